From an optimization exercise on the open Yosys and OpenROAD flow, aimed at small area; shortcuts taken in it are not production practice.
Where RTL was checked, it was by simulation tests only, not by an equivalence proof against the original.
The runs stand in the order in which they began. Some may have run side by side, so a run need not build on the results above it, and the first need not be the original design.
Not every run is shown, and edits may drop behaviour that the tests do not exercise.
The RTL of runs 3, 10 and 13 was laid out without a check of its function.
No driver is modelled on the clock port, so clocking that relies on it looks cheaper here than on a real chip.

[design/flow/config.mk]
export PLATFORM = sky130hd
export DESIGN_NAME = ibuf_rdreq_mgmt
export DESIGN_NICKNAME = ibuf_rdreq_mgmt
export VERILOG_FILES = /design/flow/design.v
export SDC_FILE = /design/flow/constraint.sdc
export NUM_CORES = 4
export LEC_CHECK = 0
export CAP_MARGIN = 20
export CORE_MARGIN = 2
export CORE_UTILIZATION = 40
export SLEW_MARGIN = 20
[design/flow/constraint.sdc]
create_clock -name core_clock -period 8.0 [get_ports {clk}]
set_input_delay 1.6000 -clock core_clock [delete_from_list [all_inputs] [get_ports {clk}]]
set_output_delay 1.6000 -clock core_clock [all_outputs]
set_load 0.01 [all_outputs]
[design/flow/design.v]
`timescale 1ns/1ps
module ibuf_rdreq_mgmt #(
  parameter int unsigned BW       = 9,
  parameter int unsigned TAG_W    = 5,
  parameter int unsigned MX_OS_RQ = 4
) (
  input  logic             clk,
  input  logic             rst,
  input  logic [2:0]       cfg_max_rd_req_size,
  input  logic [63:0]      lbuf_addr,
  input  logic [31:0]      lbuf_len,
  input  logic             lbuf_en,
  output logic             lbuf_dn,
  input  logic [BW:0]      cons,
  output logic [BW:0]      committed_prod,
  output logic             rd,
  output logic [63:0]      hst_addr,
  output logic [9:0]       rd_qw,
  input  logic             rd_ack,
  input  logic [TAG_W-1:0] rd_tag,
  input  logic [TAG_W-1:0] cpl_tag,
  output logic [BW-1:0]    cpl_base,
  input  logic             cpl_vld,
  input  logic             cpl_last,
  output logic             err
);
  localparam int unsigned NTags = 1 << TAG_W;
  localparam int unsigned PtrW  = (MX_OS_RQ > 1) ? $clog2(MX_OS_RQ) : 1;
  localparam int unsigned CntW  = $clog2(MX_OS_RQ + 1);
  typedef logic [BW:0] ptr_t;
  typedef enum logic [2:0] {
    StIdle,
    StWaitOs,
    StCalc,
    StWaitSpace,
    StReq,
    StUpd,
    StDrain,
    StDone
  } state_e;
  state_e           state_q;
  logic [9:0]       mx_qw_q, mx_qw_d;
  logic [31:0]      left_q;
  logic [63:0]      addr_q;
  logic [9:0]       chunk_q, chunk_calc;
  logic             rd_q;
  logic             lbuf_dn_q;
  ptr_t             iprod_q;
  ptr_t             committed_q;
  logic             err_q;
  logic [TAG_W-1:0] fifo_q [MX_OS_RQ];
  logic [PtrW-1:0]  wr_ptr_q, rd_ptr_q;
  logic [CntW-1:0]  os_cnt_q;
  logic [9:0]       len_q  [NTags];
  logic [BW-1:0]    base_q [NTags];
  logic [NTags-1:0] done_q;
  logic [NTags-1:0] outst_q;
  logic [TAG_W-1:0] head_tag;
  logic             commit;
  logic             push;
  logic             cpl_ok;
  logic             os_room;
  logic [9:0]       bnd_qw;
  ptr_t             used_qw;
  logic [BW+1:0]    free_qw;
  logic             space_ok;
  function automatic logic [PtrW-1:0] ptr_inc(input logic [PtrW-1:0] p);
    ptr_inc = (p == PtrW'(MX_OS_RQ - 1)) ? {PtrW{1'b0}} : p + PtrW'(1);
  endfunction
  always_comb begin
    unique case (cfg_max_rd_req_size)
      3'd0:    mx_qw_d = 10'd16;
      3'd1:    mx_qw_d = 10'd32;
      3'd2:    mx_qw_d = 10'd64;
      3'd3:    mx_qw_d = 10'd128;
      3'd4:    mx_qw_d = 10'd256;
      default: mx_qw_d = 10'd512;
    endcase
  end
  assign bnd_qw = 10'd512 - {1'b0, addr_q[11:3]};
  always_comb begin
    chunk_calc = mx_qw_q;
    if (left_q < 32'(chunk_calc)) begin
      chunk_calc = left_q[9:0];
    end
    if (bnd_qw < chunk_calc) begin
      chunk_calc = bnd_qw;
    end
  end
  assign used_qw  = iprod_q - cons;
  assign free_qw  = {2'b01, {BW{1'b0}}} - {1'b0, used_qw};
  assign space_ok = 32'(chunk_q) <= 32'(free_qw);
  assign head_tag = fifo_q[rd_ptr_q];
  assign commit   = (os_cnt_q != '0) && done_q[head_tag];
  assign push     = (state_q == StReq) && rd_ack;
  assign cpl_ok   = outst_q[cpl_tag] && !done_q[cpl_tag];
  assign os_room  = os_cnt_q < CntW'(MX_OS_RQ);
  always_ff @(posedge clk or negedge rst) begin
    if (!rst) begin
      state_q   <= StIdle;
      mx_qw_q   <= 10'd16;
      left_q    <= '0;
      addr_q    <= '0;
      chunk_q   <= '0;
      rd_q      <= 1'b0;
      lbuf_dn_q <= 1'b0;
      iprod_q   <= '0;
    end else begin
      mx_qw_q <= mx_qw_d;
      unique case (state_q)
        StIdle: begin
          addr_q <= lbuf_addr;
          left_q <= lbuf_len;
          if (lbuf_en) begin
            if (lbuf_len == '0) begin
              state_q   <= StDone;
              lbuf_dn_q <= 1'b1;
            end else begin
              state_q <= StWaitOs;
            end
          end
        end
        StWaitOs: begin
          if (os_room) begin
            state_q <= StCalc;
          end
        end
        StCalc: begin
          chunk_q <= chunk_calc;
          state_q <= StWaitSpace;
        end
        StWaitSpace: begin
          if (space_ok) begin
            rd_q    <= 1'b1;
            state_q <= StReq;
          end
        end
        StReq: begin
          if (rd_ack) begin
            rd_q    <= 1'b0;
            iprod_q <= iprod_q + ptr_t'(chunk_q);
            addr_q  <= addr_q + {51'b0, chunk_q, 3'b0};
            left_q  <= left_q - {22'b0, chunk_q};
            state_q <= StUpd;
          end
        end
        StUpd: begin
          state_q <= (left_q != '0) ? StWaitOs : StDrain;
        end
        StDrain: begin
          if (os_cnt_q == '0) begin
            state_q   <= StDone;
            lbuf_dn_q <= 1'b1;
          end
        end
        StDone: begin
          lbuf_dn_q <= 1'b0;
          state_q   <= StIdle;
        end
        default: state_q <= StIdle;
      endcase
    end
  end
  always_ff @(posedge clk or negedge rst) begin
    if (!rst) begin
      for (int i = 0; i < MX_OS_RQ; i++) begin
        fifo_q[i] <= '0;
      end
      wr_ptr_q    <= '0;
      rd_ptr_q    <= '0;
      os_cnt_q    <= '0;
      for (int i = 0; i < NTags; i++) begin
        len_q[i]  <= '0;
        base_q[i] <= '0;
      end
      done_q      <= '0;
      outst_q     <= '0;
      committed_q <= '0;
      err_q       <= 1'b0;
    end else begin
      if (commit) begin
        committed_q       <= committed_q + ptr_t'(len_q[head_tag]);
        done_q[head_tag]  <= 1'b0;
        outst_q[head_tag] <= 1'b0;
        rd_ptr_q          <= ptr_inc(rd_ptr_q);
      end
      if (cpl_vld) begin
        if (!cpl_ok) begin
          err_q <= 1'b1;
        end else if (cpl_last) begin
          done_q[cpl_tag] <= 1'b1;
        end
      end
      if (push) begin
        fifo_q[wr_ptr_q] <= rd_tag;
        wr_ptr_q         <= ptr_inc(wr_ptr_q);
        len_q[rd_tag]    <= chunk_q;
        base_q[rd_tag]   <= iprod_q[BW-1:0];
        outst_q[rd_tag]  <= 1'b1;
        done_q[rd_tag]   <= 1'b0;
      end
      if (push && !commit) begin
        os_cnt_q <= os_cnt_q + CntW'(1);
      end else if (!push && commit) begin
        os_cnt_q <= os_cnt_q - CntW'(1);
      end
    end
  end
  assign lbuf_dn        = lbuf_dn_q;
  assign committed_prod = committed_q;
  assign rd             = rd_q;
  assign hst_addr       = addr_q;
  assign rd_qw          = chunk_q;
  assign cpl_base       = base_q[cpl_tag];
  assign err            = err_q;
endmodule
[design/flow/run.sh]
#!/bin/bash
# synth_recipe.tcl (not shown) runs the flow's synth.tcl, then flattens the netlist and writes it again
# the make line also repeats each setting of config.mk as NAME=value (left out here)
make -C /OpenROAD-flow-scripts/flow DESIGN_CONFIG=/design/flow/config.mk WORK_HOME=/design/flow/orfs CLKGATE_MAP_FILE= SYNTH_SCRIPT=/design/flow/synth_recipe.tcl finish
==> results.cfg, run 1 <==
[routing]
drtIter0Drc = 3473
ant_nets = 0
via_per_inst = 6.09
wl_um = 155000
dr.pass1.iters = 6
vias = 34700
wl_per_cell_um = 27.2
drc = 0

[clocking]
cts_hold_buf = 0
cts_root_buf = clkbuf_16
clock_sinks = 837
cts_tree = done
ctsHtreeMaxLevel = 3
post_cts_buffers = 0
cts_buffer_depth = 3
path_clk_slew_ns = 0.06
ctsResizeCount = 0
insertion_delay_ns = 0.69
cts_inserted_buffers = 95

[grt]
antenna_found_initial = 9
grt_usage_pct = 28.4
grt_max_degree = 167
grt_pass1_wl_um = 230000
grt_overflow = 0
grt_pass1_vias = 33900

[synthesis]
synth_seq_area_share_pct = 49.8
synth_seq_cells = 837
synth_compound_area_share_pct = 16.0
synthSimpleGateAreaFrac_pct = 13.3
syn-instance-count = 4014
synthArstFlopShare_pct = 100
syn_area_um2 = 42100
synth_most_common_cell = dfrtp_1
synthMuxAreaShare_pct = 13.6
ys_top_cells_by_count = dfrtp_1 (836), nand2_1 (573), mux2_2 (430)
synth_top_cell_by_area = dfrtp_1
synth_top_area_share_pct = 49.7
synth-xor-area-share_pct = 1.12
yosys_most_used_dff = dfrtp_1
synth_cell_types = 84
syn_avg_cell_area_um2 = 10.5
synth_edf_count = 0
synth_comb_area_leader = compound AO/OA/AOI/OAI gates
yosysWarnings = 4
synth_adder_area_share_pct = 3.08
netlist_top_cells_area = dfrtp_1 (50%), mux2_2 (12%), nand2_1 (5.1%)

[floorplanning]
fp-row-count = 118
die-area_um2 = 108000
num_io_pins = 221
core_um2 = 104000
dieHeight_um = 328
die_w_um = 328
initial_core_util_pct = 40.5

[sta]
maxSlewHeadroom_pct = 10.5
period_share_pct = 91.7
rsz0062_at_grt = false
min_period_ns = 7.33
fin_hold_ws_ns = 0.471
fin_worst_skew_ns = 0.0282
fmax_mhz = 136
finalSetupTns_ns = 0
finalMaxSlewViolations = 0
finalHoldViolations = 0
setup_viol_count_final = 0
tightest_slew_ns = 1.34

[hold_path]
hold_end = err_q
hold_path_class = reg -> reg
holdCritStartpoint = err_q
hold_depth = 1

[placed_design]
dp.cells = 5509
hpwl_um = 105000
port_buffers = 220
gp_congestion = 0.945

[critical_path]
arrival_ns = 5.73
crit_path_end_kind = primary output
crit_fanout = 10
critPathKind = in -> out
start_kind = primary input
ff2ff_setup_slack_ns = 1.32
reg2reg_to = committed_q[9]
cp.required_ns = 6.40
rr_worst_depth = 20
reg2reg_from = rd_ptr_q[0]

[finish]
fillers = 9723
drive_gt1_share_pct = 18.6
fin_cells = 5692
final-seq-area_um2 = 20900
area_growth_pct = 17.7
multi_input_area_um2 = 19900
fin_nets = 4451

[run_status]
status = no timing/DRC/antenna violations

[job]
cap_violations = 0
[through the flow]
stage	instance area, um^2	setup WS (ns)	util [%]
after floorplan	42100	2.22	-
after global placement	46200	0.867	44.5
after detailed placement	46200	0.785	44.5
after CTS	49500	0.764	47.6
after global routing	49500	0.543	47.7
final	49500	0.668	47.7
[sequential cells by signal (all words and copies together) (netlist names), 2 cells and up]
register     cells
committed_q     10
outst_q         32
state_q          3
done_q          32
base_q         288
iprod_q         10
left_q          32
addr_q          64
os_cnt_q         3
chunk_q         10
mx_qw_q          6
len_q          320
rd_ptr_q         2
fifo_q          20
wr_ptr_q         2
[kinds of logic after synthesis]
logic type | count (synthesis)
and+or+nand+nor | 1189
AOI/OAI and AO/OA | 985
DFF | 837
muxes | 512
buffers and inverters | 337
adders and majority gates | 100
xor gates and xnor gates | 54
[cells in the final DEF (no fill, tap or decap), types with 95 or more instances in the layout]
cell and instances:
a22oi_1 136, nor2_1 158, dfrtp_1 836, mux2_2 430
o21ai_0 314, buf_4 131, clkdlybuf4s50_1 219, clkbuf_16 95
nand2_1 571
[worst max-delay path, stage by stage]
cell	delay, ns
clkdlybuf4s50_1	0.61
clkinv_1	0.31
ha_1	0.41
nand2b_1	0.17
nor2_1	0.06
ha_1	0.45
nor3_1	0.27
nand3_1	0.12
nor2_2	0.36
nor4_1	0.15
a21oi_1	0.55
clkdlybuf4s50_1	0.67
[area by class of cell]
| cell class | instances | area share [%] |
|---|---|---|
| multi-input combinational | 2840 | 40.2 |
| antenna | 7 | 0.0354 |
| sequential | 837 | 42.3 |
| tap | 1380 | 3.48 |
| timing repair buffer | 355 | 6.60 |
| clock buffer | 130 | 5.51 |
| inverter | 97 | 0.735 |
| clock inverter | 46 | 1.15 |
[per-layer routing]
layer,wire length [um],GRT usage (%)
met2,69300,43.7
met3,13200,5.59
met1,66600,39.6
met5,95,0
met4,5680,10.8
[worst max path at each step]
stage	from	end	slack [ns]	depth (start not counted)
2_1_floorplan	cpl_tag[1]	cpl_base[1]	2.22	15
3_3_place_gp	cpl_tag[0]	cpl_base[0]	0.87	12
3_5_place_dp	cpl_tag[0]	cpl_base[0]	0.78	12
4_1_cts	cpl_tag[0]	cpl_base[0]	0.76	12
5_1_grt	cpl_tag[0]	cpl_base[0]	0.54	12
6_report	cpl_tag[0]	cpl_base[0]	0.67	12
Power of run 1 is not shown: the default activity estimate is doubtful for this run.
==> inputs of run 2 (changes only) <==
==> design/flow/design.v (replaced) <==
`timescale 1ns/1ps
module ibuf_rdreq_mgmt #(
  parameter int unsigned BW       = 9,
  parameter int unsigned TAG_W    = 5,
  parameter int unsigned MX_OS_RQ = 4
) (
  input  logic             clk,
  input  logic             rst,
  input  logic [2:0]       cfg_max_rd_req_size,
  input  logic [63:0]      lbuf_addr,
  input  logic [31:0]      lbuf_len,
  input  logic             lbuf_en,
  output logic             lbuf_dn,
  input  logic [BW:0]      cons,
  output logic [BW:0]      committed_prod,
  output logic             rd,
  output logic [63:0]      hst_addr,
  output logic [9:0]       rd_qw,
  input  logic             rd_ack,
  input  logic [TAG_W-1:0] rd_tag,
  input  logic [TAG_W-1:0] cpl_tag,
  output logic [BW-1:0]    cpl_base,
  input  logic             cpl_vld,
  input  logic             cpl_last,
  output logic             err
);
  localparam int unsigned NSlot = 4;
  typedef logic [BW:0] ptr_t;
  typedef enum logic [2:0] {
    StIdle,
    StWaitOs,
    StCalc,
    StWaitSpace,
    StReq,
    StUpd,
    StDrain,
    StDone
  } state_e;
  state_e           state_q, state_d;
  logic [63:3]      addr_q;
  logic [31:0]      left_q;
  ptr_t             iprod_q;
  logic             err_q;
  logic [TAG_W-1:0] tag_q   [NSlot];
  ptr_t             start_q [NSlot];
  logic [NSlot-1:0] vld_q;
  logic [NSlot-1:0] done_q;
  logic [1:0]       wr_ptr_q, rd_ptr_q;
  logic             idle, fire, commit;
  logic [9:0]       mx_qw, bnd_qw, chunk;
  logic [63:3]      addr_d;
  logic [31:0]      left_d;
  ptr_t             used_qw;
  logic [NSlot-1:0] match, pend;
  always_comb begin
    unique case (cfg_max_rd_req_size)
      3'd0:    mx_qw = 10'd16;
      3'd1:    mx_qw = 10'd32;
      3'd2:    mx_qw = 10'd64;
      3'd3:    mx_qw = 10'd128;
      3'd4:    mx_qw = 10'd256;
      default: mx_qw = 10'd512;
    endcase
  end
  assign bnd_qw = 10'd512 - {1'b0, addr_q[11:3]};
  always_comb begin
    chunk = mx_qw;
    if (left_q < 32'(chunk)) begin
      chunk = left_q[9:0];
    end
    if (bnd_qw < chunk) begin
      chunk = bnd_qw;
    end
  end
  assign idle   = (state_q == StIdle);
  assign fire   = (state_q == StReq) && rd_ack;
  assign commit = vld_q[rd_ptr_q] && done_q[rd_ptr_q];
  assign addr_d = idle ? lbuf_addr[63:3] : addr_q + 61'(fire ? chunk : 10'd0);
  assign left_d = idle ? lbuf_len : left_q - 32'(fire ? chunk : 10'd0);
  assign used_qw = iprod_q - cons;
  always_comb begin
    state_d = state_q;
    unique case (state_q)
      StIdle:      if (lbuf_en) state_d = (left_d == '0) ? StDone : StWaitOs;
      StWaitOs:    if (!vld_q[wr_ptr_q]) state_d = StCalc;
      StCalc:      state_d = StWaitSpace;
      StWaitSpace: if ({1'b0, chunk} + {1'b0, used_qw} <= 11'd512) state_d = StReq;
      StReq:       if (rd_ack) state_d = StUpd;
      StUpd:       state_d = (left_d != '0) ? StWaitOs : StDrain;
      StDrain:     if (vld_q == '0) state_d = StDone;
      default:     state_d = StIdle;
    endcase
  end
  always_ff @(posedge clk or negedge rst) begin
    if (!rst) begin
      state_q <= StIdle;
      iprod_q <= '0;
    end else begin
      state_q <= state_d;
      if (fire) begin
        iprod_q <= iprod_q + ptr_t'(chunk);
      end
    end
  end
  always_ff @(posedge clk) begin
    addr_q <= addr_d;
    left_q <= left_d;
  end
  for (genvar i = 0; i < NSlot; i++) begin : g_slot
    assign match[i] = vld_q[i] && (tag_q[i] == cpl_tag);
    assign pend[i]  = match[i] && !done_q[i];
    always_ff @(posedge clk) begin
      if (fire && wr_ptr_q == 2'(i)) begin
        tag_q[i]   <= rd_tag;
        start_q[i] <= iprod_q;
        done_q[i]  <= 1'b0;
      end else if (cpl_vld && cpl_last && pend[i]) begin
        done_q[i]  <= 1'b1;
      end
    end
    always_ff @(posedge clk or negedge rst) begin
      if (!rst) begin
        vld_q[i] <= 1'b0;
      end else if (fire && wr_ptr_q == 2'(i)) begin
        vld_q[i] <= 1'b1;
      end else if (commit && rd_ptr_q == 2'(i)) begin
        vld_q[i] <= 1'b0;
      end
    end
  end
  always_ff @(posedge clk or negedge rst) begin
    if (!rst) begin
      wr_ptr_q <= '0;
      rd_ptr_q <= '0;
      err_q    <= 1'b0;
    end else begin
      if (fire) begin
        wr_ptr_q <= wr_ptr_q + 2'd1;
      end
      if (commit) begin
        rd_ptr_q <= rd_ptr_q + 2'd1;
      end
      if (cpl_vld && pend == '0) begin
        err_q <= 1'b1;
      end
    end
  end
  always_comb begin
    cpl_base = '0;
    for (int i = 0; i < NSlot; i++) begin
      if (match[i]) cpl_base = cpl_base | start_q[i][BW-1:0];
    end
  end
  assign lbuf_dn        = (state_q == StDone);
  assign committed_prod = vld_q[rd_ptr_q] ? start_q[rd_ptr_q] : iprod_q;
  assign rd             = (state_q == StReq);
  assign hst_addr       = {addr_q, 3'b000};
  assign rd_qw          = chunk;
  assign err            = err_q;
endmodule
==> run 2 against run 1 <==
Net effect:
- sequential cell count decreased by 658
- sequential share of layout area down 15 points
- synthesized area shrank 73%
- via count is 71% lower
- fmax fell by 5.1%
- global-route usage down 5.9 points
- register-to-register slack got worse by 0.17 ns
- worst setup slack worse by 0.39 ns
- synthesized cell count is 69% lower
- final area shrank 68%
==> results.cfg, run 2 <==
[routing]
wl_um = 32900
drc = 0
via_per_inst = 5.22
dr.pass1.iters = 7
wl_per_cell_um = 16.9
vias = 10200
drtIter0Drc = 545
ant_nets = 0

[finish]
final_common_cell = clkdlybuf4s50_1
area_growth_pct = 40.2
final_util_pct = 56.7
drive_gt1_share_pct = 17.0
top_register = addr_q
antennaDiodeCount = 0
fin_nets = 1765
largest_register_ffs = 61
fillers = 2527
reg_top3 = addr_q (61), start_q (40), left_q (32)
mostFrequentLayoutCells = clkdlybuf4s50_1 (210), nand2_1 (163), buf_4 (131), o21ai_0 (108), dfxtp_1 (97)

[hold_path]
hold_path_class = reg -> reg

[floorplanning]
initial_core_util_pct = 40.4
dieHeight_um = 171
fp-row-count = 61
num_io_pins = 221
die-area_um2 = 29300
die_w_um = 171
core_um2 = 27600

[grt]
grt_use_met3_pct = 6.32
antenna_found_initial = 1
grt_max_degree = 99
grt_overflow = 0
gr-max-usage-layer = met2
grt_usage_pct = 22.5
grt_pass1_vias = 10100
use_met2_pct = 38.2
grt_pass1_wl_um = 51900
use_met1_pct = 27.9

[sta]
tightest_slew_ns = 1.02
finalMaxSlewViolations = 0
finalHoldViolations = 0
setup_viol_count_final = 0
maxSlewHeadroom_pct = 32.3
finalSetupTns_ns = 0
fin_worst_skew_ns = 0.0163
period_share_pct = 96.5
min_period_ns = 7.72
fmax_mhz = 129

[synthesis]
netlist_top_cells_area = dfxtp_1 (17%), edfxtp_1 (16%), ha_1 (8.3%)
yosysWarnings = 3
synth_edf_count = 60
syn_avg_cell_area_um2 = 8.98
synth_most_common_cell = nand2_1
synth_top_area_share_pct = 17.4
syn_area_um2 = 11200
synth_cell_types = 77
ys_top_cells_by_count = nand2_1 (171), o21ai_0 (117), dfxtp_1 (97)
synthArstFlopShare_pct = 12.3
syn-instance-count = 1244
synth_seq_area_share_pct = 38.5
synth_top_cell_by_area = dfxtp_1
yosys_most_used_dff = dfxtp_1
synth_seq_cells = 179

[critical_path]
critPathKind = in -> reg
slowest_delay_ns = 0.41
cp.required_ns = 8.37
arrival_ns = 8.10
cp_common_cell = buf_4
slowest_stage = a2111oi_4
start_kind = primary input
crit_fanout = 8
crit_path_end_kind = flip-flop

[placed_design]
port_buffers = 214
hpwl_um = 24100
gp_congestion = 0.848

[clocking]
clock_sinks = 179
cts_tree = done
ctsHtreeMaxLevel = 4
insertion_delay_ns = 0.44
path_clk_slew_ns = 0.08
cts_buffer_depth = 2
cts_inserted_buffers = 17
cts_root_buf = clkbuf_16

[job]
cap_violations = 0

[run_status]
status = no timing/DRC/antenna violations
[run 2: cells by family (layout without fill, tap and decap cells)]
| kind of cell | Yosys count | after routing | share of synthesized area (%) |
|---|---|---|---|
| DFF | 179 | 179 | 38.5 |
| xor gates and xnor gates | 127 | 127 | 9.96 |
| adders and majority gates | 79 | 79 | 9.19 |
| buffers and inverters | 115 | 443 | 4.02 |
| AOI/OAI and AO/OA | 314 | 314 | 18.1 |
| muxes | 18 | 18 | 2.06 |
| and+or+nand+nor | 411 | 411 | 18.2 |
| other | 1 | 3 | 0.0336 |
[run 2: what timing repair did]
action,CTS,global route
hold buffers,0,0
pin swaps,11,28
cloned,1,0
setup buffers,3,14
endpoints found under the setup margin,3,30
gates resized for setup,28,64
[run 2: layout make-up]
| type | instances | area [um^2] | share of cell area (%) |
|---|---|---|---|
| tap | 378 | 473 | 3.02 |
| inverter | 61 | 229 | 1.46 |
| sequential | 179 | 4290 | 27.4 |
| clock buffer | 17 | 425 | 2.72 |
| timing repair buffer | 350 | 3180 | 20.3 |
| clock inverter | 15 | 213 | 1.36 |
| multi-input combinational | 952 | 6840 | 43.7 |
[run 2: final timing paths]
check / end / cells after the start / startpoint / slack, ns
min reg2reg: done_q[2] / 2 / done_q[2] / 0.48
min: done_q[2] / 2 / done_q[2] / 0.48
max: state_q[2] / 32 / cfg_max_rd_req_size[2] / 0.28
min in group asynchronous: iprod_q[4] / 1 / rst / 1.14
max reg2reg: state_q[2] / 28 / left_q[25] / 1.15
max in group asynchronous: wr_ptr_q[1] / 1 / rst / 6.47
[run 2: worst max-delay path: cells and delay by family]
family	cells	cell delay [ns]
AO/OA/AOI/OAI	10	1.97
adder cells (fa/ha/maj)	3	0.83
multiplexers	1	0.26
AND/OR/NAND/NOR	12	2.40
buffers and inverters	6	0.99
[run 2: through the flow]
stage	cells	worst slack, ns	hold slack (ns)	instance area (um^2)
floorplan	1246	0.0496	0.442	11200
global placement	1903	-0.883	0.461	14500
detailed placement	1903	-0.799	0.467	14500
CTS	1939	0.0188	0.479	15300
global route	1952	-0.00728	0.506	15700
finish	1952	0.276	0.480	15700
[run 2: layer usage]
| metal | part of all wire [%] | up-vias |
|---|---|---|
| met4 | 1.5 | 2 |
| met5 | 0.033 | - |
| met2 | 47 | 269 |
| met3 | 6.3 | 35 |
| li1 | - | 5114 |
| met1 | 45 | 4760 |
Power of run 2 is not shown: the default activity estimate is doubtful for this run.
==> inputs of run 3 (changes only) <==
--- a/design/flow/design.v
+++ b/design/flow/design.v
@@ -37,7 +37,18 @@
     StDone
   } state_e;
+  function automatic logic [64:0] rca(input logic [63:0] a, input logic [63:0] b,
+                                      input logic ci);
+    logic c;
+    c = ci;
+    for (int i = 0; i < 64; i++) begin
+      rca[i] = a[i] ^ b[i] ^ c;
+      c      = (a[i] & b[i]) | (c & (a[i] ^ b[i]));
+    end
+    rca[64] = c;
+  endfunction
   state_e           state_q, state_d;
   logic [63:3]      addr_q;
-  logic [31:0]      left_q;
+  logic [31:0]      nleft_q;  
+  logic [31:0]      left;
   ptr_t             iprod_q;
   logic             err_q;
@@ -47,45 +58,51 @@
   logic [NSlot-1:0] done_q;
   logic [1:0]       wr_ptr_q, rd_ptr_q;
-  logic             idle, fire, commit;
-  logic [9:0]       mx_qw, bnd_qw, chunk;
+  logic             idle, upd, fire, commit;
+  logic [9:0]       mx_qw, bnd_qw, lim_qw, chunk, step;
+  logic             bnd_lt, last, space_ok;
+  logic [8:0]       a;
+  logic [64:0]      addr_sum, left_sum, lim_cmp, iprod_sum, used_sum, space_sum;
   logic [63:3]      addr_d;
-  logic [31:0]      left_d;
-  ptr_t             used_qw;
+  logic [31:0]      nleft_d;
   logic [NSlot-1:0] match, pend;
+  assign a    = addr_q[11:3];
+  assign left = ~nleft_q;
   always_comb begin
     unique case (cfg_max_rd_req_size)
-      3'd0:    mx_qw = 10'd16;
-      3'd1:    mx_qw = 10'd32;
-      3'd2:    mx_qw = 10'd64;
-      3'd3:    mx_qw = 10'd128;
-      3'd4:    mx_qw = 10'd256;
-      default: mx_qw = 10'd512;
+      3'd0: begin mx_qw = 10'd16;  bnd_lt = (&a[8:4]) && (a[3:0] != '0); end
+      3'd1: begin mx_qw = 10'd32;  bnd_lt = (&a[8:5]) && (a[4:0] != '0); end
+      3'd2: begin mx_qw = 10'd64;  bnd_lt = (&a[8:6]) && (a[5:0] != '0); end
+      3'd3: begin mx_qw = 10'd128; bnd_lt = (&a[8:7]) && (a[6:0] != '0); end
+      3'd4: begin mx_qw = 10'd256; bnd_lt = a[8] && (a[7:0] != '0); end
+      default: begin mx_qw = 10'd512; bnd_lt = (a != '0); end
     endcase
   end
-  assign bnd_qw = 10'd512 - {1'b0, addr_q[11:3]};
-  always_comb begin
-    chunk = mx_qw;
-    if (left_q < 32'(chunk)) begin
-      chunk = left_q[9:0];
-    end
-    if (bnd_qw < chunk) begin
-      chunk = bnd_qw;
-    end
-  end
+  assign bnd_qw = 10'(rca({55'd0, ~a}, 64'd0, 1'b1));
+  assign lim_qw = bnd_lt ? bnd_qw : mx_qw;
+  assign lim_cmp = rca(64'(lim_qw), {54'd0, ~left[9:0]}, 1'b1);
+  assign last    = (left[31:10] == '0) && lim_cmp[10];
+  assign chunk   = last ? left[9:0] : lim_qw;
   assign idle   = (state_q == StIdle);
+  assign upd    = (state_q == StUpd);
   assign fire   = (state_q == StReq) && rd_ack;
   assign commit = vld_q[rd_ptr_q] && done_q[rd_ptr_q];
-  assign addr_d = idle ? lbuf_addr[63:3] : addr_q + 61'(fire ? chunk : 10'd0);
-  assign left_d = idle ? lbuf_len : left_q - 32'(fire ? chunk : 10'd0);
-  assign used_qw = iprod_q - cons;
+  assign step      = upd ? chunk : 10'd0;
+  assign addr_sum  = rca(64'(addr_q), 64'(step), 1'b0);
+  assign left_sum  = rca(64'(nleft_q), 64'(step), 1'b0);
+  assign iprod_sum = rca(64'(iprod_q), 64'(step), 1'b0);
+  assign addr_d    = idle ? lbuf_addr[63:3] : addr_sum[60:0];
+  assign nleft_d   = idle ? ~lbuf_len : left_sum[31:0];
+  assign used_sum  = rca(64'(iprod_q), {54'd0, ~cons}, 1'b1);
+  assign space_sum = rca(64'(chunk), 64'(used_sum[9:0]), 1'b0);
+  assign space_ok  = !space_sum[10] && !(space_sum[9] && (space_sum[8:0] != '0));
   always_comb begin
     state_d = state_q;
     unique case (state_q)
-      StIdle:      if (lbuf_en) state_d = (left_d == '0) ? StDone : StWaitOs;
+      StIdle:      if (lbuf_en) state_d = (lbuf_len == '0) ? StDone : StWaitOs;
       StWaitOs:    if (!vld_q[wr_ptr_q]) state_d = StCalc;
       StCalc:      state_d = StWaitSpace;
-      StWaitSpace: if ({1'b0, chunk} + {1'b0, used_qw} <= 11'd512) state_d = StReq;
+      StWaitSpace: if (space_ok) state_d = StReq;
       StReq:       if (rd_ack) state_d = StUpd;
-      StUpd:       state_d = (left_d != '0) ? StWaitOs : StDrain;
+      StUpd:       state_d = last ? StDrain : StWaitOs;
       StDrain:     if (vld_q == '0) state_d = StDone;
       default:     state_d = StIdle;
@@ -98,12 +115,10 @@
     end else begin
       state_q <= state_d;
-      if (fire) begin
-        iprod_q <= iprod_q + ptr_t'(chunk);
-      end
+      iprod_q <= iprod_sum[BW:0];
     end
   end
   always_ff @(posedge clk) begin
     addr_q <= addr_d;
-    left_q <= left_d;
+    nleft_q <= nleft_d;
   end
   for (genvar i = 0; i < NSlot; i++) begin : g_slot
==> run 3 against run 2 <==
Net effect:
- now fails the layout checks on negative setup slack
- critical path depth is 51 higher
- final area is 7.5% lower
- core utilization is 4.7 points higher
- sequential share of layout area is 2.2 points higher
- final cell count is 20% lower
- global-route usage is 1.8 points lower
- synthesized cell count is 25% lower
- count of clock-buffer cells in the layout stayed put
==> results.cfg, run 3 <==
[critical_path]
crit_path_end_kind = flip-flop
cp_common_cell = ha_4
crit_buf_inv = 7
crit_fanout = 7
slowest_delay_ns = 0.43
start_kind = primary input
reg2reg_from = addr_q[3]
cp-startpoint = cfg_max_rd_req_size[1]
slowest_stage = o41a_1
arrival_ns = 15.25
critPathKind = in -> reg
cp.required_ns = 8.29
path_delay_family = adder cells

[synthesis]
synth_seq_area_share_pct = 44.4
syn_area_um2 = 9680
synth_top_area_share_pct = 20.1
syn-instance-count = 931
synth_most_common_cell = nand2_1
synth_edf_count = 60
synth_cell_types = 64
synth_top_cell_by_area = dfxtp_1
yosysWarnings = 3
synth_seq_cells = 179
yosys_most_used_dff = dfxtp_1
synthArstFlopShare_pct = 12.3
ys_top_cells_by_count = nand2_1 (239), ha_1 (101), dfxtp_1 (97)
syn_avg_cell_area_um2 = 10.4
netlist_top_cells_area = dfxtp_1 (20%), edfxtp_1 (19%), ha_1 (13%)

[clocking]
path_clk_slew_ns = 0.07
cts_inserted_buffers = 17
cts_buffer_depth = 2
cts_hold_buf = 0
insertion_delay_ns = 0.43
cts_tree = done
cts_root_buf = clkbuf_16
clock_sinks = 179
ctsHtreeMaxLevel = 4

[grt]
grt_pass1_vias = 7856
grt_pass1_wl_um = 41200
grt_overflow = 0
grt_usage_pct = 20.7
antenna_found_initial = 0
grt_max_degree = 65

[sta]
tightest_slew_ns = 0.956
min_period_ns = 14.95
period_share_pct = 187
maxSlewHeadroom_pct = 36.2
fmax_mhz = 66.9
rsz0062_at_grt = true
finalHoldViolations = 0
fin_worst_skew_ns = 0.0150
finalMaxSlewViolations = 0
setup_viol_count_final = 68
fin_ws_ns = -6.95

[placed_design]
dp_slack_ns = -8.44
port_buffers = 214
hpwl_um = 20000
gp_congestion = 0.871

[floorplanning]
die_w_um = 160
dieHeight_um = 160
fp-row-count = 56
initial_core_util_pct = 41.0
die-area_um2 = 25500
core_um2 = 23600
num_io_pins = 221

[finish]
largest_register_ffs = 61
drive_gt1_share_pct = 24.5
antennaDiodeCount = 0
top_register = addr_q
area_growth_pct = 49.6
mostFrequentLayoutCells = nand2_1 (210), clkdlybuf4s50_1 (210), buf_4 (98), dfxtp_1 (97), edfxtp_1 (60)
reg_top3 = addr_q (61), start_q (40), nleft_q (32)
fin_nets = 1495

[run_status]
status = finished with violations
so_faults = negative setup slack

[hold_path]
hold_path_class = reg -> reg
holdCritStartpoint = err_q

[routing]
wl_um = 26200
drc = 0
drtIter0Drc = 483
dr.pass1.iters = 5
via_per_inst = 4.93
ant_nets = 0
wl_per_cell_um = 16.8
vias = 7679

[job]
cap_violations = 0
## run 3: cell count changes after synthesis, sizes merged, moves of 13 or more
| cell | previous run | this run |
|---|---|---|
| nand2 | 171 | 239 |
| o21ai | 118 | 50 |
| xor2 | 85 | 19 |
| nor2 | 63 | 16 |
| a21oi | 59 | 16 |
| fa | 5 | 43 |
| xnor2 | 42 | 9 |
| ha | 74 | 101 |
| o211ai | 24 | 1 |
| nor3 | 21 | 3 |
| nand3 | 26 | 12 |
| clkbuf | 42 | 29 |
## run 3: cell type report
class	instances	area [um^2]
fill	2009	9130
timing repair buffer	314	2890
clock inverter	15	230
inverter	53	211
multi-input combinational	661	6030
clock buffer	17	425
tap	319	399
sequential	179	4290
## run 3: repair_timing
| item | in CTS | in global routing |
|---|---|---|
| pin swaps | 23 | 18 |
| gates resized for setup | 29 | 40 |
| setup buffers | 3 | 0 |
| endpoints found under the hold margin | 0 | 0 |
| setup endpoints to repair | 81 | 76 |
## run 3: layer usage
metal  share of wire [%]  vias up  wire (um)  track usage (%)
met5                   0        -          0                0
met4                 2.4        0        633             7.69
met3                 5.1       38       1330             4.53
met2                  49      203      12900             35.3
met1                  43     3622      11300             25.6
li1                    -     3816          -                -
## run 3: kinds of logic after synthesis
group | Yosys count | synth area share [%]
AND/OR/NAND/NOR | 337 | 15.6
flip-flops | 179 | 44.4
adder cells (fa/ha/maj) | 145 | 22.1
AO/OA/AOI/OAI | 127 | 8.76
buffers and inverters | 93 | 3.88
XOR/XNOR | 28 | 2.61
multiplexers | 21 | 2.70
other | 1 | 0.0387
## run 3: worst paths after layout
check / end / slack, ns / cells after the start
hold reg to reg: err_q / 0.48 / 1
hold / removal: err_q / 0.48 / 1
min in group asynchronous: iprod_q[9] / 1.15 / 1
setup / recovery: addr_q[63] / -6.95 / 83
max in group asynchronous: vld_q[3] / 6.46 / 1
setup reg to reg: addr_q[63] / -6.79 / 85
## run 3: worst register-to-register path, delay by kind of cell (launching register included)
family / cells / cell delay, ns
adder cells (fa/ha/maj): 69 / 12.29
flip-flops: 1 / 0.33
XOR/XNOR: 1 / 0.13
AO/OA/AOI/OAI: 3 / 0.46
AND/OR/NAND/NOR: 6 / 1.09
buffers and inverters: 5 / 0.23
multiplexers: 1 / 0.07
## run 3: per-stage QoR
stage / hold slack (ns) / util [%] / std cells / TNS [ns] / area, um^2
final: 0.475 / 61.3 / 1558 / -204.81 / 14500
after global routing: 0.515 / 61.3 / 1558 / -227.65 / 14500
after CTS: 0.478 / 60.9 / 1559 / -212.99 / 14400
after detailed placement: 0.461 / 57.7 / 1524 / -309.51 / 13600
after global placement: 0.454 / 57.7 / 1524 / -293.71 / 13600
after floorplan: 0.442 / - / 933 / -238.19 / 10500
Power of run 3 is not shown: the default activity estimate is doubtful for this run.
==> inputs of run 4 (changes only) <==
--- a/design/flow/design.v
+++ b/design/flow/design.v
@@ -37,20 +37,11 @@
     StDone
   } state_e;
-  function automatic logic [64:0] rca(input logic [63:0] a, input logic [63:0] b,
-                                      input logic ci);
-    logic c;
-    c = ci;
-    for (int i = 0; i < 64; i++) begin
-      rca[i] = a[i] ^ b[i] ^ c;
-      c      = (a[i] & b[i]) | (c & (a[i] ^ b[i]));
-    end
-    rca[64] = c;
-  endfunction
   state_e           state_q, state_d;
   logic [63:3]      addr_q;
-  logic [31:0]      nleft_q;  
-  logic [31:0]      left;
+  logic [31:0]      left_q;
   ptr_t             iprod_q;
   logic             err_q;
+  logic             last_q;      
+  logic             blt_q;       
   logic [TAG_W-1:0] tag_q   [NSlot];
   ptr_t             start_q [NSlot];
@@ -59,41 +50,66 @@
   logic [1:0]       wr_ptr_q, rd_ptr_q;
   logic             idle, upd, fire, commit;
-  logic [9:0]       mx_qw, bnd_qw, lim_qw, chunk, step;
-  logic             bnd_lt, last, space_ok;
-  logic [8:0]       a;
-  logic [64:0]      addr_sum, left_sum, lim_cmp, iprod_sum, used_sum, space_sum;
-  logic [63:3]      addr_d;
-  logic [31:0]      nleft_d;
+  logic [8:0]       a, hmask, bsel, bnd_qw, a_nxt;
+  logic [9:0]       mx_qw, chunk, lsum;
+  logic             hi_ones, blt, last, space_ok;
+  logic [22:0]      lz;          
+  logic [51:0]      ao;          
+  logic [8:0]       anz;         
+  logic [8:0]       at;          
+  logic [63:3]      addr_nxt, addr_d;
+  logic [31:0]      left_nxt, left_d;
+  ptr_t             ipc, space;
   logic [NSlot-1:0] match, pend;
-  assign a    = addr_q[11:3];
-  assign left = ~nleft_q;
+  assign a = addr_q[11:3];
   always_comb begin
     unique case (cfg_max_rd_req_size)
-      3'd0: begin mx_qw = 10'd16;  bnd_lt = (&a[8:4]) && (a[3:0] != '0); end
-      3'd1: begin mx_qw = 10'd32;  bnd_lt = (&a[8:5]) && (a[4:0] != '0); end
-      3'd2: begin mx_qw = 10'd64;  bnd_lt = (&a[8:6]) && (a[5:0] != '0); end
-      3'd3: begin mx_qw = 10'd128; bnd_lt = (&a[8:7]) && (a[6:0] != '0); end
-      3'd4: begin mx_qw = 10'd256; bnd_lt = a[8] && (a[7:0] != '0); end
-      default: begin mx_qw = 10'd512; bnd_lt = (a != '0); end
+      3'd0:    begin mx_qw = 10'd16;  hmask = 9'b111110000; end
+      3'd1:    begin mx_qw = 10'd32;  hmask = 9'b111100000; end
+      3'd2:    begin mx_qw = 10'd64;  hmask = 9'b111000000; end
+      3'd3:    begin mx_qw = 10'd128; hmask = 9'b110000000; end
+      3'd4:    begin mx_qw = 10'd256; hmask = 9'b100000000; end
+      default: begin mx_qw = 10'd512; hmask = 9'b000000000; end
     endcase
   end
-  assign bnd_qw = 10'(rca({55'd0, ~a}, 64'd0, 1'b1));
-  assign lim_qw = bnd_lt ? bnd_qw : mx_qw;
-  assign lim_cmp = rca(64'(lim_qw), {54'd0, ~left[9:0]}, 1'b1);
-  assign last    = (left[31:10] == '0) && lim_cmp[10];
-  assign chunk   = last ? left[9:0] : lim_qw;
+  assign hi_ones = &(a | ~hmask);
+  assign blt     = hi_ones && ((a & ~hmask) != '0);
+  assign bsel = blt ? a : hmask;
+  assign lsum = {1'b0, left_q[8:0]} + {1'b0, bsel};
+  assign last = ((left_q[31:9] == 23'd0) && (!lsum[9] || (lsum[8:0] == '0))) ||
+                ((left_q[31:9] == 23'd1) && !lsum[9] && (lsum[8:0] == '0));
+  always_comb begin
+    for (int i = 0; i < 9; i++) begin
+      anz[i]    = (i == 0) ? 1'b0 : (anz[i-1] || a[i-1]);
+      bnd_qw[i] = a[i] ^ anz[i];
+    end
+  end
+  assign chunk = last_q ? left_q[9:0] : (blt_q ? {1'b0, bnd_qw} : mx_qw);
   assign idle   = (state_q == StIdle);
   assign upd    = (state_q == StUpd);
   assign fire   = (state_q == StReq) && rd_ack;
   assign commit = vld_q[rd_ptr_q] && done_q[rd_ptr_q];
-  assign step      = upd ? chunk : 10'd0;
-  assign addr_sum  = rca(64'(addr_q), 64'(step), 1'b0);
-  assign left_sum  = rca(64'(nleft_q), 64'(step), 1'b0);
-  assign iprod_sum = rca(64'(iprod_q), 64'(step), 1'b0);
-  assign addr_d    = idle ? lbuf_addr[63:3] : addr_sum[60:0];
-  assign nleft_d   = idle ? ~lbuf_len : left_sum[31:0];
-  assign used_sum  = rca(64'(iprod_q), {54'd0, ~cons}, 1'b1);
-  assign space_sum = rca(64'(chunk), 64'(used_sum[9:0]), 1'b0);
-  assign space_ok  = !space_sum[10] && !(space_sum[9] && (space_sum[8:0] != '0));
+  always_comb begin
+    for (int i = 0; i < 9; i++) begin
+      at[i]    = (i == 0) ? 1'b1 : (at[i-1] && (a[i-1] || !hmask[i-1]));
+      a_nxt[i] = hmask[i] ? (a[i] ^ (upd && at[i])) : (a[i] && !(upd && blt_q));
+    end
+    for (int j = 0; j < 52; j++) begin
+      ao[j]             = (j == 0) ? 1'b1 : (ao[j-1] && addr_q[12+j-1]);
+      addr_nxt[12+j]    = addr_q[12+j] ^ (upd && hi_ones && ao[j]);
+    end
+    addr_nxt[11:3] = a_nxt;
+  end
+  always_comb begin
+    for (int j = 0; j < 23; j++) begin
+      lz[j]           = (j == 0) ? 1'b1 : (lz[j-1] && !left_q[9+j-1]);
+      left_nxt[9+j]   = left_q[9+j] ^ (upd && !lsum[9] && lz[j]);
+    end
+    left_nxt[8:0] = upd ? lsum[8:0] : left_q[8:0];
+  end
+  assign addr_d = idle ? lbuf_addr[63:3] : addr_nxt;
+  assign left_d = idle ? lbuf_len : left_nxt;
+  assign ipc      = iprod_q + ptr_t'(chunk);
+  assign space    = ipc - cons;
+  assign space_ok = (space != '0) && (!space[9] || (space[8:0] == '0));
   always_comb begin
     state_d = state_q;
@@ -104,5 +120,5 @@
       StWaitSpace: if (space_ok) state_d = StReq;
       StReq:       if (rd_ack) state_d = StUpd;
-      StUpd:       state_d = last ? StDrain : StWaitOs;
+      StUpd:       state_d = last_q ? StDrain : StWaitOs;
       StDrain:     if (vld_q == '0) state_d = StDone;
       default:     state_d = StIdle;
@@ -115,10 +131,14 @@
     end else begin
       state_q <= state_d;
-      iprod_q <= iprod_sum[BW:0];
+      if (upd) begin
+        iprod_q <= ipc;
+      end
     end
   end
   always_ff @(posedge clk) begin
     addr_q <= addr_d;
-    nleft_q <= nleft_d;
+    left_q <= left_d;
+    last_q <= last;
+    blt_q  <= blt;
   end
   for (genvar i = 0; i < NSlot; i++) begin : g_slot
--- a/design/flow/config.mk
+++ b/design/flow/config.mk
@@ -6,6 +6,7 @@
 export NUM_CORES = 4
 export LEC_CHECK = 0
-export CAP_MARGIN = 20
+export CAP_MARGIN = 0
 export CORE_MARGIN = 2
-export CORE_UTILIZATION = 40
-export SLEW_MARGIN = 20
+export CORE_UTILIZATION = 60
+export GPL_TIMING_DRIVEN = 0
+export SLEW_MARGIN = 0
==> run 4 against run 3 <==
Net effect:
- now clean on timing, DRC and antenna
- non-clock buffer count shrank 45
- core utilization grew 18 points
- final cell count grew 0.83%
- die area shrank 30%
==> results.cfg, run 4 <==
[run_status]
status = no timing/DRC/antenna violations

[floorplanning]
die_w_um = 134
initial_core_util_pct = 61.1
core_um2 = 16500
fp-row-count = 47
die-area_um2 = 17900
num_io_pins = 221
dieHeight_um = 134

[synthesis]
syn-instance-count = 1103
ys_top_cells_by_count = nand2_1 (210), o21ai_0 (105), dfxtp_1 (90)
synth_adder_area_share_pct = 6.07
netlist_top_cells_area = edfxtp_1 (21%), dfxtp_1 (18%), nand2_1 (7.8%)
syn_avg_cell_area_um2 = 9.16
synth_seq_cells = 181
synth_cell_types = 72
yosys_most_used_dff = dfxtp_1
synth_edf_count = 69
synthArstFlopShare_pct = 12.2
synthMuxAreaShare_pct = 2.64
synth_top_area_share_pct = 20.5
synth_seq_area_share_pct = 43.8
synthSimpleGateAreaFrac_pct = 19.6
syn_area_um2 = 10100
synth_top_cell_by_area = edfxtp_1
synth_comb_area_leader = simple AND/OR/NAND/NOR gates
synth_most_common_cell = nand2_1
synth_compound_area_share_pct = 14.1
yosysWarnings = 3
synth-xor-area-share_pct = 9.85

[hold_path]
holdCritStartpoint = left_q[31]
hold_path_class = reg -> reg

[clocking]
cts_root_buf = clkbuf_16
cts_tree = done
ctsHtreeMaxLevel = 4
ctsResizeCount = 0
cts_inserted_buffers = 17
path_clk_slew_ns = 0.07
cts_hold_buf = 0
cts_buffer_depth = 2
post_cts_buffers = 0
clock_sinks = 181
insertion_delay_ns = 0.44

[placed_design]
gp_congestion = 0.943
port_buffers = 214
dp.cells = 1539
hpwl_um = 20700
placed_area_um2 = 12500

[sta]
finalHoldViolations = 0
rsz0062_at_grt = false
fmax_mhz = 150
tightest_slew_ns = 1.20
finalMaxSlewViolations = 0
maxSlewHeadroom_pct = 19.8
fin_worst_skew_ns = 0.0196
period_share_pct = 83.1
finalSetupTns_ns = 0
min_period_ns = 6.65
setup_viol_count_final = 0

[grt]
grt_pass1_wl_um = 44700
grt_pass1_vias = 8875
gr-max-usage-layer = met2
antenna_found_initial = 0
use_met1_pct = 40.2
grt_usage_pct = 31.7
grt_use_met3_pct = 7.72
grt_overflow = 0
use_met2_pct = 53.1
grt_max_degree = 23

[critical_path]
reg2reg_from = addr_q[3]
crit_path_end_kind = flip-flop
critPathKind = in -> reg
start_kind = primary input
cp-startpoint = cfg_max_rd_req_size[1]
arrival_ns = 6.97
cp.required_ns = 8.32
crit_fanout = 10

[finish]
largest_register_ffs = 61
fin_area_um2 = 13100
antennaDiodeCount = 0
fin_nets = 1510
final_util_pct = 79.4
fillers = 1138
final_common_cell = clkdlybuf4s50_1
fin_cells = 1571
drive_gt1_share_pct = 5.55
top_register = addr_q
mostFrequentLayoutCells = clkdlybuf4s50_1 (214), nand2_1 (210), o21ai_0 (105), dfxtp_1 (90)
area_growth_pct = 29.8
reg_top3 = addr_q (61), start_q (40), left_q (32)

[routing]
drtIter0Drc = 739
vias = 9153
dr.pass1.iters = 5
wl_per_cell_um = 17.9
ant_nets = 0
wl_um = 28100
drc = 0
via_per_inst = 5.83

[job]
cap_violations = 0
[run 4: final timing paths]
check                             end  slack, ns  cells past startpoint
setup / recovery           state_q[2]       1.35                     21
hold / removal                 last_q       0.46                      1
setup reg to reg           state_q[2]       2.49                     21
hold reg to reg                last_q       0.46                      1
max in group asynchronous  state_q[1]       5.48                      1
min in group asynchronous  iprod_q[0]       1.80                      1
[run 4: cells by family (layout without fill, tap and decap cells)]
| group | Yosys count | count (layout) |
|---|---|---|
| compound gates | 234 | 234 |
| xor+xnor | 112 | 112 |
| fa+ha+maj | 48 | 48 |
| buf+inv | 97 | 343 |
| flops | 181 | 181 |
| mux | 21 | 21 |
| other cells | 1 | 3 |
| simple gates | 409 | 409 |
[run 4: routing by layer]
metal | up-vias | share of wire (%)
met3 | 50 | 8.7
li1 | 4384 | -
met5 | - | 0
met2 | 416 | 47
met1 | 4303 | 42
met4 | 0 | 2.3
[run 4: worst max-delay path, cell delays in order]
cell and delay (ns):
clkdlybuf4s50_1 0.45, clkbuf_1 0.24, nor2_1 0.32, nand2_1 0.18, nor2_1 0.14, a21oi_1 0.05
o21ai_0 0.35, ha_1 0.37, nand3_1 0.12, o211ai_1 0.12, or4_1 0.45, nand2_1 0.10
xnor2_1 0.18, ha_1 0.33, or2_2 0.31, a211o_1 0.29, a221o_1 0.37, or4_1 0.41
o211a_1 0.19, xnor2_1 0.18, a32o_1 0.22
[run 4: final cells by class]
cell class	count	area (um^2)	area share, %
buffer	55	234	1.78
multi-input combinational	827	5290	40.4
clock inverter	13	134	1.02
clock buffer	19	454	3.46
sequential	181	4420	33.7
tap	220	275	2.10
inverter	42	158	1.20
timing repair buffer	214	2140	16.3
[run 4: stage by stage]
stage                     worst slack, ns  hold WS, ns
final                                1.35        0.460
after detailed placement             1.03        0.441
after global placement               1.18        0.435
after global routing                 1.10        0.458
after floorplan                      2.09        0.419
after CTS                            1.45        0.449
Power of run 4 is not shown: the default activity estimate is doubtful for this run.
==> inputs of run 5 (changes only) <==
==> design/flow/flow/run.sh (new file) <==
#!/bin/bash
# Layout: the standard flow (standard synthesis unchanged), with plain buf_1 cells as the
# port buffers and a clock tree of clkbuf_8 cells without dummy loads.
set -euo pipefail
bash standard.sh \
  "BUFFER_PORTS_ARGS=-buffer_cell sky130_fd_sc_hd__buf_1" \
  "CTS_ARGS=-sink_clustering_enable -repair_clock_nets -dont_use_dummy_load -buf_list sky130_fd_sc_hd__clkbuf_8" \
  finish > make_finish.log 2>&1
==> design/flow/standard.sh (new file) <==
#!/bin/bash
# synth_recipe.tcl (not shown) runs the flow's synth.tcl, then flattens the netlist and writes it again
# the make line also repeats each setting of config.mk as NAME=value (left out here)
make -C /OpenROAD-flow-scripts/flow DESIGN_CONFIG=/design/flow/config.mk WORK_HOME=/design/flow/orfs CLKGATE_MAP_FILE= SYNTH_SCRIPT=/design/flow/synth_recipe.tcl "${@:-finish}"
removed: design/flow/run.sh
==> run 5 against run 4 <==
Net effect:
- synthesized area did not move
- global-route usage fell by 2.4 points
- synthesized cell count did not move
- non-clock buffer count did not move
- wire length fell by 8.2%
- worst setup slack improved by 0.48 ns
- clock skew rose by 0.018 ns
- largest cell class unchanged
- first-iteration DRC count fell by 14%
- die area did not move
==> results.cfg, run 5 <==
[routing]
ant_nets = 0
via_per_inst = 5.62
wl_um = 25800
met3_length_um = 1780
drt-met1-wl_um = 11700
top_layer = met4
drc = 0
drtIter0Drc = 635
wl_per_cell_um = 16.6
vias = 8743
dr.pass1.iters = 7
met2_length_um = 11900

[grt]
grt_usage_pct = 29.3
grt_overflow = 0
antenna_found_initial = 0
grt_pass1_wl_um = 41700
grt_max_degree = 23
grt_pass1_vias = 8331

[sta]
tightest_slew_ns = 1.12
maxSlewHeadroom_pct = 23.2
finalHoldViolations = 0
rsz0062_at_grt = false
finalSetupTns_ns = 0
setup_viol_count_final = 0
finalMaxSlewViolations = 0
fmax_mhz = 162
fin_worst_skew_ns = 0.0371
min_period_ns = 6.17
period_share_pct = 77.1
fin_ws_ns = 1.83

[floorplanning]
die_w_um = 134
die-area_um2 = 17900
core_um2 = 16500
dieHeight_um = 134
fp-row-count = 47
num_io_pins = 221
initial_core_util_pct = 61.1

[hold_path]
holdCritStartpoint = left_q[31]
hold_depth = 1
hold_path_class = reg -> reg
hold_end = last_q

[critical_path]
slowest_delay_ns = 0.45
path_delay_family = simple AND/OR/NAND/NOR gates
crit_path_end_kind = flip-flop
crit_fanout = 10
worst-path-stages = 21
crit_buf_inv = 2
arrival_ns = 6.51
cp.required_ns = 8.34
rr_worst_depth = 21
critPathKind = in -> reg
path_cells = buf_1 -> clkbuf_1 -> nor2_1 -> nand2_1 -> nor2_1 -> a21oi_1 -> o21ai_0 -> ha_1 -> nand3_1 -> o211ai_1 -> or4_1 -> nand2_1 -> xnor2_1 -> ha_1 -> or2_2 -> a211o_1 -> a221o_1 -> or4_1 -> o211a_1 -> xnor2_1 -> a32o_1
slowest_stage = or4_1
reg2reg_to = state_q[2]
start_kind = primary input
reg2reg_from = addr_q[3]
ff2ff_setup_slack_ns = 2.55

[clocking]
cts_buffer_depth = 2
cts_hold_buf = 0
ctsResizeCount = 0
ctsHtreeMaxLevel = 4
path_clk_slew_ns = 0.10
cts_root_buf = clkbuf_8
clock_sinks = 181
insertion_delay_ns = 0.46
cts_inserted_buffers = 17
post_cts_buffers = 0
cts_tree = done

[synthesis]
syn_area_um2 = 10100
synth_seq_cells = 181
synthArstFlopShare_pct = 12.2
synth_top_area_share_pct = 20.5
synth_most_common_cell = nand2_1
synth_cell_types = 72
yosys_most_used_dff = dfxtp_1
syn_avg_cell_area_um2 = 9.16
synth_top_cell_by_area = edfxtp_1
synth_seq_area_share_pct = 43.8
netlist_top_cells_area = edfxtp_1 (21%), dfxtp_1 (18%), nand2_1 (7.8%)
synth_edf_count = 69
syn-instance-count = 1103
yosysWarnings = 3
ys_top_cells_by_count = nand2_1 (210), o21ai_0 (105), dfxtp_1 (90)

[finish]
top_register = addr_q
drive_gt1_share_pct = 4.64
fillers = 1439
multi_input_area_um2 = 5290
antennaDiodeCount = 0
final-seq-area_um2 = 4420
reg_top3 = addr_q (61), start_q (40), left_q (32)
final_util_pct = 69.1
area_growth_pct = 13.1
largest_register_ffs = 61
mostFrequentLayoutCells = buf_1 (215), nand2_1 (210), o21ai_0 (105), dfxtp_1 (90)
final_common_cell = buf_1
fin_nets = 1510

[run_status]
status = no timing/DRC/antenna violations

[placed_design]
hpwl_um = 19300
gp_congestion = 0.908
dp_slack_ns = 1.35
port_buffers = 214

[job]
cap_violations = 0
## run 5: kinds of logic after synthesis
logic type      synth area share, %
mux                            2.64
buf+inv                        3.88
fa+ha+maj                      6.07
flops                          43.8
simple gates                   19.6
other cells                  0.0371
xor+xnor                       9.85
compound gates                 14.1
## run 5: final cells by class
class,instances,share of cell area [%]
Buffer,55,2.05
Tap cell,220,2.41
Clock buffer,17,2.05
Timing Repair Buffer,214,7.04
Multi-Input combinational cell,827,46.3
Inverter,42,1.38
Sequential cell,181,38.7
## run 5: worst register-to-register path, stage by stage, from the launching register on
cell and delay [ns]:
dfxtp_1 0.41, inv_1 0.07, ha_1 0.21, ha_1 0.18
ha_1 0.18, ha_1 0.18, ha_1 0.19, ha_1 0.27
a32oi_1 0.16, o21ai_0 0.16, ha_1 0.26, or4_1 0.52
nand2_1 0.10, xnor2_1 0.18, ha_1 0.33, or2_2 0.31
a211o_1 0.30, a221o_1 0.38, or4_1 0.40, o211a_1 0.20
xnor2_1 0.18, a32o_1 0.21
## run 5: worst max path at each step
stage                                 from          to  slack [ns]
floorplan           cfg_max_rd_req_size[1]  state_q[2]        2.09
global placement    cfg_max_rd_req_size[1]  state_q[2]        1.50
detailed placement  cfg_max_rd_req_size[1]  state_q[2]        1.35
CTS                 cfg_max_rd_req_size[1]  state_q[2]        1.85
global route        cfg_max_rd_req_size[1]  state_q[0]        1.47
finish              cfg_max_rd_req_size[1]  state_q[2]        1.83
## run 5: through the flow
step / cells / area [um^2] / hold WS (ns)
2_1_floorplan: 1105 / 10100 / 0.419
3_3_place_gp: 1539 / 11200 / 0.447
3_5_place_dp: 1539 / 11200 / 0.447
4_1_cts: 1556 / 11400 / 0.463
5_1_grt: 1556 / 11400 / 0.471
6_report: 1556 / 11400 / 0.476
## run 5: per-layer routing
layer | track usage, % | vias to the layer above
li1 | - | 4361
met4 | 7.74 | 0
met2 | 47.7 | 297
met5 | 0 | -
met1 | 39.9 | 4055
met3 | 6.39 | 30
Power of run 5 is not shown: the default activity estimate is doubtful for this run.
==> inputs of run 6 (changes only) <==
==> design/flow/run.sh (new file) <==
#!/bin/bash
# synth_recipe.tcl (not shown) runs the flow's synth.tcl, then flattens the netlist and writes it again
# the make line also repeats each setting of config.mk as NAME=value (left out here)
make -C /OpenROAD-flow-scripts/flow DESIGN_CONFIG=/design/flow/config.mk WORK_HOME=/design/flow/orfs CLKGATE_MAP_FILE= SYNTH_SCRIPT=/design/flow/synth_recipe.tcl finish
--- a/design/flow/config.mk
+++ b/design/flow/config.mk
@@ -6,7 +6,6 @@
 export NUM_CORES = 4
 export LEC_CHECK = 0
-export CAP_MARGIN = 0
+export CAP_MARGIN = 20
 export CORE_MARGIN = 2
-export CORE_UTILIZATION = 60
-export GPL_TIMING_DRIVEN = 0
-export SLEW_MARGIN = 0
+export CORE_UTILIZATION = 40
+export SLEW_MARGIN = 20
removed: design/flow/flow/run.sh
removed: design/flow/standard.sh
==> run 6 against run 5 <==
Net effect:
- final area grew 14%
- non-clock buffer count fell by 49
- via count shrank 4.1%
- synthesized area stayed put
- core utilization fell by 17 points
- global-route usage fell by 8.8 points
==> results.cfg, run 6 <==
[run_status]
status = no timing/DRC/antenna violations

[routing]
drtIter0Drc = 554
ant_nets = 0
vias = 8382
dr.pass1.iters = 5
wl_per_cell_um = 16.6
via_per_inst = 5.14
wl_um = 27000
drc = 0

[floorplanning]
initial_core_util_pct = 40.5
fp-row-count = 58
die-area_um2 = 26500
core_um2 = 25000
num_io_pins = 221
dieHeight_um = 163
die_w_um = 163

[sta]
setup_viol_count_final = 0
fmax_mhz = 155
rsz0062_at_grt = false
min_period_ns = 6.46
finalHoldViolations = 0
finalSetupTns_ns = 0
period_share_pct = 80.8
tightest_slew_ns = 0.963
maxSlewHeadroom_pct = 35.6
fin_worst_skew_ns = 0.0188
finalMaxSlewViolations = 0
fin_ws_ns = 1.54

[clocking]
ctsHtreeMaxLevel = 4
cts_inserted_buffers = 17
clock_sinks = 181
ctsResizeCount = 0
cts_root_buf = clkbuf_16
post_cts_buffers = 0
insertion_delay_ns = 0.44
cts_tree = done
cts_buffer_depth = 2
cts_hold_buf = 0
path_clk_slew_ns = 0.07

[critical_path]
crit_fanout = 20
cp.required_ns = 8.31
start_kind = primary input
rr_worst_depth = 21
crit_path_end_kind = flip-flop
critPathKind = in -> reg
ff2ff_setup_slack_ns = 2.72
arrival_ns = 6.78
reg2reg_from = addr_q[3]
reg2reg_to = state_q[2]

[synthesis]
synth_edf_count = 69
yosysWarnings = 3
syn-instance-count = 1103
synth_most_common_cell = nand2_1
synth_seq_cells = 181
ys_top_cells_by_count = nand2_1 (210), o21ai_0 (105), dfxtp_1 (90)
netlist_top_cells_area = edfxtp_1 (21%), dfxtp_1 (18%), nand2_1 (7.8%)
synth_top_area_share_pct = 20.5
synth_seq_area_share_pct = 43.8
yosys_most_used_dff = dfxtp_1
syn_area_um2 = 10100
synth_cell_types = 72
synth_top_cell_by_area = edfxtp_1
syn_avg_cell_area_um2 = 9.16
synthArstFlopShare_pct = 12.2

[finish]
top_register = addr_q
fillers = 2332
reg_top3 = addr_q (61), start_q (40), left_q (32)
antennaDiodeCount = 0
largest_register_ffs = 61
final_common_cell = clkdlybuf4s50_1
final_util_pct = 52.3
drive_gt1_share_pct = 5.38
area_growth_pct = 29.4
multi_input_area_um2 = 5300
final-seq-area_um2 = 4420
fin_nets = 1461
mostFrequentLayoutCells = clkdlybuf4s50_1 (214), nand2_1 (210), o21ai_0 (105), dfxtp_1 (90)

[grt]
grt_pass1_vias = 8090
grt_max_degree = 84
use_met2_pct = 33.9
grt_usage_pct = 20.5
grt_pass1_wl_um = 42600
use_met1_pct = 27.1
gr-max-usage-layer = met2
grt_use_met3_pct = 4.48
grt_overflow = 0
antenna_found_initial = 0

[hold_path]
hold_end = last_q
holdCritStartpoint = left_q[31]
hold_path_class = reg -> reg
hold_depth = 1

[placed_design]
hpwl_um = 20000
port_buffers = 214
dp_slack_ns = 1.14
gp_congestion = 0.856

[job]
cap_violations = 0
run 6: cell counts after synthesis:
No cell type changed its count.
run 6: final cells by class:
type                       count  area share [%]
sequential                   181            33.9
clock inverter                13            1.18
multi-input combinational    827            40.5
inverter                      42            1.21
clock buffer                  19            3.31
timing repair buffer         220            16.7
tap                          330            3.16
run 6: worst max path at each step:
stage	slack [ns]	startpoint	endpoint
detailed placement	1.14	cfg_max_rd_req_size[2]	state_q[2]
global placement	1.24	cfg_max_rd_req_size[2]	state_q[2]
CTS	1.59	cfg_max_rd_req_size[2]	state_q[2]
finish	1.54	cfg_max_rd_req_size[2]	state_q[2]
global route	1.14	cfg_max_rd_req_size[2]	state_q[2]
floorplan	2.09	cfg_max_rd_req_size[1]	state_q[2]
run 6: stage by stage:
| step | cell area, um^2 | hold slack, ns | instances |
|---|---|---|---|
| after global routing | 13100 | 0.470 | 1632 |
| after CTS | 13100 | 0.447 | 1632 |
| after floorplan | 10100 | 0.419 | 1105 |
| after global placement | 12500 | 0.431 | 1600 |
| final | 13100 | 0.448 | 1632 |
| after detailed placement | 12500 | 0.436 | 1600 |
run 6: metal layers:
metal | wire [um] | vias to the layer above
li1 | - | 4271
met5 | 0 | -
met3 | 1470 | 24
met2 | 12600 | 202
met1 | 12500 | 3885
met4 | 395 | 0
run 6: cell families (layout without fill, tap and decap cells):
group                      after synthesis  in the layout  synth area share (%)
AOI/OAI and AO/OA                      234            234                  14.1
and+or+nand+nor                        409            409                  19.6
muxes                                   21             21                  2.64
xor gates and xnor gates               112            112                  9.85
adders and majority gates               48             48                  6.07
other                                    1              3                0.0371
buffers and inverters                   97            294                  3.88
DFF                                    181            181                  43.8
run 6: worst max-delay path: stages:
cell and delay (ns):
clkdlybuf4s50_1 0.74, nor2_1 0.36, nand2_1 0.17, nor2_1 0.12, a21oi_1 0.05, o21ai_0 0.28, ha_1 0.35, nand3_1 0.11
o211ai_1 0.10, or4_1 0.45, nand2_1 0.10, xnor2_1 0.14, ha_1 0.30, or2_2 0.31, a211o_1 0.29, a221o_1 0.38
or4_1 0.41, o211a_1 0.16, xnor2_1 0.16, a32o_1 0.21
Power of run 6 is not shown: the default activity estimate is doubtful for this run.
==> inputs of run 7 (changes only) <==
--- a/design/flow/design.v
+++ b/design/flow/design.v
@@ -37,6 +37,19 @@
     StDone
   } state_e;
+  function automatic logic [51:0] inc52(input logic [51:0] x, input logic ci);
+    logic cb, t;
+    cb = ci;
+    for (int b = 0; b < 52; b += 8) begin
+      t = cb;
+      for (int i = b; i < b + 8 && i < 52; i++) begin
+        inc52[i] = x[i] ^ t;
+        t        = t & x[i];
+      end
+      cb = cb & (&x[b +: 8]);
+    end
+  endfunction
   state_e           state_q, state_d;
   logic [63:3]      addr_q;
+  logic [31:0]      nleft_q;     
   logic [31:0]      left_q;
   ptr_t             iprod_q;
@@ -53,13 +66,12 @@
   logic [9:0]       mx_qw, chunk, lsum;
   logic             hi_ones, blt, last, space_ok;
-  logic [22:0]      lz;          
-  logic [51:0]      ao;          
   logic [8:0]       anz;         
   logic [8:0]       at;          
   logic [63:3]      addr_nxt, addr_d;
-  logic [31:0]      left_nxt, left_d;
+  logic [31:0]      nleft_nxt, nleft_d;
   ptr_t             ipc, space;
   logic [NSlot-1:0] match, pend;
-  assign a = addr_q[11:3];
+  assign a      = addr_q[11:3];
+  assign left_q = ~nleft_q;
   always_comb begin
     unique case (cfg_max_rd_req_size)
@@ -94,19 +106,11 @@
       a_nxt[i] = hmask[i] ? (a[i] ^ (upd && at[i])) : (a[i] && !(upd && blt_q));
     end
-    for (int j = 0; j < 52; j++) begin
-      ao[j]             = (j == 0) ? 1'b1 : (ao[j-1] && addr_q[12+j-1]);
-      addr_nxt[12+j]    = addr_q[12+j] ^ (upd && hi_ones && ao[j]);
-    end
+    addr_nxt[63:12] = inc52(addr_q[63:12], upd && hi_ones);
     addr_nxt[11:3] = a_nxt;
   end
-  always_comb begin
-    for (int j = 0; j < 23; j++) begin
-      lz[j]           = (j == 0) ? 1'b1 : (lz[j-1] && !left_q[9+j-1]);
-      left_nxt[9+j]   = left_q[9+j] ^ (upd && !lsum[9] && lz[j]);
-    end
-    left_nxt[8:0] = upd ? lsum[8:0] : left_q[8:0];
-  end
+  assign nleft_nxt[31:9] = 23'(inc52(52'(nleft_q[31:9]), upd && !lsum[9]));
+  assign nleft_nxt[8:0]  = upd ? ~lsum[8:0] : nleft_q[8:0];
   assign addr_d = idle ? lbuf_addr[63:3] : addr_nxt;
-  assign left_d = idle ? lbuf_len : left_nxt;
+  assign nleft_d = idle ? ~lbuf_len : nleft_nxt;
   assign ipc      = iprod_q + ptr_t'(chunk);
   assign space    = ipc - cons;
@@ -138,5 +142,5 @@
   always_ff @(posedge clk) begin
     addr_q <= addr_d;
-    left_q <= left_d;
+    nleft_q <= nleft_d;
     last_q <= last;
     blt_q  <= blt;
==> design/flow/flow/run.sh (new file) <==
#!/bin/bash
# Layout: the standard flow (standard synthesis unchanged), with plain buf_1 cells as the
# port buffers and a clock tree of clkbuf_4 and clkbuf_8 cells without dummy loads.
set -euo pipefail
bash standard.sh \
  "BUFFER_PORTS_ARGS=-buffer_cell sky130_fd_sc_hd__buf_1" \
  "CTS_ARGS=-sink_clustering_enable -repair_clock_nets -dont_use_dummy_load -buf_list {sky130_fd_sc_hd__clkbuf_4 sky130_fd_sc_hd__clkbuf_8} -sink_clustering_size 50" \
  finish > make_finish.log 2>&1
==> design/flow/standard.sh (new file) <==
#!/bin/bash
# synth_recipe.tcl (not shown) runs the flow's synth.tcl, then flattens the netlist and writes it again
# the make line also repeats each setting of config.mk as NAME=value (left out here)
make -C /OpenROAD-flow-scripts/flow DESIGN_CONFIG=/design/flow/config.mk WORK_HOME=/design/flow/orfs CLKGATE_MAP_FILE= SYNTH_SCRIPT=/design/flow/synth_recipe.tcl "${@:-finish}"
--- a/design/flow/config.mk
+++ b/design/flow/config.mk
@@ -6,6 +6,6 @@
 export NUM_CORES = 4
 export LEC_CHECK = 0
-export CAP_MARGIN = 20
+export CAP_MARGIN = 0
 export CORE_MARGIN = 2
-export CORE_UTILIZATION = 40
-export SLEW_MARGIN = 20
+export CORE_UTILIZATION = 50
+export SLEW_MARGIN = 0
removed: design/flow/run.sh
==> run 7 against run 6 <==
Net effect:
- final cell count decreased by 8.5%
- core utilization rose by 4.9 points
- non-clock buffer count stayed put
- worst setup slack improved by 0.51 ns
- highest routed layer unchanged
==> results.cfg, run 7 <==
[floorplanning]
initial_core_util_pct = 50.9
dieHeight_um = 144
die-area_um2 = 20900
num_io_pins = 221
core_um2 = 19400
fp-row-count = 51
die_w_um = 144

[sta]
fin_worst_skew_ns = 0.0377
finalSetupTns_ns = 0
period_share_pct = 74.4
fmax_mhz = 168
finalHoldViolations = 0
min_period_ns = 5.95
maxSlewHeadroom_pct = 35.5
tightest_slew_ns = 0.967
finalMaxSlewViolations = 0
rsz0062_at_grt = false
setup_viol_count_final = 0

[routing]
via_per_inst = 5.21
ant_nets = 0
drc = 0
wl_um = 23400
wl_per_cell_um = 15.6
dr.pass1.iters = 8
vias = 7785
drtIter0Drc = 350

[grt]
antenna_found_initial = 0
grt_overflow = 0
grt_pass1_wl_um = 37200
grt_usage_pct = 22.9
grt_max_degree = 86
grt_pass1_vias = 7502

[job]
cap_violations = 0

[placed_design]
port_buffers = 214
gp_congestion = 0.816
hpwl_um = 17500

[clocking]
clock_sinks = 181
insertion_delay_ns = 0.47
ctsResizeCount = 0
post_cts_buffers = 0
cts_inserted_buffers = 17
cts_root_buf = clkbuf_8
cts_hold_buf = 0
cts_tree = done
ctsHtreeMaxLevel = 4
path_clk_slew_ns = 0.08
cts_buffer_depth = 2

[critical_path]
crit_path_end_kind = flip-flop
crit_fanout = 14
cp.required_ns = 8.38
start_kind = primary input
arrival_ns = 6.34
critPathKind = in -> reg

[finish]
top_register = addr_q
largest_register_ffs = 61
final_common_cell = nand2_1
antennaDiodeCount = 0
reg_top3 = addr_q (61), start_q (40), nleft_q (32)
fillers = 1905
mostFrequentLayoutCells = nand2_1 (245), buf_1 (214), ha_1 (108), dfxtp_1 (90), o21ai_0 (72)
drive_gt1_share_pct = 4.31
area_growth_pct = 12.6
fin_nets = 1466

[synthesis]
synthArstFlopShare_pct = 12.2
synth_cell_types = 59
netlist_top_cells_area = edfxtp_1 (21%), dfxtp_1 (18%), ha_1 (14%)
synth_edf_count = 69
syn_avg_cell_area_um2 = 9.52
synth_seq_cells = 181
synth_top_cell_by_area = edfxtp_1
ys_top_cells_by_count = nand2_1 (245), ha_1 (108), dfxtp_1 (90)
synth_top_area_share_pct = 21.0
yosys_most_used_dff = dfxtp_1
syn_area_um2 = 9870
syn-instance-count = 1036
yosysWarnings = 5
synth_seq_area_share_pct = 44.8
synth_most_common_cell = nand2_1

[run_status]
status = no timing/DRC/antenna violations

[hold_path]
hold_path_class = reg -> reg
-- run 7: logic make-up after synthesis --
| kind of cell | after synthesis | share of synthesized area, % |
|---|---|---|
| simple gates | 389 | 17.6 |
| compound gates | 186 | 12.1 |
| flops | 181 | 44.8 |
| fa+ha+maj | 111 | 14.2 |
| buf+inv | 94 | 3.69 |
| xor+xnor | 49 | 4.49 |
| mux | 25 | 3.08 |
| other cells | 1 | 0.0380 |
-- run 7: path summary, 6_finish.rpt --
kind / startpoint / endpoint / slack, ns / cells past startpoint
setup reg to reg: addr_q[3] / state_q[0] / 2.44 / 24
min in group asynchronous: rst / err_q / 1.11 / 2
hold / removal: done_q[3] / done_q[3] / 0.48 / 2
max in group asynchronous: rst / iprod_q[4] / 6.61 / 2
hold reg to reg: done_q[3] / done_q[3] / 0.48 / 2
setup / recovery: cfg_max_rd_req_size[1] / state_q[0] / 2.05 / 19
-- run 7: worst max-delay path, stage by stage --
cell and delay, ns:
buf_1 0.41, or3_1 0.30, nor2_1 0.06, a211oi_1 0.22
a21oi_1 0.08, ha_1 0.39, nand4_1 0.13, nand4b_1 0.14
xor2_1 0.25, ha_1 0.33, o21ai_0 0.23, mux2i_1 0.11
a2111oi_0 0.38, nand3b_1 0.17, mux2_2 0.29, a211oi_1 0.35
xnor3_1 0.46, nor2_1 0.19, o221a_2 0.21
-- run 7: routing by layer --
| metal | wire length [um] | GRT usage [%] | vias up | part of all wire (%) |
|---|---|---|---|---|
| li1 | - | - | 4025 | - |
| met1 | 10400 | 29.1 | 3555 | 44 |
| met2 | 11300 | 38.8 | 178 | 48 |
| met3 | 1320 | 5.26 | 27 | 5.6 |
| met4 | 399 | 7.31 | 0 | 1.7 |
| met5 | 0 | 0 | - | 0 |
-- run 7: layout make-up --
cell class / count / area [um^2] / area share (%)
multi-input cells: 763 / 5100 / 45.9
inverters: 48 / 180 / 1.62
clock buffers: 17 / 234 / 2.11
flip-flops and latches: 181 / 4420 / 39.8
repair buffers: 220 / 848 / 7.63
well taps: 265 / 332 / 2.98
-- run 7: metrics by stage --
step	instance area (um^2)	util (%)	hold slack, ns	instances	worst slack [ns]
3_5_place_dp	10900	56.1	0.465	1477	1.52
4_1_cts	11100	57.3	0.477	1494	2.00
6_report	11100	57.3	0.477	1494	2.05
3_3_place_gp	10900	56.1	0.452	1477	1.51
5_1_grt	11100	57.3	0.496	1494	1.46
2_1_floorplan	9870	-	0.442	1038	2.25
Power of run 7 is not shown: the default activity estimate is doubtful for this run.
==> inputs of run 8 (changes only) <==
==> design/flow/flow/run.sh (replaced) <==
#!/bin/bash
# Layout: the standard flow (standard synthesis unchanged), with plain buf_1 cells as the
# port buffers and a clock tree of clkbuf_8 cells without dummy loads.
set -euo pipefail
bash standard.sh \
  "BUFFER_PORTS_ARGS=-buffer_cell sky130_fd_sc_hd__buf_1" \
  "CTS_ARGS=-sink_clustering_enable -repair_clock_nets -dont_use_dummy_load -buf_list sky130_fd_sc_hd__clkbuf_8 -sink_clustering_size 30" \
  finish > make_finish.log 2>&1
==> run 8 against run 7 <==
Net effect:
- via count unchanged
- still clean
- register-to-register slack about the same
- final cell count unchanged
- die area unchanged
- highest routed layer unchanged
==> results.cfg, run 8 <==
[run_status]
status = no timing/DRC/antenna violations

[clocking]
cts_tree = done
ctsResizeCount = 0
path_clk_slew_ns = 0.08
cts_root_buf = clkbuf_8
cts_inserted_buffers = 17
clock_sinks = 181
cts_hold_buf = 0
post_cts_buffers = 0
insertion_delay_ns = 0.47
cts_buffer_depth = 2
ctsHtreeMaxLevel = 4

[floorplanning]
fp-row-count = 51
initial_core_util_pct = 50.9
core_um2 = 19400
num_io_pins = 221
die-area_um2 = 20900
die_w_um = 144
dieHeight_um = 144

[grt]
antenna_found_initial = 0
grt_pass1_wl_um = 37200
grt_pass1_vias = 7502
grt_usage_pct = 22.9
grt_overflow = 0
grt_max_degree = 86

[synthesis]
syn-instance-count = 1036
yosysWarnings = 5
syn_area_um2 = 9870
synthArstFlopShare_pct = 12.2
synth_top_cell_by_area = edfxtp_1
netlist_top_cells_area = edfxtp_1 (21%), dfxtp_1 (18%), ha_1 (14%)
yosys_most_used_dff = dfxtp_1
synth_top_area_share_pct = 21.0
synth_seq_area_share_pct = 44.8
synth_most_common_cell = nand2_1
synth_cell_types = 59
syn_avg_cell_area_um2 = 9.52
synth_edf_count = 69
ys_top_cells_by_count = nand2_1 (245), ha_1 (108), dfxtp_1 (90)
synth_seq_cells = 181

[placed_design]
hpwl_um = 17500
dp_slack_ns = 1.52
port_buffers = 214
gp_congestion = 0.816

[finish]
top_register = addr_q
drive_gt1_share_pct = 4.31
antennaDiodeCount = 0
final_util_pct = 57.3
fin_nets = 1466
final-seq-area_um2 = 4420
area_growth_pct = 12.6
largest_register_ffs = 61
multi_input_area_um2 = 5100
fillers = 1905
mostFrequentLayoutCells = nand2_1 (245), buf_1 (214), ha_1 (108), dfxtp_1 (90), o21ai_0 (72)
final_common_cell = nand2_1
reg_top3 = addr_q (61), start_q (40), nleft_q (32)

[critical_path]
cp.required_ns = 8.38
crit_path_end_kind = flip-flop
arrival_ns = 6.34
crit_fanout = 14
critPathKind = in -> reg
start_kind = primary input

[routing]
drc = 0
wl_um = 23400
vias = 7785
drtIter0Drc = 350
ant_nets = 0
dr.pass1.iters = 8
via_per_inst = 5.21
wl_per_cell_um = 15.6

[sta]
tightest_slew_ns = 0.967
fin_worst_skew_ns = 0.0377
finalHoldViolations = 0
setup_viol_count_final = 0
fin_ws_ns = 2.05
rsz0062_at_grt = false
maxSlewHeadroom_pct = 35.5
min_period_ns = 5.95
period_share_pct = 74.4
fmax_mhz = 168
finalSetupTns_ns = 0
finalMaxSlewViolations = 0

[job]
cap_violations = 0

[hold_path]
hold_path_class = reg -> reg
==> run 8: cell counts in the layout (fill, tap and decap cells not counted) <==
No cell type changed its count.
==> run 8: worst paths after layout <==
| check | from | end | slack (ns) | cells past startpoint |
|---|---|---|---|---|
| worst max-delay path | cfg_max_rd_req_size[1] | state_q[0] | 2.05 | 19 |
| worst min-delay path | done_q[3] | done_q[3] | 0.48 | 2 |
| worst max register to register | addr_q[3] | state_q[0] | 2.44 | 24 |
| worst min register to register | done_q[3] | done_q[3] | 0.48 | 2 |
| max in group asynchronous | rst | iprod_q[4] | 6.61 | 2 |
| min in group asynchronous | rst | err_q | 1.11 | 2 |
==> run 8: metrics by stage <==
stage / instances / hold WS (ns) / instance area, um^2
3_3_place_gp: 1477 / 0.452 / 10900
5_1_grt: 1494 / 0.496 / 11100
3_5_place_dp: 1477 / 0.465 / 10900
6_report: 1494 / 0.477 / 11100
2_1_floorplan: 1038 / 0.442 / 9870
4_1_cts: 1494 / 0.477 / 11100
==> run 8: logic make-up (layout without fill, tap and decap cells) <==
logic type	after synthesis	count (layout)	share of synthesized area (%)
adders and majority gates	111	111	14.2
AOI/OAI and AO/OA	186	186	12.1
and+or+nand+nor	389	389	17.6
xor gates and xnor gates	49	49	4.49
other	1	3	0.0380
buffers and inverters	94	285	3.69
muxes	25	25	3.08
DFF	181	181	44.8
==> run 8: layout make-up <==
cell class,count,share of cell area (%)
sequential,181,39.8
inverter,48,1.62
tap,265,2.98
timing repair buffer,220,7.63
clock buffer,17,2.11
multi-input combinational,763,45.9
==> run 8: worst max-delay path, stage by stage <==
cell,delay [ns]
buf_1,0.41
or3_1,0.30
nor2_1,0.06
a211oi_1,0.22
a21oi_1,0.08
ha_1,0.39
nand4_1,0.13
nand4b_1,0.14
xor2_1,0.25
ha_1,0.33
o21ai_0,0.23
mux2i_1,0.11
a2111oi_0,0.38
nand3b_1,0.17
mux2_2,0.29
a211oi_1,0.35
xnor3_1,0.46
nor2_1,0.19
o221a_2,0.21
==> run 8: layer usage <==
metal / vias up / track usage [%] / wire length [um]
li1: 4025 / - / -
met1: 3555 / 29.1 / 10400
met2: 178 / 38.8 / 11300
met3: 27 / 5.26 / 1320
met4: 0 / 7.31 / 399
met5: - / 0 / 0
Power of run 8 is not shown: the default activity estimate is doubtful for this run.
==> inputs of run 9 (changes only) <==
==> design/flow/flow/run.sh (replaced) <==
#!/bin/bash
# Layout: the standard flow (standard synthesis unchanged), with plain buf_1 cells as the
# port buffers and a clock tree of clkbuf_8 cells without dummy loads.
set -euo pipefail
bash standard.sh \
  "BUFFER_PORTS_ARGS=-buffer_cell sky130_fd_sc_hd__buf_1" \
  "CTS_ARGS=-sink_clustering_enable -repair_clock_nets -dont_use_dummy_load -buf_list sky130_fd_sc_hd__clkbuf_8 -sink_clustering_size 50 -sink_clustering_max_diameter 200" \
  finish > make_finish.log 2>&1
==> run 9 against run 8 <==
Net effect:
- final cell count unchanged
- critical endpoint unchanged
- first-iteration DRC count unchanged
- final area unchanged
- clock skew unchanged
- hold slack unchanged
- largest cell class unchanged
- critical path type unchanged
==> results.cfg, run 9 <==
[placed_design]
placed_area_um2 = 10900
gp_congestion = 0.816
dp.cells = 1477
hpwl_um = 17500
port_buffers = 214

[synthesis]
synth_seq_area_share_pct = 44.8
synth_cell_types = 59
syn_avg_cell_area_um2 = 9.52
ys_top_cells_by_count = nand2_1 (245), ha_1 (108), dfxtp_1 (90)
yosysWarnings = 5
yosys_most_used_dff = dfxtp_1
synth_edf_count = 69
synth_most_common_cell = nand2_1
netlist_top_cells_area = edfxtp_1 (21%), dfxtp_1 (18%), ha_1 (14%)
synth_seq_cells = 181
syn-instance-count = 1036
syn_area_um2 = 9870
synth_top_area_share_pct = 21.0
synthArstFlopShare_pct = 12.2
synth_top_cell_by_area = edfxtp_1

[hold_path]
holdCritStartpoint = done_q[3]
hold_end = done_q[3]
hold_depth = 2
hold_path_class = reg -> reg

[routing]
dr.pass1.iters = 8
vias = 7785
via_per_inst = 5.21
wl_um = 23400
drc = 0
drtIter0Drc = 350
ant_nets = 0
wl_per_cell_um = 15.6

[floorplanning]
initial_core_util_pct = 50.9
core_um2 = 19400
die-area_um2 = 20900
die_w_um = 144
dieHeight_um = 144
num_io_pins = 221
fp-row-count = 51

[grt]
grt_overflow = 0
grt_max_degree = 86
antenna_found_initial = 0
grt_pass1_vias = 7502
grt_usage_pct = 22.9
grt_pass1_wl_um = 37200

[critical_path]
reg2reg_to = state_q[0]
critPathKind = in -> reg
crit_fanout = 14
arrival_ns = 6.34
cp-startpoint = cfg_max_rd_req_size[1]
start_kind = primary input
rr_worst_depth = 24
reg2reg_from = addr_q[3]
ff2ff_setup_slack_ns = 2.44
crit_path_end_kind = flip-flop
cp.required_ns = 8.38

[clocking]
post_cts_buffers = 0
path_clk_slew_ns = 0.08
cts_root_buf = clkbuf_8
ctsHtreeMaxLevel = 4
cts_tree = done
cts_hold_buf = 0
cts_inserted_buffers = 17
ctsResizeCount = 0
insertion_delay_ns = 0.47
clock_sinks = 181
cts_buffer_depth = 2

[finish]
fin_nets = 1466
mostFrequentLayoutCells = nand2_1 (245), buf_1 (214), ha_1 (108), dfxtp_1 (90), o21ai_0 (72)
fin_cells = 1494
final_util_pct = 57.3
antennaDiodeCount = 0
fin_area_um2 = 11100
fillers = 1905
drive_gt1_share_pct = 4.31
top_register = addr_q
multi_input_area_um2 = 5100
reg_top3 = addr_q (61), start_q (40), nleft_q (32)
area_growth_pct = 12.6
final_common_cell = nand2_1
final-seq-area_um2 = 4420
largest_register_ffs = 61

[sta]
period_share_pct = 74.4
fin_worst_skew_ns = 0.0377
fmax_mhz = 168
maxSlewHeadroom_pct = 35.5
tightest_slew_ns = 0.967
finalHoldViolations = 0
finalMaxSlewViolations = 0
finalSetupTns_ns = 0
setup_viol_count_final = 0
rsz0062_at_grt = false
min_period_ns = 5.95

[run_status]
status = no timing/DRC/antenna violations

[job]
cap_violations = 0
[run 9: cell counts after synthesis]
No cell type changed its count.
[run 9: kinds of logic after synthesis]
group / count (synthesis) / share of synthesized area [%]
fa+ha+maj: 111 / 14.2
flops: 181 / 44.8
other cells: 1 / 0.0380
compound gates: 186 / 12.1
simple gates: 389 / 17.6
buf+inv: 94 / 3.69
mux: 25 / 3.08
xor+xnor: 49 / 4.49
[run 9: critical path, cell delays in order]
cell and delay (ns):
buf_1 0.41, or3_1 0.30, nor2_1 0.06, a211oi_1 0.22, a21oi_1 0.08, ha_1 0.39
nand4_1 0.13, nand4b_1 0.14, xor2_1 0.25, ha_1 0.33, o21ai_0 0.23, mux2i_1 0.11
a2111oi_0 0.38, nand3b_1 0.17, mux2_2 0.29, a211oi_1 0.35, xnor3_1 0.46, nor2_1 0.19
o221a_2 0.21
[run 9: worst max path at each step]
stage                       endpoint  slack, ns  cells after the start
after detailed placement  state_q[0]       1.52                     19
after floorplan           state_q[0]       2.25                     20
final                     state_q[0]       2.05                     19
after global routing      state_q[0]       1.46                     19
after CTS                 state_q[0]       2.00                     19
after global placement    state_q[0]       1.51                     19
[run 9: final cells by class]
cell class                      instances  area share (%)
Clock buffer                           17            2.11
Inverter                               48            1.62
Multi-Input combinational cell        763            45.9
Sequential cell                       181            39.8
Tap cell                              265            2.98
Timing Repair Buffer                  220            7.63
[run 9: per-stage QoR]
| step | hold slack (ns) | setup WS (ns) |
|---|---|---|
| finish | 0.477 | 2.05 |
| global placement | 0.452 | 1.51 |
| detailed placement | 0.465 | 1.52 |
| CTS | 0.477 | 2.00 |
| floorplan | 0.442 | 2.25 |
| global route | 0.496 | 1.46 |
[run 9: routing by layer]
layer	vias to the layer above	part of all wire, %	wire [um]	track usage (%)
met1	3555	44	10400	29.1
li1	4025	-	-	-
met3	27	5.6	1320	5.26
met5	-	0	0	0
met4	0	1.7	399	7.31
met2	178	48	11300	38.8
Power of run 9 is not shown: the default activity estimate is doubtful for this run.
==> inputs of run 10 (changes only) <==
--- a/design/flow/design.v
+++ b/design/flow/design.v
@@ -37,16 +37,4 @@
     StDone
   } state_e;
-  function automatic logic [51:0] inc52(input logic [51:0] x, input logic ci);
-    logic cb, t;
-    cb = ci;
-    for (int b = 0; b < 52; b += 8) begin
-      t = cb;
-      for (int i = b; i < b + 8 && i < 52; i++) begin
-        inc52[i] = x[i] ^ t;
-        t        = t & x[i];
-      end
-      cb = cb & (&x[b +: 8]);
-    end
-  endfunction
   state_e           state_q, state_d;
   logic [63:3]      addr_q;
@@ -56,4 +44,7 @@
   logic             err_q;
   logic             last_q;      
+  logic             ca_q;        
+  logic             cb_q;        
+  logic             cl_q;        
   logic             blt_q;       
   logic [TAG_W-1:0] tag_q   [NSlot];
@@ -70,5 +61,7 @@
   logic [63:3]      addr_nxt, addr_d;
   logic [31:0]      nleft_nxt, nleft_d;
-  ptr_t             ipc, space;
+  ptr_t             ipc, free_qw;
+  logic [9:0]       chunk_le;
+  logic             ct, lt;      
   logic [NSlot-1:0] match, pend;
   assign a      = addr_q[11:3];
@@ -106,14 +99,30 @@
       a_nxt[i] = hmask[i] ? (a[i] ^ (upd && at[i])) : (a[i] && !(upd && blt_q));
     end
-    addr_nxt[63:12] = inc52(addr_q[63:12], upd && hi_ones);
+    ct = ca_q;
+    for (int j = 12; j < 38; j++) begin
+      addr_nxt[j] = addr_q[j] ^ ct;
+      ct          = ct && addr_q[j];
+    end
+    ct = cb_q;
+    for (int j = 38; j < 64; j++) begin
+      addr_nxt[j] = addr_q[j] ^ ct;
+      ct          = ct && addr_q[j];
+    end
     addr_nxt[11:3] = a_nxt;
   end
-  assign nleft_nxt[31:9] = 23'(inc52(52'(nleft_q[31:9]), upd && !lsum[9]));
+  always_comb begin
+    lt = cl_q;
+    for (int j = 9; j < 32; j++) begin
+      nleft_nxt[j] = nleft_q[j] ^ lt;
+      lt           = lt && nleft_q[j];
+    end
+  end
   assign nleft_nxt[8:0]  = upd ? ~lsum[8:0] : nleft_q[8:0];
   assign addr_d = idle ? lbuf_addr[63:3] : addr_nxt;
   assign nleft_d = idle ? ~lbuf_len : nleft_nxt;
   assign ipc      = iprod_q + ptr_t'(chunk);
-  assign space    = ipc - cons;
-  assign space_ok = (space != '0) && (!space[9] || (space[8:0] == '0));
+  assign free_qw  = cons - iprod_q;
+  assign chunk_le = {1'b0, free_qw[8:0]} - chunk;
+  assign space_ok = (cons == iprod_q) || !chunk_le[9];
   always_comb begin
     state_d = state_q;
@@ -143,6 +152,9 @@
     addr_q <= addr_d;
     nleft_q <= nleft_d;
-    last_q <= last;
-    blt_q  <= blt;
+    last_q  <= last;
+    blt_q   <= blt;
+    ca_q    <= upd && hi_ones;
+    cb_q    <= ca_q && (&addr_q[37:12]);
+    cl_q    <= upd && !lsum[9];
   end
   for (genvar i = 0; i < NSlot; i++) begin : g_slot
==> design/flow/flow/run.sh (replaced) <==
#!/bin/bash
# Layout: the standard flow with these changes.
# - Synthesis is the standard flow's own script (synth_recipe.tcl) with ORFS's synthesis, except that ABC
#   maps the logic for area with flow/area.abc, and adders are left to ABC instead of being
#   mapped onto half/full-adder cells first (ADDER_MAP_FILE empty). Registers are mapped
#   before ABC runs, so they are the standard synthesis's.
# - Ports are buffered with buf_1 cells.
# - The clock tree uses clkbuf_8 cells and no dummy loads.
# Each tool's log is in orfs/logs/; make's output is in make_finish.log.
set -euo pipefail
work=$PWD
{
  head -n 1 synth_recipe.tcl
  cat <<EOT
proc abc {args} {
  set i [lsearch -exact \$args -script]
  if { \$i >= 0 } { set args [lreplace \$args [expr {\$i + 1}] [expr {\$i + 1}] $work/flow/area.abc] }
  yosys abc {*}\$args
}
EOT
  tail -n +2 synth_recipe.tcl
} > area_synth.tcl
bash standard.sh "SYNTH_SCRIPT=$work/area_synth.tcl" "ADDER_MAP_FILE=" \
  "BUFFER_PORTS_ARGS=-buffer_cell sky130_fd_sc_hd__buf_1" \
  "CTS_ARGS=-sink_clustering_enable -repair_clock_nets -dont_use_dummy_load -buf_list sky130_fd_sc_hd__clkbuf_8" \
  finish > make_finish.log 2>&1
==> design/flow/flow/area.abc (new file) <==
strash
dc2
dc2
dch -f
amap -m
==> run 10 against run 9 <==
Net effect:
- synthesized cell count increased by 4.1%
- final cell count grew 3.6%
- non-clock buffer count rose by 5
- final area is 5.6% lower
- worst setup slack better by 0.14 ns
- sequential share of layout area up 2.9 points
- largest cell class is now registers
==> results.cfg, run 10 <==
[run_status]
status = no timing/DRC/antenna violations

[floorplanning]
core_um2 = 17900
die_w_um = 139
dieHeight_um = 139
initial_core_util_pct = 50.7
num_io_pins = 221
fp-row-count = 49
die-area_um2 = 19300

[hold_path]
hold_path_class = reg -> reg

[clocking]
cts_buffer_depth = 2
ctsHtreeMaxLevel = 4
cts_root_buf = clkbuf_8
post_cts_buffers = 0
clock_sinks = 184
cts_hold_buf = 0
ctsResizeCount = 0
cts_inserted_buffers = 17
cts_tree = done
insertion_delay_ns = 0.48
path_clk_slew_ns = 0.07

[placed_design]
placed_area_um2 = 10300
gp_congestion = 0.849
hpwl_um = 18800
port_buffers = 214
dp.cells = 1531

[routing]
wl_per_cell_um = 16.1
drc = 0
dr.pass1.iters = 5
via_per_inst = 5.60
drtIter0Drc = 518
wl_um = 24900
vias = 8665
ant_nets = 0

[synthesis]
synth_most_common_cell = nor2_1
synthArstFlopShare_pct = 12.0
synth_seq_area_share_pct = 49.4
ys_top_cells_by_count = nor2_1 (174), clkinv_1 (130), nand2_1 (123)
yosysWarnings = 4
syn-instance-count = 1078
synth_seq_cells = 184
synth_edf_count = 69
synth_top_area_share_pct = 22.8
netlist_top_cells_area = edfxtp_1 (23%), dfxtp_1 (20%), nor2_1 (7.2%)
syn_area_um2 = 9080
yosys_most_used_dff = dfxtp_1
synth_cell_types = 51
synth_top_cell_by_area = edfxtp_1
syn_avg_cell_area_um2 = 8.43

[finish]
fin_cells = 1548
fin_area_um2 = 10500
largest_register_ffs = 61
area_growth_pct = 15.5
antennaDiodeCount = 0
fin_nets = 1446
final-seq-area_um2 = 4480
drive_gt1_share_pct = 2.43
multi_input_area_um2 = 4120
final_common_cell = buf_1
top_register = addr_q
mostFrequentLayoutCells = buf_1 (214), nor2_1 (171), clkinv_1 (130), nand2_1 (123), dfxtp_1 (93)
fillers = 1747
reg_top3 = addr_q (61), start_q (40), nleft_q (32)

[grt]
grt_overflow = 0
grt_pass1_vias = 8037
grt_usage_pct = 25.8
grt_max_degree = 85
antenna_found_initial = 0
grt_pass1_wl_um = 39900

[critical_path]
start_kind = primary input
cp.required_ns = 8.38
arrival_ns = 6.19
crit_fanout = 10
critPathKind = in -> reg
crit_path_end_kind = flip-flop

[sta]
tightest_slew_ns = 1.15
period_share_pct = 72.7
fin_worst_skew_ns = 0.0380
finalSetupTns_ns = 0
rsz0062_at_grt = false
finalHoldViolations = 0
setup_viol_count_final = 0
min_period_ns = 5.81
finalMaxSlewViolations = 0
fmax_mhz = 172
maxSlewHeadroom_pct = 23.3
fin_hold_ws_ns = 0.473

[job]
cap_violations = 0
-- run 10: logic make-up after synthesis --
kind of cell,Yosys count,share of synthesized area [%]
other,1,0.0413
AND/OR/NAND/NOR,405,19.4
AO/OA/AOI/OAI,352,25.3
XOR/XNOR,3,0.289
flip-flops,184,49.4
buffers and inverters,133,5.62
-- run 10: area by class of cell --
class	instances	share of cell area (%)
sequential	184	42.7
multi-input combinational	763	39.2
timing repair buffer	225	8.44
inverter	130	4.65
tap	229	2.73
clock buffer	17	2.23
-- run 10: worst paths after layout --
kind,startpoint,endpoint,slack (ns),depth (start not counted)
max in group asynchronous,rst,iprod_q[8],6.62,2
worst max register to register,addr_q[9],last_q,3.77,24
worst min-delay path,err_q,err_q,0.47,1
worst max-delay path,cfg_max_rd_req_size[0],last_q,2.19,27
worst min register to register,err_q,err_q,0.47,1
min in group asynchronous,rst,iprod_q[9],1.13,2
-- run 10: critical path, stage by stage --
cell and delay (ns):
buf_1 0.15, clkinv_1 0.12, o21ai_0 0.60, o22ai_1 0.19, nor3_1 0.26, o21ai_0 0.16
nor2b_1 0.14, buf_4 0.18, clkinv_1 0.16, nor3_1 0.32, nand2_1 0.11, o21ai_0 0.13
nand2_1 0.10, o21ai_0 0.12, nand2_1 0.10, o21ai_0 0.11, nand2_1 0.10, o21ai_0 0.11
nand2_1 0.10, o21ai_0 0.11, nand2_1 0.10, o21ai_0 0.11, nand2_1 0.10, o21a_1 0.13
or4_1 0.46, o21ai_0 0.16, o2111a_1 0.18
-- run 10: routing by layer --
layer | vias up | part of all wire, % | track usage (%)
met5 | - | 0 | 0
met4 | 0 | 1.8 | 7.81
met3 | 29 | 6.6 | 5.97
met2 | 259 | 49 | 44.2
met1 | 3932 | 43 | 32.6
li1 | 4445 | - | -
-- run 10: per-stage QoR --
stage                     util, %  setup WS (ns)
after floorplan                 -           1.76
after global placement       57.3           1.89
final                        58.6           2.19
after CTS                    58.6           2.25
after detailed placement     57.3           1.80
after global routing         58.6           1.43
Power of run 10 is not shown: the default activity estimate is doubtful for this run.
==> inputs of run 11 (changes only) <==
--- a/design/flow/design.v
+++ b/design/flow/design.v
@@ -122,7 +122,6 @@
   assign nleft_d = idle ? ~lbuf_len : nleft_nxt;
   assign ipc      = iprod_q + ptr_t'(chunk);
-  assign free_qw  = cons - iprod_q;
-  assign chunk_le = {1'b0, free_qw[8:0]} - chunk;
-  assign space_ok = (cons == iprod_q) || !chunk_le[9];
+  assign free_qw  = ipc - cons;
+  assign space_ok = (free_qw != '0) && (!free_qw[9] || (free_qw[8:0] == '0));
   always_comb begin
     state_d = state_q;
==> run 11 against run 10 <==
Net effect:
- non-clock buffer count fell by 5
- count of clock-buffer cells in the layout unchanged
- fmax grew 0.28%
- highest routed layer is now met5
- die area is 2.3% lower
- register-to-register slack worse by 0.81 ns
- global-route usage is 0.22 points lower
- final area fell by 2.4%
- core utilization is 0.61 points higher
- final cell count shrank 3.2%
- sequential share of layout area grew 1.0 points
- hold slack improved by 0.0055 ns
- still clean
- critical endpoint unchanged
- critical path depth rose by 5
==> results.cfg, run 11 <==
[run_status]
status = no timing/DRC/antenna violations

[grt]
antenna_found_initial = 2
grt_overflow = 0
grt_pass1_wl_um = 37200
grt_max_degree = 110
grt_pass1_vias = 7484
grt_usage_pct = 25.6

[synthesis]
netlist_top_cells_area = edfxtp_1 (23%), dfxtp_1 (21%), nand2_1 (6.3%)
synth_edf_count = 69
syn_area_um2 = 8870
yosys_most_used_dff = dfxtp_1
synthSimpleGateAreaFrac_pct = 18.4
yosysWarnings = 4
synth_top_cell_by_area = edfxtp_1
ys_top_cells_by_count = nand2_1 (150), nor2_1 (137), clkinv_1 (114)
synthMuxAreaShare_pct = 0
synthArstFlopShare_pct = 12.0
synth_cell_types = 48
synth_adder_area_share_pct = 0
syn_avg_cell_area_um2 = 8.55
synth_seq_cells = 184
syn-instance-count = 1037
synth_seq_area_share_pct = 50.6
synth_top_area_share_pct = 23.4
synth_most_common_cell = nand2_1
synth_comb_area_leader = compound AO/OA/AOI/OAI gates
synth-xor-area-share_pct = 0.198
synth_compound_area_share_pct = 25.7

[clocking]
cts_inserted_buffers = 17
cts_root_buf = clkbuf_8
post_cts_buffers = 0
cts_buffer_depth = 2
insertion_delay_ns = 0.47
cts_hold_buf = 0
ctsResizeCount = 0
clock_sinks = 184
ctsHtreeMaxLevel = 4
cts_tree = done
path_clk_slew_ns = 0.09

[critical_path]
crit_fanout = 13
cp_common_cell = nand2_1
slowest_delay_ns = 0.30
reg2reg_from = last_q
start_kind = primary input
rr_worst_depth = 25
crit_path_end_kind = flip-flop
reg2reg_to = state_q[2]
cp.required_ns = 8.33
slowest_stage = clkinv_1
critPathKind = in -> reg
arrival_ns = 6.12
ff2ff_setup_slack_ns = 2.96

[hold_path]
hold_end = err_q
hold_depth = 1
holdCritStartpoint = err_q
hold_path_class = reg -> reg

[placed_design]
port_buffers = 214
hpwl_um = 17700
dp.cells = 1481
gp_congestion = 0.899

[sta]
fin_hold_ws_ns = 0.479
fmax_mhz = 172
tightest_slew_ns = 1.13
fin_worst_skew_ns = 0.0272
min_period_ns = 5.80
maxSlewHeadroom_pct = 24.3
rsz0062_at_grt = false
period_share_pct = 72.5
finalSetupTns_ns = 0
setup_viol_count_final = 0
finalMaxSlewViolations = 0
finalHoldViolations = 0

[routing]
drc = 0
via_per_inst = 5.61
wl_per_cell_um = 15.9
dr.pass1.iters = 6
wl_um = 23800
vias = 8407
ant_nets = 0
drtIter0Drc = 543

[finish]
reg_top3 = addr_q (61), start_q (40), nleft_q (32)
final_common_cell = buf_1
final_util_pct = 59.2
drive_gt1_share_pct = 2.28
fin_nets = 1400
mostFrequentLayoutCells = buf_1 (214), nand2_1 (150), nor2_1 (132), clkinv_1 (114), o21ai_0 (111)
area_growth_pct = 15.5
top_register = addr_q
largest_register_ffs = 61
fin_cells = 1499

[floorplanning]
initial_core_util_pct = 51.3
die_w_um = 137
die-area_um2 = 18800
dieHeight_um = 137
core_um2 = 17300
fp-row-count = 48
num_io_pins = 221

[job]
cap_violations = 0
[run 11: changes by cell type after synthesis, moves of 8 or more]
cell / previous run / this run
nand2_1: 123 / 150
clkinv_1: 130 / 114
nor2b_1: 10 / 1
a31oi_1: 4 / 13
o21ai_0: 92 / 111
nor2_1: 174 / 137
a21oi_1: 68 / 52
o21a_1: 12 / 20
[run 11: routing by layer]
metal	global-route usage [%]	vias to the layer above	part of all wire [%]
met3	6.77	30	6.8
li1	-	4304	-
met5	0	-	0.046
met2	42.1	237	47
met4	6.30	2	1.5
met1	33.6	3834	45
[run 11: kinds of logic (layout without fill, tap and decap cells)]
kind of cell	after synthesis	after routing
and+or+nand+nor	379	379
AOI/OAI and AO/OA	354	354
DFF	184	184
buffers and inverters	117	351
xor gates and xnor gates	2	2
other	1	4
[run 11: area by class of cell]
class,count,area (um^2)
inverters,114,428
diodes,1,2.50
flip-flops and latches,184,4480
well taps,225,282
repair buffers,220,848
fillers,1670,7050
clock buffers,17,234
multi-input cells,738,3970
[run 11: worst max path at each step]
| stage | startpoint | end | slack [ns] | cells past startpoint |
|---|---|---|---|---|
| 2_1_floorplan | state_q[0] | state_q[2] | 1.85 | 10 |
| 6_report | cfg_max_rd_req_size[2] | last_q | 2.20 | 32 |
| 3_5_place_dp | cfg_max_rd_req_size[2] | last_q | 1.85 | 32 |
| 4_1_cts | cfg_max_rd_req_size[2] | last_q | 2.30 | 32 |
| 5_1_grt | cfg_max_rd_req_size[2] | last_q | 1.46 | 32 |
| 3_3_place_gp | cfg_max_rd_req_size[2] | last_q | 1.97 | 32 |
[run 11: per-stage QoR]
| stage | setup slack (ns) | cell area [um^2] |
|---|---|---|
| 6_report | 2.20 | 10200 |
| 2_1_floorplan | 1.85 | 8880 |
| 4_1_cts | 2.30 | 10200 |
| 3_3_place_gp | 1.97 | 10000 |
| 5_1_grt | 1.46 | 10200 |
| 3_5_place_dp | 1.85 | 10000 |
[run 11: critical path: cells and delay by family]
| kind | cells | cell delay [ns] |
|---|---|---|
| buffers and inverters | 5 | 0.93 |
| AOI/OAI and AO/OA | 12 | 1.71 |
| and+or+nand+nor | 15 | 1.87 |
Power of run 11 is not shown: the default activity estimate is doubtful for this run.
==> inputs of run 12 (changes only) <==
--- a/design/flow/flow/run.sh
+++ b/design/flow/flow/run.sh
@@ -2,5 +2,5 @@
 # Layout: the standard flow with these changes.
 # - Synthesis is the standard flow's own script (synth_recipe.tcl) with ORFS's synthesis, except that ABC
-#   maps the logic for area with flow/area.abc, and adders are left to ABC instead of being
+#   maps the logic for area with flow/area.abc (AIG node-count reduction with &deepsyn, then area-only mapping), and adders are left to ABC instead of being
 #   mapped onto half/full-adder cells first (ADDER_MAP_FILE empty). Registers are mapped
 #   before ABC runs, so they are the standard synthesis's.
==> design/flow/flow/area.abc (replaced) <==
strash
&get -n
&deepsyn -T 30
&put
dc2
dch -f
amap -m
==> run 12 against run 11 <==
Net effect:
- synthesized cell count rose by 0.68%
- worst setup slack better by 0.32 ns
- fmax up 5.8%
- hold slack got worse by 0.012 ns
- final cell count grew 0.47%
- critical path type is now reg -> reg
- critical endpoint is now state_q[1]
==> results.cfg, run 12 <==
[hold_path]
hold_path_class = reg -> reg
hold_depth = 2
hold_end = done_q[3]
holdCritStartpoint = done_q[3]

[sta]
fin_worst_skew_ns = 0.0257
fin_ws_ns = 2.52
finalSetupTns_ns = 0
fmax_mhz = 183
fin_hold_ws_ns = 0.466
period_share_pct = 68.5
finalMaxSlewViolations = 0
min_period_ns = 5.48
setup_viol_count_final = 0
rsz0062_at_grt = false
tightest_slew_ns = 1.09
finalHoldViolations = 0
maxSlewHeadroom_pct = 27.1

[finish]
fin_nets = 1408
drive_gt1_share_pct = 2.50
largest_register_ffs = 61
final-seq-area_um2 = 4480
fillers = 1680
area_growth_pct = 16.0
multi_input_area_um2 = 3700
final_common_cell = buf_1
mostFrequentLayoutCells = buf_1 (214), nand2_1 (171), o21ai_0 (157), clkinv_1 (141), nor2_1 (127)
reg_top3 = addr_q (61), start_q (40), nleft_q (32)
final_util_pct = 58.7
antennaDiodeCount = 0
top_register = addr_q

[clocking]
cts_tree = done
cts_buffer_depth = 2
ctsResizeCount = 0
ctsHtreeMaxLevel = 4
cts_root_buf = clkbuf_8
post_cts_buffers = 0
path_clk_slew_ns = 0.08
cts_hold_buf = 0
cts_inserted_buffers = 17
clock_sinks = 184
insertion_delay_ns = 0.45

[critical_path]
rr_worst_depth = 33
ff2ff_setup_slack_ns = 2.52
slowest_delay_ns = 0.53
arrival_ns = 5.78
start_kind = flip-flop
reg2reg_from = blt_q
critPathKind = reg -> reg
crit_fanout = 9
slowest_stage = o32ai_1
crit_path_end_kind = flip-flop
cp.required_ns = 8.30
reg2reg_to = state_q[1]

[synthesis]
synth_top_area_share_pct = 23.8
syn-instance-count = 1044
synth_most_common_cell = nand2_1
synth_seq_area_share_pct = 51.6
synth_seq_cells = 184
netlist_top_cells_area = edfxtp_1 (24%), dfxtp_1 (21%), o21ai_0 (9.0%)
syn_avg_cell_area_um2 = 8.33
syn_area_um2 = 8690
synth_top_cell_by_area = edfxtp_1
ys_top_cells_by_count = nand2_1 (171), o21ai_0 (157), clkinv_1 (141)
synthArstFlopShare_pct = 12.0
synth_cell_types = 46
yosysWarnings = 4
yosys_most_used_dff = dfxtp_1
synth_edf_count = 69

[routing]
ant_nets = 0
dr.pass1.iters = 7
drtIter0Drc = 357
wl_um = 22100
wl_per_cell_um = 14.7
vias = 7950
drc = 0
via_per_inst = 5.28

[placed_design]
hpwl_um = 16500
gp_congestion = 0.884
port_buffers = 214
dp_slack_ns = 2.38

[grt]
grt_pass1_vias = 7154
antenna_found_initial = 0
grt_usage_pct = 24.0
grt_max_degree = 116
grt_overflow = 0
grt_pass1_wl_um = 34700

[floorplanning]
core_um2 = 17200
fp-row-count = 48
dieHeight_um = 136
die-area_um2 = 18500
num_io_pins = 221
initial_core_util_pct = 50.6
die_w_um = 136

[run_status]
status = no timing/DRC/antenna violations

[job]
cap_violations = 0
==> run 12: cell count changes in the layout (fill, tap and decap cells not counted), moves of 9 or more <==
cell / before / now
a31oi_1: 13 / 2
o21a_1: 20 / 8
clkinv_1: 114 / 141
o21ai_0: 111 / 157
nand2_1: 150 / 171
nor2b_1: 1 / 18
and3_1: 20 / 3
o31ai_1: 20 / 3
nor4_1: 6 / 16
a21oi_1: 52 / 43
==> run 12: cells by family (layout without fill, tap and decap cells) <==
group / count (synthesis) / in the layout / share of synthesized area (%)
compound gates: 338 / 338 / 23.8
flops: 184 / 184 / 51.6
buf+inv: 144 / 379 / 6.35
other cells: 1 / 3 / 0.0431
simple gates: 376 / 376 / 18.1
xor+xnor: 1 / 1 / 0.101
==> run 12: metrics by stage <==
step,cell area (um^2),cells
after floorplan,8700,1046
after global placement,9850,1489
after detailed placement,9850,1489
after CTS,10100,1506
after global routing,10100,1506
final,10100,1506
==> run 12: cell type report <==
type / instances / share of cell area, %
Clock buffer: 17 / 2.32
Inverter: 141 / 5.25
Multi-Input combinational cell: 718 / 36.7
Sequential cell: 184 / 44.5
Tap cell: 225 / 2.79
Timing Repair Buffer: 221 / 8.49
==> run 12: critical path, delay by kind of cell, from the launching register on <==
family                 cells  cell delay [ns]
AOI/OAI and AO/OA         17             2.65
buffers and inverters      3             0.52
DFF                        1             0.35
and+or+nand+nor           13             1.84
==> run 12: layer usage <==
layer	vias to the layer above	share of wire, %	GRT usage [%]
met2	210	47	40.3
li1	4217	-	-
met1	3508	44	30.2
met5	-	0	0
met4	0	1.3	5.84
met3	15	7.2	7.38
==> run 12: how the worst max path moves through the flow <==
stage / slack, ns / end / cells after the start / start
floorplan: 2.02 / addr_q[7] / 7 / state_q[1]
global placement: 2.37 / state_q[1] / 27 / cfg_max_rd_req_size[2]
detailed placement: 2.38 / state_q[1] / 27 / cfg_max_rd_req_size[2]
CTS: 2.54 / state_q[1] / 33 / blt_q
global route: 1.70 / state_q[1] / 33 / blt_q
finish: 2.52 / state_q[1] / 33 / blt_q
Power of run 12 is not shown: the default activity estimate is doubtful for this run.
==> inputs of run 13 (changes only) <==
--- a/design/flow/design.v
+++ b/design/flow/design.v
@@ -47,5 +47,4 @@
   logic             cb_q;        
   logic             cl_q;        
-  logic             blt_q;       
   logic [TAG_W-1:0] tag_q   [NSlot];
   ptr_t             start_q [NSlot];
@@ -89,5 +88,5 @@
     end
   end
-  assign chunk = last_q ? left_q[9:0] : (blt_q ? {1'b0, bnd_qw} : mx_qw);
+  assign chunk = last_q ? left_q[9:0] : (blt ? {1'b0, bnd_qw} : mx_qw);
   assign idle   = (state_q == StIdle);
   assign upd    = (state_q == StUpd);
@@ -97,5 +96,5 @@
     for (int i = 0; i < 9; i++) begin
       at[i]    = (i == 0) ? 1'b1 : (at[i-1] && (a[i-1] || !hmask[i-1]));
-      a_nxt[i] = hmask[i] ? (a[i] ^ (upd && at[i])) : (a[i] && !(upd && blt_q));
+      a_nxt[i] = hmask[i] ? (a[i] ^ (upd && at[i])) : (a[i] && !(upd && blt));
     end
     ct = ca_q;
@@ -152,5 +151,4 @@
     nleft_q <= nleft_d;
     last_q  <= last;
-    blt_q   <= blt;
     ca_q    <= upd && hi_ones;
     cb_q    <= ca_q && (&addr_q[37:12]);
==> run 13 against run 12 <==
Net effect:
- final cell count is 1.9% lower
- register-to-register slack gained 0.11 ns
- worst setup slack worse by 0.94 ns
- synthesized cell count decreased by 2.3%
- fmax fell by 15%
- still clean on timing, DRC and antenna
- wire length down 1.6%
- first-iteration DRC count grew 9.2%
- sequential share of layout area is 0.66 points higher
==> results.cfg, run 13 <==
[synthesis]
synth_edf_count = 69
synth_top_cell_by_area = edfxtp_1
syn_avg_cell_area_um2 = 8.36
yosys_most_used_dff = dfxtp_1
synth_most_common_cell = o21ai_0
syn-instance-count = 1020
synth_cell_types = 40
synth_seq_area_share_pct = 52.3
yosysWarnings = 4
ys_top_cells_by_count = o21ai_0 (174), nand2_1 (173), clkinv_1 (135)
netlist_top_cells_area = edfxtp_1 (24%), dfxtp_1 (22%), o21ai_0 (10%)
synth_seq_cells = 183
synthArstFlopShare_pct = 12.0
synth_top_area_share_pct = 24.3
syn_area_um2 = 8530

[grt]
grt_overflow = 0
grt_pass1_vias = 7019
grt_usage_pct = 24.4
grt_max_degree = 119
antenna_found_initial = 2
grt_pass1_wl_um = 34700

[sta]
rsz0062_at_grt = false
setup_viol_count_final = 0
finalHoldViolations = 0
fin_worst_skew_ns = 0.0296
fmax_mhz = 156
finalMaxSlewViolations = 0
tightest_slew_ns = 1.05
maxSlewHeadroom_pct = 29.8
min_period_ns = 6.42
finalSetupTns_ns = 0
period_share_pct = 80.2
fin_hold_ws_ns = 0.482
fin_ws_ns = 1.58

[critical_path]
crit_buf_inv = 3
slowest_delay_ns = 0.35
slowest_stage = nor4_1
crit_path_end_kind = flip-flop
path_delay_family = compound AO/OA/AOI/OAI gates
start_kind = primary input
cp.required_ns = 8.31
arrival_ns = 6.73
critPathKind = in -> reg
crit_fanout = 6

[floorplanning]
die-area_um2 = 18100
fp-row-count = 47
dieHeight_um = 135
core_um2 = 16600
num_io_pins = 221
initial_core_util_pct = 51.3
die_w_um = 135

[clocking]
cts_inserted_buffers = 17
cts_hold_buf = 0
cts_tree = done
clock_sinks = 183
path_clk_slew_ns = 0.07
cts_root_buf = clkbuf_8
cts_buffer_depth = 2
ctsResizeCount = 0
insertion_delay_ns = 0.46
ctsHtreeMaxLevel = 4
post_cts_buffers = 0

[routing]
drtIter0Drc = 390
via_per_inst = 5.32
drc = 0
ant_nets = 0
vias = 7857
wl_per_cell_um = 14.7
dr.pass1.iters = 7
wl_um = 21700

[finish]
top_register = addr_q
fillers = 1600
largest_register_ffs = 61
area_growth_pct = 16.0
mostFrequentLayoutCells = buf_1 (214), o21ai_0 (174), nand2_1 (173), clkinv_1 (135), nor2_1 (112)
reg_top3 = addr_q (61), start_q (40), nleft_q (32)
drive_gt1_share_pct = 2.23
fin_cells = 1477
fin_nets = 1382
final_common_cell = buf_1

[job]
cap_violations = 0

[placed_design]
hpwl_um = 16200
gp_congestion = 0.843
dp_slack_ns = 1.22
dp.cells = 1458
port_buffers = 214

[run_status]
status = no timing/DRC/antenna violations

[hold_path]
hold_path_class = reg -> reg
==> run 13: worst paths after layout <==
check | startpoint | endpoint | slack [ns] | depth (start not counted)
setup / recovery | cfg_max_rd_req_size[0] | state_q[2] | 1.58 | 35
hold / removal | addr_q[37] | cb_q | 0.48 | 2
setup reg to reg | addr_q[11] | state_q[2] | 2.63 | 35
hold reg to reg | addr_q[37] | cb_q | 0.48 | 2
max in group asynchronous | rst | vld_q[3] | 6.64 | 2
min in group asynchronous | rst | state_q[0] | 1.11 | 2
==> run 13: per-stage QoR <==
step	area (um^2)	utilization (%)
final	9890	59.4
after CTS	9890	59.4
after detailed placement	9650	58.0
after global routing	9890	59.4
after floorplan	8540	-
after global placement	9650	58.0
==> run 13: logic make-up (layout without fill, tap and decap cells) <==
kind of cell | Yosys count | count (layout) | share of synthesized area (%)
buffers and inverters | 138 | 371 | 6.21
flip-flops | 183 | 183 | 52.3
AO/OA/AOI/OAI | 354 | 354 | 24.9
XOR/XNOR | 1 | 1 | 0.103
other | 1 | 5 | 0.0440
AND/OR/NAND/NOR | 343 | 343 | 16.4
==> run 13: tightest hold or removal path: cells and delay by family, from the launching register on <==
| family | cells | cell delay, ns |
|---|---|---|
| flip-flops | 1 | 0.35 |
| AND/OR/NAND/NOR | 1 | 0.07 |
| buffers and inverters | 1 | 0.04 |
==> run 13: cell type report <==
type,instances,area [um^2],share of cell area (%)
Timing Repair Buffer,219,841,8.50
Sequential cell,183,4460,45.1
Inverter,135,507,5.12
Antenna cell,2,5.00,0.0506
Clock buffer,17,234,2.36
Multi-Input combinational cell,701,3570,36.1
Tap cell,220,275,2.78
==> run 13: layer usage <==
| layer | track usage [%] | wire length [um] | vias up |
|---|---|---|---|
| li1 | - | - | 4143 |
| met1 | 32.0 | 9720 | 3434 |
| met2 | 39.7 | 9920 | 253 |
| met3 | 6.94 | 1700 | 27 |
| met4 | 7.43 | 388 | 0 |
| met5 | 0 | 0 | - |
Power of run 13 is not shown: the default activity estimate is doubtful for this run.
==> inputs of run 14 (changes only) <==
--- a/design/flow/design.v
+++ b/design/flow/design.v
@@ -60,6 +60,5 @@
   logic [63:3]      addr_nxt, addr_d;
   logic [31:0]      nleft_nxt, nleft_d;
-  ptr_t             ipc, free_qw;
-  logic [9:0]       chunk_le;
+  ptr_t             ipc, space;
   logic             ct, lt;      
   logic [NSlot-1:0] match, pend;
@@ -121,6 +120,6 @@
   assign nleft_d = idle ? ~lbuf_len : nleft_nxt;
   assign ipc      = iprod_q + ptr_t'(chunk);
-  assign free_qw  = ipc - cons;
-  assign space_ok = (free_qw != '0) && (!free_qw[9] || (free_qw[8:0] == '0));
+  assign space    = ipc - cons;
+  assign space_ok = (space != '0) && (!space[9] || (space[8:0] == '0));
   always_comb begin
     state_d = state_q;
==> run 14 against run 13 <==
Net effect:
- still clean on timing, DRC and antenna
- via count stayed put
- final area stayed put
- sequential share of layout area stayed put
- critical path depth stayed put
- clock skew stayed put
- final cell count stayed put
- hold slack stayed put
- global-route usage stayed put
- sequential cell count stayed put
- count of clock-buffer cells in the layout stayed put
- die area stayed put
- synthesized cell count stayed put
- highest routed layer unchanged
==> results.cfg, run 14 <==
[run_status]
status = no timing/DRC/antenna violations

[synthesis]
ys_top_cells_by_count = o21ai_0 (174), nand2_1 (173), clkinv_1 (135)
syn_area_um2 = 8530
synth_top_area_share_pct = 24.3
synth_seq_area_share_pct = 52.3
synthArstFlopShare_pct = 12.0
syn-instance-count = 1020
synth_most_common_cell = o21ai_0
netlist_top_cells_area = edfxtp_1 (24%), dfxtp_1 (22%), o21ai_0 (10%)
syn_avg_cell_area_um2 = 8.36
yosys_most_used_dff = dfxtp_1
synth_seq_cells = 183
synth_edf_count = 69
yosysWarnings = 4
synth_cell_types = 40
synth_top_cell_by_area = edfxtp_1

[routing]
wl_per_cell_um = 14.7
dr.pass1.iters = 7
vias = 7857
drc = 0
ant_nets = 0
wl_um = 21700
drtIter0Drc = 390
via_per_inst = 5.32

[floorplanning]
fp-row-count = 47
num_io_pins = 221
core_um2 = 16600
dieHeight_um = 135
die_w_um = 135
initial_core_util_pct = 51.3
die-area_um2 = 18100

[clocking]
cts_tree = done
cts_inserted_buffers = 17
insertion_delay_ns = 0.46
clock_sinks = 183
path_clk_slew_ns = 0.07
ctsResizeCount = 0
ctsHtreeMaxLevel = 4
post_cts_buffers = 0
cts_buffer_depth = 2
cts_hold_buf = 0
cts_root_buf = clkbuf_8

[finish]
top_register = addr_q
largest_register_ffs = 61
fin_nets = 1382
drive_gt1_share_pct = 2.23
fillers = 1600
area_growth_pct = 16.0
final_common_cell = buf_1
final-seq-area_um2 = 4460
mostFrequentLayoutCells = buf_1 (214), o21ai_0 (174), nand2_1 (173), clkinv_1 (135), nor2_1 (112)
multi_input_area_um2 = 3570
reg_top3 = addr_q (61), start_q (40), nleft_q (32)
final_util_pct = 59.4

[sta]
finalMaxSlewViolations = 0
maxSlewHeadroom_pct = 29.8
finalHoldViolations = 0
fin_hold_ws_ns = 0.482
fin_worst_skew_ns = 0.0296
period_share_pct = 80.2
setup_viol_count_final = 0
min_period_ns = 6.42
rsz0062_at_grt = false
tightest_slew_ns = 1.05
finalSetupTns_ns = 0
fmax_mhz = 156

[grt]
antenna_found_initial = 2
grt_max_degree = 119
grt_overflow = 0
grt_pass1_wl_um = 34700
grt_pass1_vias = 7019
grt_usage_pct = 24.4

[critical_path]
slowest_stage = nor4_1
slowest_delay_ns = 0.35
critPathKind = in -> reg
cp.required_ns = 8.31
start_kind = primary input
cp-startpoint = cfg_max_rd_req_size[0]
reg2reg_from = addr_q[11]
crit_fanout = 6
crit_path_end_kind = flip-flop
arrival_ns = 6.73

[placed_design]
gp_congestion = 0.843
port_buffers = 214
hpwl_um = 16200

[hold_path]
holdCritStartpoint = addr_q[37]
hold_path_class = reg -> reg

[job]
cap_violations = 0
==> run 14: cell counts in the layout (fill, tap and decap cells not counted) <==
No cell type changed its count.
==> run 14: cell families (layout without fill, tap and decap cells) <==
kind of cell	after synthesis	in the layout	synth area share [%]
DFF	183	183	52.3
AOI/OAI and AO/OA	354	354	24.9
and+or+nand+nor	343	343	16.4
other	1	5	0.0440
xor gates and xnor gates	1	1	0.103
buffers and inverters	138	371	6.21
==> run 14: layer usage <==
layer	vias up	part of all wire, %	global-route usage [%]
met5	-	0	0
met1	3434	45	32.0
met3	27	7.8	6.94
met4	0	1.8	7.43
li1	4143	-	-
met2	253	46	39.7
==> run 14: area by class of cell <==
type | instances | area share, %
Clock buffer | 17 | 2.36
Sequential cell | 183 | 45.1
Antenna cell | 2 | 0.0506
Multi-Input combinational cell | 701 | 36.1
Tap cell | 220 | 2.78
Inverter | 135 | 5.12
Timing Repair Buffer | 219 | 8.50
==> run 14: path summary, 6_finish.rpt <==
kind,end,slack (ns),depth (start not counted)
worst max-delay path,state_q[2],1.58,35
worst min-delay path,cb_q,0.48,2
worst max register to register,state_q[2],2.63,35
worst min register to register,cb_q,0.48,2
max in group asynchronous,vld_q[3],6.64,2
min in group asynchronous,state_q[0],1.11,2
==> run 14: per-stage QoR <==
stage / std cells / worst slack [ns] / area [um^2]
2_1_floorplan: 1022 / 1.71 / 8540
3_3_place_gp: 1458 / 1.31 / 9650
3_5_place_dp: 1458 / 1.22 / 9650
4_1_cts: 1475 / 1.68 / 9890
5_1_grt: 1477 / 0.840 / 9890
6_report: 1477 / 1.58 / 9890
==> run 14: worst max-delay path, delay by kind of cell <==
family	cells	cell delay, ns
buffers and inverters	3	0.42
AO/OA/AOI/OAI	17	2.93
AND/OR/NAND/NOR	15	1.78
Power of run 14 is not shown: the default activity estimate is doubtful for this run.
==> inputs of run 15 (changes only) <==
--- a/design/flow/flow/run.sh
+++ b/design/flow/flow/run.sh
@@ -6,5 +6,6 @@
 #   before ABC runs, so they are the standard synthesis's.
 # - Ports are buffered with buf_1 cells.
-# - The clock tree uses clkbuf_8 cells and no dummy loads.
+# - The clock tree uses clkbuf_8 cells and no dummy loads; flow/post_cts.tcl then makes those
+#   that can be clkbuf_4 cells within a clock-pin slew of 110 ps.
 # Each tool's log is in orfs/logs/; make's output is in make_finish.log.
 set -euo pipefail
@@ -24,3 +25,4 @@
   "BUFFER_PORTS_ARGS=-buffer_cell sky130_fd_sc_hd__buf_1" \
   "CTS_ARGS=-sink_clustering_enable -repair_clock_nets -dont_use_dummy_load -buf_list sky130_fd_sc_hd__clkbuf_8" \
+  "POST_CTS_TCL=$work/flow/post_cts.tcl" \
   finish > make_finish.log 2>&1
==> design/flow/flow/post_cts.tcl (new file) <==
estimate_parasitics -placement
proc my_max_clk_slew {} {
  set mx 0
  foreach pin [get_pins -hierarchical */CLK] {
    set s [get_property $pin slew_max]
    if { $s > $mx } { set mx $s }
  }
  return $mx
}
set my_downsized 0
foreach inst [get_cells clkbuf_*] {
  if { ![string match "*clkbuf_8" [get_full_name [get_lib_cells -of_objects $inst]]] } {
    continue
  }
  replace_cell $inst sky130_fd_sc_hd__clkbuf_4
  estimate_parasitics -placement
  set s [my_max_clk_slew]
  if { $s > 0.110 } {
    replace_cell $inst sky130_fd_sc_hd__clkbuf_8
    estimate_parasitics -placement
  } else {
    incr my_downsized
  }
  puts "post_cts: [get_full_name $inst] as clkbuf_4: max clock pin slew $s"
}
puts "post_cts: $my_downsized clock buffers downsized, max clock pin slew [my_max_clk_slew]"
==> run 15 against run 14 <==
Net effect:
- highest routed layer unchanged
- die area unchanged
- critical path type unchanged
- sequential cell count stayed put
- sequential share of layout area up 0.10 points
- still clean on timing, DRC and antenna
- worst setup slack better by 0.14 ns
- largest cell class unchanged
==> results.cfg, run 15 <==
[run_status]
status = no timing/DRC/antenna violations

[sta]
finalHoldViolations = 0
min_period_ns = 6.27
fin_ws_ns = 1.73
fin_worst_skew_ns = 0.0380
setup_viol_count_final = 0
fin_hold_ws_ns = 0.488
rsz0062_at_grt = false
maxSlewHeadroom_pct = 30.2
finalMaxSlewViolations = 0
tightest_slew_ns = 1.05
period_share_pct = 78.4
fmax_mhz = 159
finalSetupTns_ns = 0

[synthesis]
synth_top_area_share_pct = 24.3
syn-instance-count = 1020
yosys_most_used_dff = dfxtp_1
synthArstFlopShare_pct = 12.0
ys_top_cells_by_count = o21ai_0 (174), nand2_1 (173), clkinv_1 (135)
netlist_top_cells_area = edfxtp_1 (24%), dfxtp_1 (22%), o21ai_0 (10%)
synth_most_common_cell = o21ai_0
synth_cell_types = 40
syn_avg_cell_area_um2 = 8.36
synth_seq_cells = 183
syn_area_um2 = 8530
synth_top_cell_by_area = edfxtp_1
synth_seq_area_share_pct = 52.3
synth_edf_count = 69
yosysWarnings = 4

[routing]
vias = 7844
wl_per_cell_um = 14.7
dr.pass1.iters = 5
ant_nets = 0
via_per_inst = 5.31
drc = 0
drtIter0Drc = 463
wl_um = 21800

[grt]
grt_max_degree = 119
grt_pass1_wl_um = 34700
grt_usage_pct = 24.4
antenna_found_initial = 3
grt_pass1_vias = 7016
grt_overflow = 0

[finish]
area_growth_pct = 15.7
largest_register_ffs = 61
top_register = addr_q
fin_nets = 1382
reg_top3 = addr_q (61), start_q (40), nleft_q (32)
drive_gt1_share_pct = 2.23
final_common_cell = buf_1
mostFrequentLayoutCells = buf_1 (214), o21ai_0 (174), nand2_1 (173), clkinv_1 (135), nor2_1 (112)

[clocking]
cts_tree = done
path_clk_slew_ns = 0.08
clock_sinks = 183
insertion_delay_ns = 0.60

[floorplanning]
initial_core_util_pct = 51.3
dieHeight_um = 135
die-area_um2 = 18100
core_um2 = 16600
num_io_pins = 221
fp-row-count = 47
die_w_um = 135

[job]
cap_violations = 0

[critical_path]
slowest_delay_ns = 0.35
crit_fanout = 6
slowest_stage = nor4_1
start_kind = primary input
critPathKind = in -> reg
cp.required_ns = 8.44
crit_path_end_kind = flip-flop
arrival_ns = 6.72

[hold_path]
hold_path_class = reg -> reg

[placed_design]
hpwl_um = 16200
dp_slack_ns = 1.22
gp_congestion = 0.843
port_buffers = 214
-- run 15: cell types whose count changed in the layout (fill, tap and decap cells not counted) --
cell / delta
diode_2: +1
clkbuf_4: +4
clkbuf_8: -4
-- run 15: worst max-delay path: cells and delay by family --
family,cells,cell delay [ns]
AOI/OAI and AO/OA,17,2.92
buffers and inverters,3,0.42
and+or+nand+nor,15,1.78
-- run 15: cell type report --
type,instances,area (um^2)
Antenna cell,3,7.51
Clock buffer,17,209
Fill cell,1601,6770
Inverter,135,507
Multi-Input combinational cell,701,3570
Sequential cell,183,4460
Tap cell,220,275
Timing Repair Buffer,219,841
-- run 15: stage by stage --
stage          util (%)  cell area [um^2]  std cells
3_5_place_dp       58.0              9650       1458
6_report           59.3              9870       1478
3_3_place_gp       58.0              9650       1458
5_1_grt            59.3              9870       1478
2_1_floorplan         -              8540       1022
-- run 15: path summary, 6_finish.rpt --
| kind | start | end | slack (ns) | cells after the start |
|---|---|---|---|---|
| worst max-delay path | cfg_max_rd_req_size[0] | state_q[2] | 1.73 | 35 |
| worst min-delay path | done_q[1] | done_q[1] | 0.49 | 2 |
| worst max register to register | addr_q[11] | state_q[2] | 2.61 | 35 |
| worst min register to register | done_q[1] | done_q[1] | 0.49 | 2 |
| max in group asynchronous | rst | vld_q[2] | 6.77 | 2 |
| min in group asynchronous | rst | iprod_q[5] | 0.96 | 2 |
-- run 15: cell families after synthesis --
family	share of synthesized area, %
buf+inv	6.21
simple gates	16.4
flops	52.3
other cells	0.0440
compound gates	24.9
xor+xnor	0.103
-- run 15: routing by layer --
metal | vias to the layer above | global-route usage [%] | wire length [um]
li1 | 4146 | - | -
met1 | 3423 | 31.9 | 9740
met2 | 251 | 39.7 | 9930
met3 | 24 | 6.94 | 1700
met4 | 0 | 7.43 | 376
met5 | - | 0 | 0
Power of run 15 is not shown: the default activity estimate is doubtful for this run.

## re-timing with driven ports
In the flow no input, the clock included, has a driving cell. The finished layouts below were timed again as built, in two steps. Step 1: set_driving_cell puts a clkbuf_16 on clk and a buf_2 on each other input, an assumption about the parent block. Step 2, shift: input delay + t, output delay - t, t = (earliest + latest rising clock arrival at the registers) / 2. This alone moves slack from input paths to output paths. a / b / c = no drivers / after step 1 / after step 2; a / b = the first two.
run	shift t [ns]	setup slack, ns	worst setup path at the end
run 1	0.743	0.668 / 0.594 / 0.594	input to output
run 2	0.483	0.276 / 0.304 / -0.180	input to register
run 3	0.473	-6.951 / -6.939 / -7.412	input to register
run 4	0.477	1.352 / 1.375 / 0.898	input to register
run 5	0.487	1.835 / 1.850 / 1.363	input to register
run 6	0.475	1.539 / 1.548 / 1.073	input to register
run 7	0.485	2.048 / 2.042 / 1.558	input to register
run 8	0.485	2.048 / 2.042 / 1.558	input to register
run 9	0.485	2.048 / 2.042 / 1.558	input to register
run 10	0.496	2.186 / 2.205 / 1.709	input to register
run 11	0.491	2.202 / 2.181 / 1.689	input to register
run 12	0.479	2.522 / 2.522 / 2.281	input to register
run 13	0.484	1.582 / 1.566 / 1.083	input to register
run 14	0.484	1.582 / 1.566 / 1.083	input to register
run 15	0.623	1.725 / 1.711 / 1.088	input to register
With both steps, setup timing fails in run 2, where it was met with ideal ports. The setup slack of run 15, which loses most, moves by -0.014 ns with the drivers and by -0.637 ns with both steps.
